Context: an optimization exercise on an open-source flow, tuned for small area. The choices shown serve that exercise and are no tape-out recipe.
In this exercise RTL edits were held to simulation tests only and were not proved equivalent to the original.
Order is by start time. A run may have started before the one above it ended, and the first run may already hold edits.
Not every run is shown, and edits may drop behaviour that the tests do not exercise.
Power and IR drop assume default switching activity.

[flow/design.v]
package dmem_pkg;
   typedef enum logic {
      CLEAR = 1'b0,
      RUN   = 1'b1
   } dmem_state_e;
   localparam int DMEM_DW = 16;
   localparam int DMEM_AW = 8;
endpackage
module dmem_array #(
   parameter int DW    = 8,
   parameter int AW    = 8,
   parameter int DEPTH = 256
) (
   input  logic          clk,
   input  logic          rst_n,
   input  logic          we_i,
   input  logic [AW-1:0] waddr_i,
   input  logic [DW-1:0] wdata_i,
   input  logic          re_i,
   input  logic          rzero_i,
   input  logic [AW-1:0] raddr_i,
   output logic [DW-1:0] rdata_o
);
   logic [DW-1:0] mem [0:DEPTH-1];
   logic [DW-1:0] rdata_q;
   always_ff @(posedge clk) begin
      if (we_i) begin
         mem[waddr_i] <= wdata_i;
      end
   end
   always_ff @(posedge clk or negedge rst_n) begin
      if (!rst_n) begin
         rdata_q <= '0;
      end else if (re_i) begin
         rdata_q <= rzero_i ? '0 : mem[raddr_i];
      end
   end
   assign rdata_o = rdata_q;
endmodule
module dmem_sync #(
   parameter int DW    = dmem_pkg::DMEM_DW,
   parameter int AW    = dmem_pkg::DMEM_AW,
   parameter int DEPTH = 200
) (
   input  logic          clk,
   input  logic          rst_n,
   input  logic          req_valid,
   output logic          req_ready,
   input  logic          req_we,
   input  logic [AW-1:0] req_addr,
   input  logic [DW-1:0] req_wdata,
   output logic          rsp_valid,
   output logic [DW-1:0] rsp_rdata,
   output logic          rsp_err,
   output logic          init_done
);
   localparam logic [AW:0] DEPTH_W = (AW + 1)'(DEPTH);
   dmem_pkg::dmem_state_e   state_q, state_d;
   logic          accept;
   logic          in_range;
   logic          rsp_valid_q, rsp_valid_d;
   logic          rsp_err_q, rsp_err_d;
   logic          mem_we;
   logic [AW-1:0] mem_waddr;
   logic [DW-1:0] mem_wdata;
   assign req_ready = (state_q == dmem_pkg::RUN);
   assign init_done = (state_q == dmem_pkg::RUN);
   assign accept    = req_valid && req_ready;
   assign in_range  = ({1'b0, req_addr} < DEPTH_W);
   logic [AW-1:0] clr_ptr_q, clr_ptr_d;
   logic          clr_last;
   assign clr_last = ({1'b0, clr_ptr_q} == (DEPTH_W - 1'b1));
   always_comb begin
      state_d   = state_q;
      mem_we    = accept && req_we && in_range;
      mem_waddr = req_addr;
      mem_wdata = req_wdata;
      clr_ptr_d = clr_ptr_q;
      case (state_q)
         dmem_pkg::CLEAR: begin
            mem_we    = 1'b1;
            mem_waddr = clr_ptr_q;
            mem_wdata = '0;
            clr_ptr_d = clr_ptr_q + 1'b1;
            if (clr_last) begin
               state_d = dmem_pkg::RUN;
            end
         end
         dmem_pkg::RUN: begin
            state_d = dmem_pkg::RUN;
         end
         default: begin
            state_d = dmem_pkg::CLEAR;
         end
      endcase
   end
   assign rsp_valid_d = accept && !req_we;
   assign rsp_err_d   = accept && !in_range;
   always_ff @(posedge clk or negedge rst_n) begin
      if (!rst_n) begin
         state_q     <= dmem_pkg::CLEAR;
         rsp_valid_q <= 1'b0;
         rsp_err_q   <= 1'b0;
      end else begin
         state_q     <= state_d;
         rsp_valid_q <= rsp_valid_d;
         rsp_err_q   <= rsp_err_d;
      end
   end
   always_ff @(posedge clk or negedge rst_n) begin
      if (!rst_n) begin
         clr_ptr_q <= '0;
      end else begin
         clr_ptr_q <= clr_ptr_d;
      end
   end
   dmem_array #(
      .DW    (DW),
      .AW    (AW),
      .DEPTH (DEPTH)
   ) u_array (
      .clk     (clk),
      .rst_n   (rst_n),
      .we_i    (mem_we),
      .waddr_i (mem_waddr),
      .wdata_i (mem_wdata),
      .re_i    (rsp_valid_d),
      .rzero_i (!in_range),
      .raddr_i (req_addr),
      .rdata_o (rsp_rdata)
   );
   assign rsp_valid = rsp_valid_q;
   assign rsp_err   = rsp_err_q;
endmodule
[flow/run.sh]
#!/bin/bash
# synth_recipe.tcl (not shown) runs the flow's synth.tcl, then flattens the netlist and writes it again
# the make line also repeats each setting of config.mk as NAME=value (left out here)
make -C /OpenROAD-flow-scripts/flow DESIGN_CONFIG=/design/flow/config.mk WORK_HOME=/design/flow/orfs CLKGATE_MAP_FILE= SYNTH_SCRIPT=/design/flow/synth_recipe.tcl finish
[flow/config.mk]
export PLATFORM = sky130hd
export DESIGN_NAME = dmem_sync
export DESIGN_NICKNAME = dmem_sync
export VERILOG_FILES = /design/flow/design.v
export SDC_FILE = /design/flow/constraint.sdc
export NUM_CORES = 4
export LEC_CHECK = 0
export CAP_MARGIN = 20
export CORE_MARGIN = 2
export CORE_UTILIZATION = 40
export SLEW_MARGIN = 20
[flow/constraint.sdc]
create_clock -name core_clock -period 6.0 [get_ports {clk}]
set_input_delay 1.2000 -clock core_clock [delete_from_list [all_inputs] [get_ports {clk}]]
set_output_delay 1.2000 -clock core_clock [all_outputs]
set_load 0.01 [all_outputs]
==> results of run 1 <==
==> path summary, 6_finish.rpt <==
path	from	to	slack, ns	depth (start not counted)
max	req_addr[0]	u_array.rdata_q[5]	1.23	9
min	rst_n	rsp_err_q	0.42	1
max reg2reg	state_q	u_array.mem[56][7]	1.57	6
min reg2reg	clr_ptr_q[2]	clr_ptr_q[2]	0.56	1
max in group asynchronous	rst_n	state_q	4.91	1
min in group core_clock	clr_ptr_q[2]	clr_ptr_q[2]	0.56	1
==> critical path: cells and delay by family <==
family                 cells  cell delay [ns]
buffers and inverters      2             1.12
and+or+nand+nor            3             1.20
AOI/OAI and AO/OA          3             1.07
muxes                      1             0.57
==> where the power goes <==
part	switching (µW)	internal, µW	total, µW
combinational	953	477	1430
clock	8590	11100	19700
sequential	0	24400	24400
==> area by class of cell <==
type | count | area, µm² | area share, %
flip-flops and latches | 3227 | 96800 | 67.9
multi-input cells | 2116 | 25800 | 18.1
clock buffers | 413 | 8730 | 6.12
well taps | 4120 | 5150 | 3.62
repair buffers | 512 | 4650 | 3.26
clock inverters | 179 | 1460 | 1.02
inverters | 7 | 33.8 | 0.0237
diodes | 11 | 27.5 | 0.0193
==> routing by layer <==
layer | GRT usage [%] | part of all wire (%) | up-vias
met4 | 8.31 | 4.1 | 10
met1 | 32.1 | 40 | 34600
met2 | 34.7 | 46 | 3679
met5 | 0 | 0.019 | -
met3 | 5.03 | 10 | 637
li1 | - | - | 25100
==> registers in the layout (all words and copies together), names as in the netlist <==
register,flops
u_array.mem,3200
u_array.rdata_q,16
clr_ptr_q,8
rsp_err_q,1
rsp_valid_q,1
state_q,1
==> logic make-up (layout without fill, tap and decap cells) <==
group / count (synthesis) / after routing
other: 0 / 11
AO/OA/AOI/OAI: 579 / 579
AND/OR/NAND/NOR: 565 / 565
multiplexers: 964 / 964
buffers and inverters: 356 / 1111
adder cells (fa/ha/maj): 1 / 1
flip-flops: 3227 / 3227
XOR/XNOR: 7 / 7
==> per-stage QoR <==
step	worst slack, ns	utilization, %
after floorplan	1.53	-
after global placement	0.334	42.8
after detailed placement	0.431	42.8
after CTS	1.34	46.1
after global routing	1.08	46.1
final	1.23	46.1
==> cells in the final DEF, fill, tap and decap left out, types with 21 or more instances in the layout <==
cell / n
edfxtp_1: 3200
mux4_2: 724
buf_4: 412
clkbuf_16: 337
mux2i_1: 213
nor2_1: 183
nand2_1: 134
a22oi_1: 129
a21oi_1: 99
clkbuf_1: 75
clkinv_1: 74
a221oi_1: 73
o21ai_0: 68
clkinv_2: 57
nor2_2: 54
buf_12: 50
nor3_1: 43
clkdlybuf4s50_1: 39
nand3_1: 37
o22ai_1: 34
a22o_1: 28
dfrtp_1: 26
mux2_2: 23
a211oi_1: 21
==> key figures, run 1 <==
Floorplan
  – Initial cell density of the core: between 40% and 50%
  – Die W: 561 µm
  – Top Ports: 48
  – Die height: 561 µm
  – DIE AREA: ~0.32 mm²
  – Core area: 0.309 mm²
  – Row cnt: 204

Yosys
  – Mux share of post-synthesis cell area: between 10% and 20%
  – Compound-cell area share of the yosys netlist: 3.32%
  – Asr flop ratio synth: less than 1%
  – Top cell type's share of synthesized area: slightly below 80%
  – EDFF count, synth: 3200
  – Synth Area per Inst: 21.8 µm²
  – Number of warnings issued by yosys: 2
  – Xor/xnor cell area share of the yosys netlist: 0.0493%
  – Largest cells by area after synthesis: edfxtp_1 (77%), mux4_2 (13%), mux2i_1 (1.7%)
  – Sequential-to-total area share from yosys stat: 77.9%
  – Post-synthesis adder-cell area fraction: 0.0101%
  – Synth top cells by count: edfxtp_1 (3200), mux4_2 (724), nor2_1 (239)
  – Netlist cell types: around 70
  – Register bit total from synthesis: 3227
  – Simple-gate area share of the yosys netlist: under 10%
  – Yosys top cell by area: edfxtp_1
  – Dominant cell by count in the synthesized netlist: edfxtp_1
  – Mapped Cells: approximately 5700
  – Commonest register cell after synthesis: edfxtp_1
  – Post-Syn Area: 0.124 mm²
  – Largest family of logic cells by synthesized area: multiplexers

Min path
  – Worst Hold Class: primary input to async pin

Placed design
  – Post-placement cell area: 0.132 mm²
  – Placed cells: 9978
  – Final GP Congestion: 0.888
  – DP Wirelength: 222 mm
  – Port Buf Inserts: 47

Routing
  – Vias per cell: 6.05
  – Starting DRT DRC Count: a little over 10000
  – Drt drc: 0
  – WL per Instance: 34.3 µm
  – Drt pass-1 iters: 8
  – Routed WL: 363 mm
  – Final ANT Viol Nets: 0
  – Via count: about 64000

Flow run
  – Max-cap viol count: 0

Pwr
  – Peak supply drop: roughly 0.00025 V
  – Tot Pwr: approximately 45000 µW
  – Pwr/cell area: 319 mW/mm²
  – Pleak: 0.0384 µW

STA
  – FMAX: 210 MHz
  – Minimum clock period after layout: 4.77 ns
  – Clock skew: 0.0625 ns
  – Final hold violation count: 0
  – Final Cycle Share: 79.5%
  – Slew margin rel.: between 15 and 20%
  – Pins Over Slew Limit: 0
  – RSZ-0062 raised after global routing: false
  – Worst Hold Slack: 0.422 ns
  – Setup_tns: 0 ns
  – Worst Tran Pin Value: 1.26 ns
  – Final setup fails: 0

Finish
  – Share of layout cells above drive strength 1: 27.2%
  – Non-filler cells, final: 10600
  – Number of fillers in the final layout: 25400
  – Fin area: 0.143 mm²
  – Area Overhead vs Synth: 14.7%
  – Final net count: 6223

Global routing
  – GRT Util Overall: 22.7%
  – GRT Residual Overflow: 0
  – Vias in the first global route: 62400
  – First-pass GRT wire length: 505 mm
  – Initial antenna violation count: 18
  – Largest net degree at the start of global routing: 201

Clock network
  – CTS Buffer Depth: 4
  – Root buffer cell: clkbuf_16
  – Clock Latency Late Sink: 0.88 ns
  – Num CTS Buffers: 330
  – Hold-fix buffers, CTS: 0
  – Post-CTS setup repair buffer count: 0
  – TritonCTS clock tree: built
  – Htree depth: 5
  – Post-CTS resize count: 0
  – Clk pin slew, worst setup/hold paths: ~0.06 ns
  – Clock sink total: between 3000 and 4000

Worst setup path
  – CP Launch Type: primary input
  – Critical Path AT: 5.47 ns
  – Worst path cell trace: buf_16, buf_4, mux4_2, nand2_1, nand2_1, a221oi_1, o21ai_0, nor3_1, o31ai_1
  – Setup crit end kind: flop
  – CP max stage cell: nor3_1
  – Most used cell, CP: nand2_1
  – Critical path peak fanout: 83
  – Crit Path Category: primary input to flop
  – Worst EP required: between 6 and 7 ns
  – Slowest stage delay, CP: about 0.96 ns

Run status
  – Status: no timing/DRC/antenna violations
==> run 2: changes to the inputs <==
==> flow/design.v (replaced) <==
package dmem_pkg;
   typedef enum logic {
      CLEAR = 1'b0,
      RUN   = 1'b1
   } dmem_state_e;
   localparam int DMEM_DW = 16;
   localparam int DMEM_AW = 8;
endpackage
module dmem_array #(
   parameter int DW    = 8,
   parameter int DEPTH = 256
) (
   input  logic             clk,
   input  logic [DEPTH-1:0] wr_i,
   input  logic [DEPTH-1:0] wr_n_i,
   input  logic [DW-1:0]    col_i,
   input  logic [DEPTH-1:0] rsel_i,
   output logic [DW-1:0]    rraw_o
);
   localparam int NLEAF = (DEPTH + 2) / 3;
   localparam int DPAD  = NLEAF * 3;
   logic [DEPTH*DW-1:0] st_q;
   logic [DEPTH*DW-1:0] st_d;
   logic [DPAD-1:0]     rsel_pad;
   logic [DPAD*DW-1:0]  st_pad;
   for (genvar w = 0; w < DEPTH; w++) begin : g_row
      for (genvar b = 0; b < DW; b++) begin : g_bit
         dmem_hold u_hold (
            .q_i    (st_q[w*DW+b]),
            .wr_i   (wr_i[w]),
            .wr_n_i (wr_n_i[w]),
            .col_i  (col_i[b]),
            .d_o    (st_d[w*DW+b])
         );
      end
   end
   always_ff @(posedge clk) begin
      st_q <= st_d;
   end
   assign rsel_pad = DPAD'(rsel_i);
   assign st_pad   = (DPAD*DW)'(st_q);
   for (genvar b = 0; b < DW; b++) begin : g_rcol
      logic [NLEAF-1:0] leaf_n;
      for (genvar l = 0; l < NLEAF; l++) begin : g_leaf
         dmem_rd3 u_rd3 (
            .d0_i  (st_pad[(3*l+0)*DW+b]),
            .d1_i  (st_pad[(3*l+1)*DW+b]),
            .d2_i  (st_pad[(3*l+2)*DW+b]),
            .s0_i  (rsel_pad[3*l+0]),
            .s1_i  (rsel_pad[3*l+1]),
            .s2_i  (rsel_pad[3*l+2]),
            .y_n_o (leaf_n[l])
         );
      end
      assign rraw_o[b] = ~&leaf_n;
   end
endmodule
module dmem_hold (
   input  logic q_i,
   input  logic wr_i,
   input  logic wr_n_i,
   input  logic col_i,
   output logic d_o
);
   assign d_o = ~((q_i | wr_i) & (wr_n_i | col_i));
endmodule
module dmem_rd3 (
   input  logic d0_i,
   input  logic d1_i,
   input  logic d2_i,
   input  logic s0_i,
   input  logic s1_i,
   input  logic s2_i,
   output logic y_n_o
);
   assign y_n_o = ~((d0_i & s0_i) | (d1_i & s1_i) | (d2_i & s2_i));
endmodule
module dmem_sync #(
   parameter int DW    = dmem_pkg::DMEM_DW,
   parameter int AW    = dmem_pkg::DMEM_AW,
   parameter int DEPTH = 200
) (
   input  logic          clk,
   input  logic          rst_n,
   input  logic          req_valid,
   output logic          req_ready,
   input  logic          req_we,
   input  logic [AW-1:0] req_addr,
   input  logic [DW-1:0] req_wdata,
   output logic          rsp_valid,
   output logic [DW-1:0] rsp_rdata,
   output logic          rsp_err,
   output logic          init_done
);
   localparam logic [AW:0] DEPTH_W = (AW + 1)'(DEPTH);
   dmem_pkg::dmem_state_e state_q, state_d;
   logic             accept;
   logic             in_range;
   logic             clearing;
   logic             phase_q;
   logic             rsp_valid_q;
   logic             rsp_err_q;
   logic [DW-1:0]    rdata_q;
   logic [DEPTH-1:0] row_hit;
   logic [DEPTH-1:0] wr;
   logic [DEPTH-1:0] wr_n;
   logic [DW-1:0]    col;
   logic [DW-1:0]    rraw;
   assign req_ready = (state_q == dmem_pkg::RUN);
   assign init_done = (state_q == dmem_pkg::RUN);
   assign accept    = req_valid && req_ready;
   assign in_range  = ({1'b0, req_addr} < DEPTH_W);
   logic [AW-1:0] clr_ptr_q;
   logic          clr_last;
   assign clearing = (state_q == dmem_pkg::CLEAR);
   assign clr_last = ({1'b0, clr_ptr_q} == (DEPTH_W - 1'b1));
   always_ff @(posedge clk or negedge rst_n) begin
      if (!rst_n) begin
         clr_ptr_q <= '0;
      end else if (clearing) begin
         clr_ptr_q <= clr_ptr_q + 1'b1;
      end
   end
   always_comb begin
      state_d = state_q;
      if (clearing && clr_last) begin
         state_d = dmem_pkg::RUN;
      end
   end
   always_ff @(posedge clk or negedge rst_n) begin
      if (!rst_n) begin
         phase_q <= 1'b0;
      end else begin
         phase_q <= ~phase_q;
      end
   end
   for (genvar w = 0; w < DEPTH; w++) begin : g_dec
      assign row_hit[w] = (req_addr == AW'(w));
      assign wr[w]      = clearing | (accept & req_we & row_hit[w]);
      assign wr_n[w]    = ~wr[w];
   end
   assign col = (clearing ? '0 : req_wdata) ^ {DW{phase_q}};
   dmem_array #(
      .DW    (DW),
      .DEPTH (DEPTH)
   ) u_array (
      .clk    (clk),
      .wr_i   (wr),
      .wr_n_i (wr_n),
      .col_i  (col),
      .rsel_i (row_hit),
      .rraw_o (rraw)
   );
   always_ff @(posedge clk or negedge rst_n) begin
      if (!rst_n) begin
         state_q     <= dmem_pkg::CLEAR;
         rsp_valid_q <= 1'b0;
         rsp_err_q   <= 1'b0;
         rdata_q     <= '0;
      end else begin
         state_q     <= state_d;
         rsp_valid_q <= accept && !req_we;
         rsp_err_q   <= accept && !in_range;
         if (accept && !req_we) begin
            rdata_q <= in_range ? (rraw ^ {DW{phase_q}}) : '0;
         end
      end
   end
   assign rsp_valid = rsp_valid_q;
   assign rsp_err   = rsp_err_q;
   assign rsp_rdata = rdata_q;
endmodule
--- a/flow/config.mk
+++ b/flow/config.mk
@@ -10,2 +10,4 @@
 export CORE_UTILIZATION = 40
 export SLEW_MARGIN = 20
+export SYNTH_HIERARCHICAL = 1
+export SYNTH_MINIMUM_KEEP_SIZE = 0
==> run 2 against run 1 <==
  * The layout now fails its checks (setup timing)
  * Routed wire length is 18% higher
  * Core utilization up 2.1 points
  * Final cell count rose by 25%
  * Synthesized cell count rose by 55%
  * Sequential cell count increased by 1
  * Clock skew up 0.024 ns
  * Fmax down 23%
  * Register-to-register slack gained 0.55 ns
  * Clock-buffer cell count increased by 66
  * Largest power group is now clock
  * Combinational power decreased by about 50%
==> key figures, run 2 <==
Global routing
  – Vias in the first global route: 89700 (+44%)
  – GRT Residual Overflow: 0 (unchanged)
  – Initial antenna violation count: 26 (+8)
  – Largest net degree at the start of global routing: 181 (-10%)
  – First-pass GRT wire length: 617 mm (+22%)
  – GRT Util Overall: 30.8% (+8.0 points)
  – Most Crowded Layer GR: met2
  – M3 GR Usage: 7.44% (+2.4 points)
  – Met2 GRT Util: 45.3% (+11 points)
  – Met1 usage: 40.6% (+8.5 points)

Yosys
  – Commonest register cell after synthesis: dfxtp_1
  – Mapped Cells: 8807 (+55%)
  – Synth Area per Inst: 11.7 µm² (-46%)
  – Synth top cells by count: dfxtp_1 (3200), o22ai_1 (3200), a222oi_1 (1072)
  – Top cell type's share of synthesized area: 62.2% (-15 points)
  – EDFF count, synth: 0 (-100%)
  – Register bit total from synthesis: 3228 (+0.031%)
  – Sequential-to-total area share from yosys stat: 62.9% (-15 points)
  – Post-Syn Area: 0.103 mm² (-17%)
  – Netlist cell types: 41 (-43%)
  – Asr flop ratio synth: 0.867% (+0.031 points)
  – Number of warnings issued by yosys: 8 (+6)
  – Largest cells by area after synthesis: dfxtp_1 (62%), o22ai_1 (19%), a222oi_1 (10%)
  – Yosys top cell by area: dfxtp_1

Worst setup path
  – Slowest stage delay, CP: 0.96 ns (about the same)
  – Worst path cell trace: clkdlybuf4s50_1, nand4b_1, nor2_1, a222oi_1, nand4_1, or4_1, nor3_1, nand4_1, xnor2_1, o31ai_1
  – Most used cell, CP: nand4_1
  – Critical path peak fanout: 16 (-81%)
  – CP Launch Type: primary input
  – Reg-to-reg startpoint: state_q
  – Critical Path AT: 7.12 ns (+1.65 ns)
  – Crit Path Category: primary input to flop
  – Setup crit end kind: flop
  – R2r worst-path depth: 6 (unchanged)
  – Worst EP required: 6.89 ns (+0.19 ns)
  – CP max stage cell: nand4b_1
  – R2r setup slk: 2.12 ns (+0.55 ns)
  – Worst R2R End: u_array.st_q[3018]

STA
  – Pins Over Slew Limit: 0 (unchanged)
  – RSZ-0062 raised after global routing: false
  – Final setup fails: 4 (+4)
  – Clock skew: 0.0870 ns (+0.0245 ns)
  – Slew margin rel.: 8.92% (-7.3 points)
  – Final Cycle Share: 104% (+24 points)
  – Minimum clock period after layout: 6.23 ns (+1.46 ns)
  – Worst setup margin: -0.229 ns (-1.46 ns)
  – Worst Hold Slack: 0.443 ns (+0.0215 ns)
  – Worst Tran Pin Value: 1.35 ns (+0.0968 ns)
  – Final hold violation count: 0 (unchanged)
  – FMAX: 161 MHz (-23%)
  – Setup_tns: -0.378 ns (-0.378 ns)

Pwr
  – Peak supply drop: 0.000273 V (+11%)
  – Pwr/cell area: 356 mW/mm² (+11%)
  – Pleak: 0.0472 µW (+23%)

Routing
  – Routed WL: 429 mm (+18%)
  – Drt drc: 0 (unchanged)
  – Vias per cell: 7.30 (+21%)
  – Final ANT Viol Nets: 0 (unchanged)
  – Starting DRT DRC Count: 18600 (+85%)
  – WL per Instance: 32.4 µm (-5.6%)
  – Drt pass-1 iters: 17 (+9)
  – Via count: 96600 (+51%)

Placed design
  – Port Buf Inserts: 47 (unchanged)
  – Final GP Congestion: 0.960 (+8.2%)
  – DP Wirelength: 264 mm (+19%)

Clock network
  – Clock sink total: 3228 (+0.031%)
  – CTS Buffer Depth: 4 (unchanged)
  – Post-CTS resize count: 0 (unchanged)
  – Num CTS Buffers: 344 (+4.2%)
  – Root buffer cell: clkbuf_16
  – Htree depth: 5 (unchanged)
  – Post-CTS setup repair buffer count: 0 (unchanged)
  – Hold-fix buffers, CTS: 0 (unchanged)
  – Clk pin slew, worst setup/hold paths: 0.06 ns (about the same)
  – Clock Latency Late Sink: 0.98 ns (+0.10 ns)
  – TritonCTS clock tree: built

Floorplan
  – Top Ports: 48 (unchanged)
  – Core area: 0.256 mm² (-17%)
  – Die height: 511 µm (-8.9%)
  – DIE AREA: 0.262 mm² (-17%)
  – Die W: 511 µm (-8.9%)
  – Row cnt: 186 (-8.8%)
  – Initial cell density of the core: 40.2% (-0.047 points)

Finish
  – Max reg flops: 3200 (unchanged)
  – Largest registers: u_array.st_q (3200), rdata_q (16), clr_ptr_q (8)
  – Area Overhead vs Synth: 20.2%
  – Number of fillers in the final layout: 22800 (-10%)
  – Register bank with the most flops: u_array.st_q
  – Leading cell types in the layout, fill and taps excluded: o22ai_1 (3200), dfxtp_1 (3200), a222oi_1 (1072)
  – Final net count: 9604 (+54%)
  – Share of layout cells above drive strength 1: 12.6% (-15 points)

Run status
  – SO Viols: setup timing
  – Status: complete, but fails checks

Min path
  – Worst hold start: u_array.st_q[2150]
  – Hold Path End: u_array.st_q[2150]
  – Worst Hold Depth: 1
  – Worst Hold Class: flop to flop

Flow run
  – Max-cap viol count: 0 (unchanged)
-- run 2: how the worst max path moves through the flow --
stage,from,endpoint,slack (ns)
5_1_grt,req_addr[1],rdata_q[0],0.11
3_5_place_dp,req_addr[0],rdata_q[1],-0.73
4_1_cts,req_addr[0],rdata_q[1],0.29
2_1_floorplan,req_wdata[12],u_array.st_q[1004],-0.17
3_3_place_gp,req_addr[2],rdata_q[1],-0.83
6_report,req_addr[2],rdata_q[1],-0.23
-- run 2: cells by family (layout without fill, tap and decap cells) --
group                    Yosys count  count (layout)  synth area share, %
AO/OA/AOI/OAI                   4690            4690                 32.5
XOR/XNOR                          39              39                0.332
adder cells (fa/ha/maj)            1               1               0.0121
buffers and inverters            181            1178                0.717
flip-flops                      3228            3228                 62.9
multiplexers                       1               1               0.0109
other                              1              43              0.00364
AND/OR/NAND/NOR                  666             666                 3.60
-- run 2: layout make-up --
class / count / area (µm²) / area share [%]
flip-flops and latches: 3228 / 64800 / 52.3
multi-input cells: 5429 / 38300 / 30.9
clock buffers: 479 / 9870 / 7.97
repair buffers: 570 / 4900 / 3.95
well taps: 3384 / 4230 / 3.42
clock inverters: 127 / 1740 / 1.41
diodes: 11 / 27.5 / 0.0222
inverters: 2 / 7.51 / 0.00606
-- run 2: layer usage --
layer | share of wire, % | vias to the layer above
li1 | - | 40600
met1 | 39 | 48200
met2 | 43 | 6525
met3 | 11 | 1194
met4 | 6.5 | 20
met5 | 0.031 | -
-- run 2: worst max-delay path: cells and delay by family --
family,cells,cell delay [ns]
AO/OA/AOI/OAI,2,0.91
buffers and inverters,1,0.85
AND/OR/NAND/NOR,6,3.92
XOR/XNOR,1,0.21
-- run 2: per-module statistics from Yosys (local to each module, per instance), excerpt --
module     cell area, µm²  copies in the design  flops+latches
dmem_sync            5830                     1             28
dmem_hold            6.26                  3200              0
dmem_rd3             10.0                  1072              0
-- run 2: through the flow --
step	worst slack [ns]	area, µm²	total power, µW	util [%]	instances
after floorplan	-0.167	103000	22100	-	8838
after global placement	-0.828	112000	22600	43.6	12600
after detailed placement	-0.731	112000	22600	43.7	12600
after CTS	0.290	124000	44100	48.2	13200
after global routing	0.113	124000	45000	48.3	13200
final	-0.229	124000	44000	48.3	13200
-- run 2: report_power, final --
| group | leakage (µW) | switching [µW] | internal, µW | total [µW] |
|---|---|---|---|---|
| clock | 0.00573 | 8710 | 13200 | 21900 |
| sequential | 0.0274 | 0 | 21400 | 21400 |
| combinational | 0.0142 | 495 | 218 | 713 |
| total | 0.0472 | 9200 | 34800 | 44000 |
==> run 3: changes to the inputs <==
--- a/flow/design.v
+++ b/flow/design.v
@@ -18,10 +18,9 @@
    output logic [DW-1:0]    rraw_o
 );
-   localparam int NLEAF = (DEPTH + 2) / 3;
-   localparam int DPAD  = NLEAF * 3;
+   localparam int NLEAF3 = DEPTH / 3;
+   localparam int NREM   = DEPTH % 3;
+   localparam int NLEAF  = NLEAF3 + ((NREM != 0) ? 1 : 0);
    logic [DEPTH*DW-1:0] st_q;
    logic [DEPTH*DW-1:0] st_d;
-   logic [DPAD-1:0]     rsel_pad;
-   logic [DPAD*DW-1:0]  st_pad;
    for (genvar w = 0; w < DEPTH; w++) begin : g_row
       for (genvar b = 0; b < DW; b++) begin : g_bit
@@ -38,18 +37,27 @@
       st_q <= st_d;
    end
-   assign rsel_pad = DPAD'(rsel_i);
-   assign st_pad   = (DPAD*DW)'(st_q);
    for (genvar b = 0; b < DW; b++) begin : g_rcol
       logic [NLEAF-1:0] leaf_n;
-      for (genvar l = 0; l < NLEAF; l++) begin : g_leaf
+      for (genvar l = 0; l < NLEAF3; l++) begin : g_leaf
          dmem_rd3 u_rd3 (
-            .d0_i  (st_pad[(3*l+0)*DW+b]),
-            .d1_i  (st_pad[(3*l+1)*DW+b]),
-            .d2_i  (st_pad[(3*l+2)*DW+b]),
-            .s0_i  (rsel_pad[3*l+0]),
-            .s1_i  (rsel_pad[3*l+1]),
-            .s2_i  (rsel_pad[3*l+2]),
+            .d0_i  (st_q[(3*l+0)*DW+b]),
+            .d1_i  (st_q[(3*l+1)*DW+b]),
+            .d2_i  (st_q[(3*l+2)*DW+b]),
+            .s0_i  (rsel_i[3*l+0]),
+            .s1_i  (rsel_i[3*l+1]),
+            .s2_i  (rsel_i[3*l+2]),
             .y_n_o (leaf_n[l])
          );
+      end
+      if (NREM == 2) begin : g_rem2
+         dmem_rd2 u_rd2 (
+            .d0_i  (st_q[(3*NLEAF3+0)*DW+b]),
+            .d1_i  (st_q[(3*NLEAF3+1)*DW+b]),
+            .s0_i  (rsel_i[3*NLEAF3+0]),
+            .s1_i  (rsel_i[3*NLEAF3+1]),
+            .y_n_o (leaf_n[NLEAF3])
+         );
+      end else if (NREM == 1) begin : g_rem1
+         assign leaf_n[NLEAF3] = ~(st_q[(3*NLEAF3)*DW+b] & rsel_i[3*NLEAF3]);
       end
       assign rraw_o[b] = ~&leaf_n;
@@ -75,4 +83,13 @@
 );
    assign y_n_o = ~((d0_i & s0_i) | (d1_i & s1_i) | (d2_i & s2_i));
+endmodule
+module dmem_rd2 (
+   input  logic d0_i,
+   input  logic d1_i,
+   input  logic s0_i,
+   input  logic s1_i,
+   output logic y_n_o
+);
+   assign y_n_o = ~((d0_i & s0_i) | (d1_i & s1_i));
 endmodule
 module dmem_sync #(
@@ -102,5 +119,4 @@
    logic             rsp_err_q;
    logic [DW-1:0]    rdata_q;
-   logic [DEPTH-1:0] row_hit;
    logic [DEPTH-1:0] wr;
    logic [DEPTH-1:0] wr_n;
@@ -135,8 +151,41 @@
       end
    end
+   logic        wen;
+   logic [7:0]  pre_a;
+   logic [7:0]  pre_b;
+   logic [63:0] pre_ab_n;
+   logic [3:0]  pre_c;
+   logic [3:0]  pre_cw_n;
+   logic [3:0]  pre_cr_n;
+   logic [DEPTH-1:0] rsel;
+   assign wen = accept && req_we;
+   for (genvar i = 0; i < 8; i++) begin : g_pre_ab
+      assign pre_a[i] = clearing | (req_addr[2:0] == 3'(i));
+      assign pre_b[i] = clearing | (req_addr[5:3] == 3'(i));
+   end
+   for (genvar j = 0; j < 64; j++) begin : g_pre_ab2
+      dmem_nand2 u_ab (
+         .a_i   (pre_a[j % 8]),
+         .b_i   (pre_b[j / 8]),
+         .y_n_o (pre_ab_n[j])
+      );
+   end
+   for (genvar i = 0; i < 4; i++) begin : g_pre_c
+      assign pre_c[i]    = (req_addr[7:6] == 2'(i));
+      assign pre_cr_n[i] = ~pre_c[i];
+      assign pre_cw_n[i] = ~(clearing | (wen & pre_c[i]));
+   end
    for (genvar w = 0; w < DEPTH; w++) begin : g_dec
-      assign row_hit[w] = (req_addr == AW'(w));
-      assign wr[w]      = clearing | (accept & req_we & row_hit[w]);
-      assign wr_n[w]    = ~wr[w];
+      dmem_rowdec u_wdec (
+         .ab_n_i (pre_ab_n[w % 64]),
+         .c_n_i  (pre_cw_n[w / 64]),
+         .r_o    (wr[w]),
+         .r_n_o  (wr_n[w])
+      );
+      dmem_nor2 u_rdec (
+         .a_n_i (pre_ab_n[w % 64]),
+         .b_n_i (pre_cr_n[w / 64]),
+         .y_o   (rsel[w])
+      );
    end
    assign col = (clearing ? '0 : req_wdata) ^ {DW{phase_q}};
@@ -149,5 +198,5 @@
       .wr_n_i (wr_n),
       .col_i  (col),
-      .rsel_i (row_hit),
+      .rsel_i (rsel),
       .rraw_o (rraw)
    );
@@ -171,2 +220,38 @@
    assign rsp_rdata = rdata_q;
 endmodule
+module dmem_rowdec (
+   input  logic ab_n_i,
+   input  logic c_n_i,
+   output logic r_o,
+   output logic r_n_o
+);
+   dmem_nor2 u_nor (
+      .a_n_i (ab_n_i),
+      .b_n_i (c_n_i),
+      .y_o   (r_o)
+   );
+   dmem_inv u_inv (
+      .a_i   (r_o),
+      .y_n_o (r_n_o)
+   );
+endmodule
+module dmem_inv (
+   input  logic a_i,
+   output logic y_n_o
+);
+   assign y_n_o = ~a_i;
+endmodule
+module dmem_nor2 (
+   input  logic a_n_i,
+   input  logic b_n_i,
+   output logic y_o
+);
+   assign y_o = ~(a_n_i | b_n_i);
+endmodule
+module dmem_nand2 (
+   input  logic a_i,
+   input  logic b_i,
+   output logic y_n_o
+);
+   assign y_n_o = ~(a_i & b_i);
+endmodule
--- a/flow/config.mk
+++ b/flow/config.mk
@@ -9,4 +9,6 @@
 export CORE_MARGIN = 2
 export CORE_UTILIZATION = 40
+export CTS_CLUSTER_DIAMETER = 100
+export CTS_CLUSTER_SIZE = 30
 export SLEW_MARGIN = 20
 export SYNTH_HIERARCHICAL = 1
==> run 3 against run 2 <==
  * Now clean on timing, DRC and antenna
  * Synthesized area is 1.5% lower
  * Non-clock buffer count grew 18
  * Critical endpoint is now rdata_q[2]
  * Clock power fell by 53%
  * Final cell count is 3.6% lower
  * Setup slack better by 0.60 ns
  * Sequential share of layout area up 4.3 points
  * Highest routed layer unchanged
  * Synthesized cell count decreased by 1.3%
==> key figures, run 3 <==
Finish
  – Register bank with the most flops: u_array.st_q
  – Leading cell types in the layout, fill and taps excluded: o22ai_1 (3200), dfxtp_1 (3200), a222oi_1 (1056)
  – Share of layout cells above drive strength 1: 8.80% (-3.8 points)
  – Largest registers: u_array.st_q (3200), rdata_q (16), clr_ptr_q (8)
  – Final net count: 9415 (-2.0%)
  – Fin area: 0.114 mm² (-7.6%)
  – Max reg flops: 3200 (unchanged)
  – Area Overhead vs Synth: 12.7%

Routing
  – Vias per cell: 7.26 (-0.57%)
  – WL per Instance: 32.2 µm (-0.78%)
  – Top routing layer in use: met5
  – Via count: 92600 (-4.1%)
  – Routed met3 length: 43.4 mm (-9.7%)
  – M1 wire length: 162 mm (-2.4%)
  – Routed WL: 411 mm (-4.3%)
  – Met2 wire length: 177 mm (-4.8%)
  – Final ANT Viol Nets: 0 (unchanged)
  – Drt pass-1 iters: 15 (-2)
  – Starting DRT DRC Count: 18600 (+0.17%)
  – Drt drc: 0 (unchanged)

STA
  – Final Cycle Share: 93.8% (-10 points)
  – Worst setup margin: 0.372 ns (+0.601 ns)
  – Clock skew: 0.0763 ns (-0.0107 ns)
  – FMAX: 178 MHz (+11%)
  – Worst Tran Pin Value: 1.28 ns (-0.0741 ns)
  – Final hold violation count: 0 (unchanged)
  – Minimum clock period after layout: 5.63 ns (-0.601 ns)
  – Pins Over Slew Limit: 0 (unchanged)
  – RSZ-0062 raised after global routing: false
  – Final setup fails: 0 (-4)
  – Worst Hold Slack: 0.451 ns (+0.00766 ns)
  – Setup_tns: 0 ns (+0.378 ns)
  – Slew margin rel.: 13.9% (+5.0 points)

Clock network
  – Htree depth: 3 (-2)
  – Clk pin slew, worst setup/hold paths: 0.12 ns (+0.06 ns)
  – Clock Latency Late Sink: 0.92 ns (-0.06 ns)
  – Num CTS Buffers: 119 (-65%)
  – Post-CTS setup repair buffer count: 0 (unchanged)
  – TritonCTS clock tree: built
  – Post-CTS resize count: 0 (unchanged)
  – Root buffer cell: clkbuf_16
  – Clock sink total: 3228 (unchanged)
  – CTS Buffer Depth: 3 (-1)
  – Hold-fix buffers, CTS: 0 (unchanged)

Global routing
  – Largest net degree at the start of global routing: 138 (-24%)
  – GRT Residual Overflow: 0 (unchanged)
  – GRT Util Overall: 30.1% (-0.69 points)
  – Vias in the first global route: 85300 (-4.9%)
  – First-pass GRT wire length: 593 mm (-3.9%)
  – Initial antenna violation count: 15 (-42%)

Worst setup path
  – Slowest stage delay, CP: 1.10 ns (+0.14 ns)
  – CP max stage cell: nor4_1
  – Worst EP required: 6.80 ns (-0.09 ns)
  – Reg-to-reg startpoint: state_q
  – Setup crit end kind: flop
  – Worst path cell trace: clkdlybuf4s50_1, inv_1, o21ai_1, nand2_1, nor2_2, a222oi_1, nand4_1, nor4_1, nand4_1, xnor2_1, o31ai_2
  – Critical Path AT: 6.43 ns (-0.69 ns)
  – Critical path peak fanout: 16 (unchanged)
  – Critical path startpoint: req_addr[2]
  – Most used cell, CP: nand4_1
  – CP Launch Type: primary input
  – R2r setup slk: 0.85 ns (-1.27 ns)
  – Crit Path Category: primary input to flop

Yosys
  – Asr flop ratio synth: 0.867% (unchanged)
  – Yosys top cell by area: dfxtp_1
  – Synth top cells by count: dfxtp_1 (3200), o22ai_1 (3200), a222oi_1 (1056)
  – Sequential-to-total area share from yosys stat: 63.8% (+0.97 points)
  – Synth Area per Inst: 11.7 µm² (-0.21%)
  – Post-Syn Area: 0.101 mm² (-1.5%)
  – Largest cells by area after synthesis: dfxtp_1 (63%), o22ai_1 (20%), a222oi_1 (10%)
  – Mapped Cells: 8691 (-1.3%)
  – Commonest register cell after synthesis: dfxtp_1
  – Netlist cell types: 40 (-2.4%)
  – Number of warnings issued by yosys: 8 (unchanged)
  – Top cell type's share of synthesized area: 63.2% (+0.96 points)
  – Register bit total from synthesis: 3228 (unchanged)
  – EDFF count, synth: 0 (unchanged)

Min path
  – Worst Hold Class: flop to flop
  – Worst hold start: u_array.st_q[2535]

Floorplan
  – DIE AREA: 0.258 mm² (-1.5%)
  – Initial cell density of the core: 40.3% (+0.11 points)
  – Die W: 508 µm (-0.76%)
  – Die height: 508 µm (-0.76%)
  – Core area: 0.252 mm² (-1.8%)
  – Row cnt: 184 (-1.1%)
  – Top Ports: 48 (unchanged)

Placed design
  – Port Buf Inserts: 47 (unchanged)
  – Post-placement cell area: 0.111 mm² (-0.90%)
  – DP Wirelength: 263 mm (about the same)
  – Final GP Congestion: 0.955 (-0.55%)
  – Post-place setup slack: -0.402 ns (+0.328 ns)

Pwr
  – Tot Pwr: 33300 µW (-24%)
  – Sw Pwr: 7720 µW (-16%)
  – Combinational fraction of design power: 4.8% (+3.2 points)
  – Peak supply drop: 0.000246 V (-10%)
  – Internal: 25600 µW (-26%)
  – Sequential share of power: 64.2% (+15 points)
  – Pwr/cell area: 292 mW/mm² (-18%)
  – Clock share of power: 30.9% (-19 points)
  – Pleak: 0.0443 µW (-6.2%)
  – Sw frac: 23.1% (+2.2 points)

Run status
  – Status: no timing/DRC/antenna violations

Flow run
  – Max-cap viol count: 0 (unchanged)
[run 3: Yosys stat by module (local to each module, per instance), a selection]
| module | times used | cells | flip-flops and latches | area, µm² |
|---|---|---|---|---|
| dmem_sync | 1 | 187 | 28 | 1730 |
| dmem_rd2 | 16 | 1 | 0 | 12.5 |
| dmem_rd3 | 1056 | 1 | 0 | 10.0 |
| dmem_hold | 3200 | 1 | 0 | 6.26 |
| dmem_inv | 200 | 1 | 0 | 3.75 |
| dmem_nand2 | 64 | 1 | 0 | 3.75 |
| dmem_nor2 | 400 | 1 | 0 | 3.75 |
[run 3: area by class of cell]
type,count,area [µm²]
sequential,3228,64800
fill,23300,137000
timing repair buffer,588,5000
clock inverter,11,173
tap,3348,4190
multi-input combinational,5241,36400
clock buffer,130,3040
antenna,5,12.5
inverter,208,781
[run 3: metal layers]
metal  global-route usage, %  vias to the layer above
li1                        -                    39200
met1                    41.1                    46600
met2                    44.4                     5869
met3                    5.67                      934
met4                    17.3                       14
met5                       0                        -
[run 3: path summary, 6_finish.rpt]
check	cells past startpoint	endpoint
max	11	rdata_q[2]
min	1	u_array.st_q[2535]
max reg2reg	9	rdata_q[2]
min reg2reg	1	u_array.st_q[2535]
max in group asynchronous	1	phase_q
min in group asynchronous	1	rdata_q[0]
[run 3: stage by stage]
stage                     cells  util (%)
final                     12800      45.4
after global routing      12800      45.4
after CTS                 12800      45.4
after detailed placement  12600      44.1
after global placement    12600      44.0
after floorplan            8691         -
[run 3: cells by family (layout without fill, tap and decap cells)]
family | count (synthesis) | count (layout) | share of synthesized area (%)
mux | 1 | 1 | 0.0111
compound gates | 4307 | 4307 | 30.6
xor+xnor | 39 | 39 | 0.337
flops | 3228 | 3228 | 63.8
simple gates | 893 | 893 | 4.32
other cells | 0 | 5 | 0
buf+inv | 222 | 937 | 0.849
fa+ha+maj | 1 | 1 | 0.0123
[run 3: power groups by stage]
stage	Sequential [µW]	Clock, µW	Combinational [µW]
2_1_floorplan	21900	0	764
3_3_place_gp	21900	0	1520
3_5_place_dp	21900	0	1530
4_1_cts	21400	10400	1530
5_1_grt	21400	11100	1620
6_report	21400	10300	1610
[run 3: worst max-delay path, delay by kind of cell]
| kind | cells | cell delay [ns] |
|---|---|---|
| compound gates | 3 | 1.34 |
| buf+inv | 2 | 0.80 |
| simple gates | 5 | 2.85 |
| xor+xnor | 1 | 0.21 |
==> run 4: changes to the inputs <==
--- a/flow/design.v
+++ b/flow/design.v
@@ -16,9 +16,13 @@
    input  logic [DW-1:0]    col_i,
    input  logic [DEPTH-1:0] rsel_i,
-   output logic [DW-1:0]    rraw_o
+   output logic [DW-1:0]    rraw_n_o
 );
    localparam int NLEAF3 = DEPTH / 3;
    localparam int NREM   = DEPTH % 3;
    localparam int NLEAF  = NLEAF3 + ((NREM != 0) ? 1 : 0);
+   localparam int T1     = (NLEAF + 3) / 4;
+   localparam int T2     = (T1 + 1) / 2;
+   localparam int T3     = (T2 + 2) / 3;
+   localparam int T4     = (T3 + 2) / 3;
    logic [DEPTH*DW-1:0] st_q;
    logic [DEPTH*DW-1:0] st_d;
@@ -61,5 +65,25 @@
          assign leaf_n[NLEAF3] = ~(st_q[(3*NLEAF3)*DW+b] & rsel_i[3*NLEAF3]);
       end
-      assign rraw_o[b] = ~&leaf_n;
+      logic [T1-1:0] t1;
+      logic [T2-1:0] t2;
+      logic [T3-1:0] t3;
+      logic [T4-1:0] t4;
+      for (genvar g = 0; g < T1; g++) begin : g_t1
+         localparam int N = ((g + 1) * 4 <= NLEAF) ? 4 : (NLEAF - g * 4);
+         dmem_red #(.N(N), .NOR(0)) u_red (.a_i(leaf_n[g*4 +: N]), .y_o(t1[g]));
+      end
+      for (genvar g = 0; g < T2; g++) begin : g_t2
+         localparam int N = ((g + 1) * 2 <= T1) ? 2 : (T1 - g * 2);
+         dmem_red #(.N(N), .NOR(1)) u_red (.a_i(t1[g*2 +: N]), .y_o(t2[g]));
+      end
+      for (genvar g = 0; g < T3; g++) begin : g_t3
+         localparam int N = ((g + 1) * 3 <= T2) ? 3 : (T2 - g * 3);
+         dmem_red #(.N(N), .NOR(0)) u_red (.a_i(t2[g*3 +: N]), .y_o(t3[g]));
+      end
+      for (genvar g = 0; g < T4; g++) begin : g_t4
+         localparam int N = ((g + 1) * 3 <= T3) ? 3 : (T3 - g * 3);
+         dmem_red #(.N(N), .NOR(1)) u_red (.a_i(t3[g*3 +: N]), .y_o(t4[g]));
+      end
+      assign rraw_n_o[b] = t4[0];
    end
 endmodule
@@ -92,4 +116,17 @@
 );
    assign y_n_o = ~((d0_i & s0_i) | (d1_i & s1_i));
+endmodule
+module dmem_red #(
+   parameter int N   = 2,
+   parameter bit NOR = 1'b0
+) (
+   input  logic [N-1:0] a_i,
+   output logic         y_o
+);
+   if (NOR) begin : g_nor
+      assign y_o = ~|a_i;
+   end else begin : g_nand
+      assign y_o = ~&a_i;
+   end
 endmodule
 module dmem_sync #(
@@ -122,9 +159,21 @@
    logic [DEPTH-1:0] wr_n;
    logic [DW-1:0]    col;
-   logic [DW-1:0]    rraw;
+   logic [DW-1:0]    rraw_n;
+   logic             rphase_q;
+   logic [AW-1:0] addr, addr_n;
+   logic          valid, valid_n;
+   logic          we, we_n;
+   for (genvar i = 0; i < AW; i++) begin : g_addr_buf
+      dmem_inv u_inv0 (.a_i(req_addr[i]), .y_n_o(addr_n[i]));
+      dmem_inv u_inv1 (.a_i(addr_n[i]),   .y_n_o(addr[i]));
+   end
+   dmem_inv u_valid_inv0 (.a_i(req_valid), .y_n_o(valid_n));
+   dmem_inv u_valid_inv1 (.a_i(valid_n),   .y_n_o(valid));
+   dmem_inv u_we_inv0    (.a_i(req_we),    .y_n_o(we_n));
+   dmem_inv u_we_inv1    (.a_i(we_n),      .y_n_o(we));
    assign req_ready = (state_q == dmem_pkg::RUN);
    assign init_done = (state_q == dmem_pkg::RUN);
-   assign accept    = req_valid && req_ready;
-   assign in_range  = ({1'b0, req_addr} < DEPTH_W);
+   assign accept    = valid && req_ready;
+   assign in_range  = ({1'b0, addr} < DEPTH_W);
    logic [AW-1:0] clr_ptr_q;
    logic          clr_last;
@@ -159,8 +208,8 @@
    logic [3:0]  pre_cr_n;
    logic [DEPTH-1:0] rsel;
-   assign wen = accept && req_we;
+   assign wen = accept && we;
    for (genvar i = 0; i < 8; i++) begin : g_pre_ab
-      assign pre_a[i] = clearing | (req_addr[2:0] == 3'(i));
-      assign pre_b[i] = clearing | (req_addr[5:3] == 3'(i));
+      assign pre_a[i] = clearing | (addr[2:0] == 3'(i));
+      assign pre_b[i] = clearing | (addr[5:3] == 3'(i));
    end
    for (genvar j = 0; j < 64; j++) begin : g_pre_ab2
@@ -172,5 +221,5 @@
    end
    for (genvar i = 0; i < 4; i++) begin : g_pre_c
-      assign pre_c[i]    = (req_addr[7:6] == 2'(i));
+      assign pre_c[i]    = (addr[7:6] == 2'(i));
       assign pre_cr_n[i] = ~pre_c[i];
       assign pre_cw_n[i] = ~(clearing | (wen & pre_c[i]));
@@ -199,5 +248,5 @@
       .col_i  (col),
       .rsel_i (rsel),
-      .rraw_o (rraw)
+      .rraw_n_o (rraw_n)
    );
    always_ff @(posedge clk or negedge rst_n) begin
@@ -207,10 +256,12 @@
          rsp_err_q   <= 1'b0;
          rdata_q     <= '0;
+         rphase_q    <= 1'b0;
       end else begin
          state_q     <= state_d;
-         rsp_valid_q <= accept && !req_we;
+         rsp_valid_q <= accept && !we;
          rsp_err_q   <= accept && !in_range;
-         if (accept && !req_we) begin
-            rdata_q <= in_range ? (rraw ^ {DW{phase_q}}) : '0;
+         if (accept && !we) begin
+            rdata_q  <= ~rraw_n;
+            rphase_q <= in_range & phase_q;
          end
       end
@@ -218,5 +269,5 @@
    assign rsp_valid = rsp_valid_q;
    assign rsp_err   = rsp_err_q;
-   assign rsp_rdata = rdata_q;
+   assign rsp_rdata = rdata_q ^ {DW{rphase_q}};
 endmodule
 module dmem_rowdec (
==> run 4 against run 3 <==
  * Combinational power is 3% lower
  * Final cell count increased by 0.82%
  * Synthesized area rose by 0.44%
  * Die area up 0.44%
  * Sequential power is essentially flat
  * Synthesized cell count up 1.7%
  * Clock-buffer cell count down 2
  * Design area barely moved
  * Core utilization fell by 0.32 points
  * Critical path depth grew 3
  * Critical path type unchanged
  * Critical endpoint is now rdata_q[8]
  * Largest power group unchanged
  * Highest routed layer unchanged
==> key figures, run 4 <==
Min path
  – Hold Path End: u_array.st_q[3130]
  – Worst hold start: u_array.st_q[3130]
  – Worst Hold Depth: 1 (unchanged)
  – Worst Hold Class: flop to flop

Worst setup path
  – Critical Path AT: 6.23 ns (-0.20 ns)
  – CP max stage cell: o21ai_0
  – Worst R2R End: rdata_q[13]
  – R2r worst-path depth: 10 (+1)
  – R2r setup slk: 0.66 ns (-0.19 ns)
  – Worst EP required: 6.78 ns (-0.02 ns)
  – Reg-to-reg startpoint: state_q
  – Critical path peak fanout: 12 (-4)
  – Setup crit end kind: flop
  – Crit Path Category: primary input to flop
  – Crit-path leading delay family: simple AND/OR/NAND/NOR gates
  – Worst path cell trace: clkdlybuf4s50_1, inv_1, inv_1, o21ai_0, nand2_1, buf_4, nor2_1, buf_4, a222oi_1, nand4_1, nor2_1, nand3_1, nor3_2, o21ai_0
  – Slowest stage delay, CP: 0.84 ns (-0.26 ns)
  – CP Launch Type: primary input
  – WP buf/inv: 5 (+3)

STA
  – Setup_tns: 0 ns (unchanged)
  – Worst Tran Pin Value: 1.33 ns (+0.0530 ns)
  – Final setup fails: 0 (unchanged)
  – Final Cycle Share: 91.0% (-2.8 points)
  – FMAX: 183 MHz (+3.1%)
  – Worst Hold Slack: 0.449 ns (-0.00147 ns)
  – Slew margin rel.: 11.2% (-2.7 points)
  – Minimum clock period after layout: 5.46 ns (-0.170 ns)
  – Pins Over Slew Limit: 0 (unchanged)
  – Clock skew: 0.0753 ns (-0.000995 ns)
  – Final hold violation count: 0 (unchanged)
  – RSZ-0062 raised after global routing: false

Finish
  – Number of fillers in the final layout: 23500 (+1.3%)
  – Area taken by flip-flops and latches: 0.0648 mm² (about the same)
  – Leading cell types in the layout, fill and taps excluded: o22ai_1 (3200), dfxtp_1 (3200), a222oi_1 (1056)
  – Area Overhead vs Synth: 12.3%
  – Register bank with the most flops: u_array.st_q
  – Area occupied by multi-input gates: 0.0366 mm² (+0.46%)
  – Largest registers: u_array.st_q (3200), rdata_q (16), clr_ptr_q (8)
  – Max reg flops: 3200 (unchanged)
  – Non-filler cells, final: 12900 (+0.82%)
  – Share of layout cells above drive strength 1: 8.40% (-0.41 points)
  – Final net count: 9502 (+0.92%)
  – Fin area: 0.114 mm² (about the same)

Pwr
  – Combinational fraction of design power: 4.7% (about the same)
  – Clock share of power: 31.0% (about the same)
  – Internal: 25700 µW (+0.34%)
  – Sw frac: 22.8% (-0.29 points)
  – Pleak: 0.0445 µW (+0.43%)
  – Pwr/cell area: 291 mW/mm² (about the same)
  – Sw Pwr: 7610 µW (-1.3%)
  – Peak supply drop: 0.000336 V (+37%)
  – Sequential share of power: 64.3% (about the same)

Placed design
  – Port Buf Inserts: 47 (unchanged)
  – Placed cells: 12700 (+0.82%)
  – Final GP Congestion: 0.953 (-0.23%)
  – Post-placement cell area: 0.111 mm² (about the same)
  – DP Wirelength: 258 mm (-2.0%)

Routing
  – Drt pass-1 iters: 15 (unchanged)
  – Vias per cell: 7.22 (-0.46%)
  – Starting DRT DRC Count: 18900 (+1.7%)
  – Drt drc: 0 (unchanged)
  – Via count: 92900 (+0.35%)
  – Routed WL: 404 mm (-1.5%)
  – Final ANT Viol Nets: 0 (unchanged)
  – WL per Instance: 31.4 µm (-2.3%)

Yosys
  – Synth top cells by count: dfxtp_1 (3200), o22ai_1 (3200), a222oi_1 (1056)
  – Post-Syn Area: 0.102 mm² (+0.44%)
  – Number of warnings issued by yosys: 8 (unchanged)
  – Largest cells by area after synthesis: dfxtp_1 (63%), o22ai_1 (20%), a222oi_1 (10%)
  – Top cell type's share of synthesized area: 62.9% (-0.28 points)
  – Synth Area per Inst: 11.5 µm² (-1.2%)
  – Mapped Cells: 8840 (+1.7%)
  – Netlist cell types: 30 (-25%)
  – Asr flop ratio synth: 0.898% (+0.031 points)
  – EDFF count, synth: 0 (unchanged)
  – Yosys top cell by area: dfxtp_1
  – Commonest register cell after synthesis: dfxtp_1
  – Sequential-to-total area share from yosys stat: 63.6% (-0.26 points)
  – Register bit total from synthesis: 3229 (+0.031%)

Floorplan
  – Initial cell density of the core: 40.2% (-0.11 points)
  – Row cnt: 185 (+0.54%)
  – Top Ports: 48 (unchanged)
  – DIE AREA: 0.259 mm² (+0.44%)
  – Die W: 509 µm (+0.22%)
  – Die height: 509 µm (+0.22%)
  – Core area: 0.254 mm² (+0.73%)

Flow run
  – Max-cap viol count: 0 (unchanged)

Global routing
  – Initial antenna violation count: 11 (-4)
  – M3 GR Usage: 5.22% (-0.45 points)
  – GRT Util Overall: 29.4% (-0.65 points)
  – First-pass GRT wire length: 585 mm (-1.3%)
  – Most Crowded Layer GR: met2
  – Vias in the first global route: 85200 (-0.080%)
  – Met2 GRT Util: 43.8% (-0.64 points)
  – GRT Residual Overflow: 0 (unchanged)
  – Largest net degree at the start of global routing: 144 (+4.3%)
  – Met1 usage: 40.7% (-0.38 points)

Clock network
  – Post-CTS setup repair buffer count: 0 (unchanged)
  – Clock Latency Late Sink: 0.87 ns (-0.05 ns)
  – TritonCTS clock tree: built
  – Hold-fix buffers, CTS: 0 (unchanged)
  – Post-CTS resize count: 0 (unchanged)
  – Clk pin slew, worst setup/hold paths: 0.11 ns (about the same)
  – Num CTS Buffers: 118 (-0.84%)
  – Clock sink total: 3229 (+0.031%)
  – Root buffer cell: clkbuf_16
  – CTS Buffer Depth: 3 (unchanged)
  – Htree depth: 3 (unchanged)

Run status
  – Status: no timing/DRC/antenna violations
run 4: area by class of cell:
class,instances,area share (%)
diodes,4,0.00875
clock buffers,128,2.68
repair buffers,542,4.07
flip-flops and latches,3229,56.6
multi-input cells,5339,32.0
well taps,3366,3.68
inverters,243,0.797
clock inverters,12,0.160
run 4: worst max path at each step:
stage | from | cells past startpoint | to | slack (ns)
floorplan | req_wdata[0] | 3 | u_array.st_q[0] | -0.15
global placement | req_addr[3] | 14 | rdata_q[8] | -0.24
detailed placement | req_addr[3] | 14 | rdata_q[8] | -0.08
CTS | req_addr[3] | 14 | rdata_q[13] | 0.81
global route | req_addr[3] | 14 | rdata_q[5] | 0.67
finish | req_addr[3] | 14 | rdata_q[8] | 0.54
run 4: logic make-up (layout without fill, tap and decap cells):
kind of cell | after synthesis | after routing | synth area share [%]
fa+ha+maj | 1 | 1 | 0.0123
xor+xnor | 39 | 39 | 0.335
other cells | 0 | 4 | 0
simple gates | 988 | 988 | 4.52
compound gates | 4310 | 4310 | 30.4
flops | 3229 | 3229 | 63.6
mux | 1 | 1 | 0.0111
buf+inv | 272 | 925 | 1.10
run 4: power groups by stage:
stage	Sequential, µW	Clock (µW)	Combinational, µW
after global routing	21400	11200	1570
after floorplan	21900	0	760
after CTS	21400	10400	1480
after detailed placement	21900	0	1480
final	21400	10300	1560
after global placement	21900	0	1480
run 4: stage by stage:
step                      util [%]  worst slack (ns)  total power (µW)
after floorplan                  -            -0.148             22700
after global placement        43.7            -0.239             23400
after detailed placement      43.7           -0.0759             23400
after CTS                     45.0             0.814             33400
after global routing          45.1             0.668             34200
final                         45.1             0.542             33300
run 4: worst reg2reg max path, cell delays in order, from the launching register on:
cell and delay (ns):
dfrtp_1 0.83, o21ai_1 0.62, nand2_1 0.72, nor2_1 0.35, buf_4 0.27, a222oi_1 0.60, nand4_1 0.50, nor2_1 0.60
nand3_1 0.35, nor3_2 0.22, o21ai_0 0.12
run 4: per-module statistics from Yosys, one instance, submodules excluded, excerpt:
module	copies in the design	cells inside	cell area, µm²	flops+latches
dmem_inv	220	1	3.75	0
dmem_hold	3200	1	6.26	0
dmem_sync	1	188	1730	29
dmem_rd2	16	1	12.5	0
dmem_nor2	400	1	3.75	0
dmem_nand2	64	1	3.75	0
dmem_rd3	1056	1	10.0	0
run 4: per-layer routing:
layer	part of all wire, %	vias to the layer above	routed length [µm]
met4	6.0	2	24300
li1	-	39400	-
met5	0.0032	-	13
met1	40	46800	163000
met2	43	5808	175000
met3	10	877	41400
==> run 5: changes to the inputs <==
--- a/flow/design.v
+++ b/flow/design.v
@@ -201,39 +201,37 @@
    end
    logic        wen;
-   logic [7:0]  pre_a;
-   logic [7:0]  pre_b;
-   logic [63:0] pre_ab_n;
-   logic [3:0]  pre_c;
-   logic [3:0]  pre_cw_n;
-   logic [3:0]  pre_cr_n;
+   logic [7:0]  pre_a_n;
+   logic [7:0]  pre_b_n;
+   logic [63:0] pre_ab;
+   logic [3:0]  pre_cr;
+   logic [3:0]  pre_cw;
    logic [DEPTH-1:0] rsel;
    assign wen = accept && we;
    for (genvar i = 0; i < 8; i++) begin : g_pre_ab
-      assign pre_a[i] = clearing | (addr[2:0] == 3'(i));
-      assign pre_b[i] = clearing | (addr[5:3] == 3'(i));
+      assign pre_a_n[i] = ~(clearing | (addr[2:0] == 3'(i)));
+      assign pre_b_n[i] = ~(clearing | (addr[5:3] == 3'(i)));
    end
    for (genvar j = 0; j < 64; j++) begin : g_pre_ab2
-      dmem_nand2 u_ab (
-         .a_i   (pre_a[j % 8]),
-         .b_i   (pre_b[j / 8]),
-         .y_n_o (pre_ab_n[j])
+      dmem_nor2 u_ab (
+         .a_n_i (pre_a_n[j % 8]),
+         .b_n_i (pre_b_n[j / 8]),
+         .y_o   (pre_ab[j])
       );
    end
    for (genvar i = 0; i < 4; i++) begin : g_pre_c
-      assign pre_c[i]    = (addr[7:6] == 2'(i));
-      assign pre_cr_n[i] = ~pre_c[i];
-      assign pre_cw_n[i] = ~(clearing | (wen & pre_c[i]));
+      assign pre_cr[i] = (addr[7:6] == 2'(i));
+      assign pre_cw[i] = clearing | (wen & pre_cr[i]);
    end
    for (genvar w = 0; w < DEPTH; w++) begin : g_dec
       dmem_rowdec u_wdec (
-         .ab_n_i (pre_ab_n[w % 64]),
-         .c_n_i  (pre_cw_n[w / 64]),
-         .r_o    (wr[w]),
-         .r_n_o  (wr_n[w])
+         .ab_i  (pre_ab[w % 64]),
+         .c_i   (pre_cw[w / 64]),
+         .r_o   (wr[w]),
+         .r_n_o (wr_n[w])
       );
-      dmem_nor2 u_rdec (
-         .a_n_i (pre_ab_n[w % 64]),
-         .b_n_i (pre_cr_n[w / 64]),
-         .y_o   (rsel[w])
+      dmem_and2 u_rdec (
+         .a_i (pre_ab[w % 64]),
+         .b_i (pre_cr[w / 64]),
+         .y_o (rsel[w])
       );
    end
@@ -272,17 +270,17 @@
 endmodule
 module dmem_rowdec (
-   input  logic ab_n_i,
-   input  logic c_n_i,
+   input  logic ab_i,
+   input  logic c_i,
    output logic r_o,
    output logic r_n_o
 );
-   dmem_nor2 u_nor (
-      .a_n_i (ab_n_i),
-      .b_n_i (c_n_i),
-      .y_o   (r_o)
+   dmem_nand2 u_nand (
+      .a_i   (ab_i),
+      .b_i   (c_i),
+      .y_n_o (r_n_o)
    );
    dmem_inv u_inv (
-      .a_i   (r_o),
-      .y_n_o (r_n_o)
+      .a_i   (r_n_o),
+      .y_n_o (r_o)
    );
 endmodule
@@ -307,2 +305,9 @@
    assign y_n_o = ~(a_i & b_i);
 endmodule
+module dmem_and2 (
+   input  logic a_i,
+   input  logic b_i,
+   output logic y_o
+);
+   assign y_o = a_i & b_i;
+endmodule
--- a/flow/config.mk
+++ b/flow/config.mk
@@ -6,10 +6,10 @@
 export NUM_CORES = 4
 export LEC_CHECK = 0
-export CAP_MARGIN = 20
+export CAP_MARGIN = 10
 export CORE_MARGIN = 2
 export CORE_UTILIZATION = 40
 export CTS_CLUSTER_DIAMETER = 100
-export CTS_CLUSTER_SIZE = 30
-export SLEW_MARGIN = 20
+export CTS_CLUSTER_SIZE = 26
+export SLEW_MARGIN = 10
 export SYNTH_HIERARCHICAL = 1
 export SYNTH_MINIMUM_KEEP_SIZE = 0
==> run 5 against run 4 <==
  * Clock skew decreased by 0.028 ns
  * Die area increased by 0.43%
  * Synthesized area increased by 0.43%
  * Sequential cell count unchanged
  * Clock-buffer cell count increased by 29
  * Synthesized cell count about the same
  * First-iteration DRC count increased by 0.19%
  * Worst hold slack got worse by 0.00071 ns
  * Routed wire length increased by 1.6%
  * Global-route usage increased by 0.42 points
  * Via count increased by 0.32%
  * Final cell count increased by 0.17%
  * Highest routed layer unchanged
==> key figures, run 5 <==
Yosys
  – EDFF count, synth: 0 (unchanged)
  – Top cell type's share of synthesized area: 62.6% (-0.27 points)
  – Asr flop ratio synth: 0.898% (unchanged)
  – Number of warnings issued by yosys: 8 (unchanged)
  – Netlist cell types: 32 (+6.7%)
  – Sequential-to-total area share from yosys stat: 63.3% (-0.27 points)
  – Commonest register cell after synthesis: dfxtp_1
  – Synth Area per Inst: 11.6 µm² (+0.48%)
  – Register bit total from synthesis: 3229 (unchanged)
  – Mapped Cells: 8836 (-0.045%)
  – Yosys top cell by area: dfxtp_1
  – Largest cells by area after synthesis: dfxtp_1 (63%), o22ai_1 (20%), a222oi_1 (10%)
  – Synth top cells by count: dfxtp_1 (3200), o22ai_1 (3200), a222oi_1 (1056)
  – Post-Syn Area: 0.102 mm² (+0.43%)

Min path
  – Worst Hold Class: flop to flop
  – Worst Hold Depth: 1 (unchanged)

Placed design
  – Port Buf Inserts: 47 (unchanged)
  – DP Wirelength: 266 mm (+3.0%)
  – Final GP Congestion: 0.968 (+1.6%)
  – Placed cells: 12700 (-0.087%)

Global routing
  – Initial antenna violation count: 16 (+5)
  – Vias in the first global route: 85700 (+0.55%)
  – First-pass GRT wire length: 590 mm (+0.92%)
  – Largest net degree at the start of global routing: 112 (-22%)
  – Met2 GRT Util: 44.7% (+0.90 points)
  – Met1 usage: 40.1% (-0.56 points)
  – GRT Residual Overflow: 0 (unchanged)
  – GRT Util Overall: 29.9% (+0.42 points)
  – Most Crowded Layer GR: met2
  – M3 GR Usage: 6.51% (+1.3 points)

Finish
  – Area Overhead vs Synth: 12.7%
  – Area taken by flip-flops and latches: 0.0648 mm² (about the same)
  – Max reg flops: 3200 (unchanged)
  – Area occupied by multi-input gates: 0.0368 mm² (+0.62%)
  – Leading cell types in the layout, fill and taps excluded: o22ai_1 (3200), dfxtp_1 (3200), a222oi_1 (1056)
  – Number of fillers in the final layout: 23400 (-0.76%)
  – Non-filler cells, final: 12900 (+0.17%)
  – Largest registers: u_array.st_q (3200), rdata_q (16), clr_ptr_q (8)
  – Final net count: 9512 (+0.11%)
  – Register bank with the most flops: u_array.st_q
  – Share of layout cells above drive strength 1: 7.47% (-0.92 points)

Pwr
  – Internal: 26300 µW (+2.4%)
  – Peak supply drop: 0.000314 V (-6.4%)
  – Tot Pwr: 34200 µW (+2.7%)
  – Pwr/cell area: 297 mW/mm² (+1.9%)
  – Sw Pwr: 7910 µW (+3.8%)
  – Sw frac: 23.1% (+0.24 points)
  – Sequential share of power: 62.5% (-1.8 points)
  – Clock share of power: 33.0% (+2.0 points)
  – Combinational fraction of design power: 4.5% (-0.2 points)
  – Pleak: 0.0439 µW (-1.4%)

STA
  – Final hold violation count: 0 (unchanged)
  – RSZ-0062 raised after global routing: false
  – Pins Over Slew Limit: 0 (unchanged)
  – FMAX: 173 MHz (-5.7%)
  – Final setup fails: 0 (unchanged)
  – Clock skew: 0.0468 ns (-0.0285 ns)
  – Minimum clock period after layout: 5.79 ns (+0.330 ns)
  – Slew margin rel.: 10.3% (-0.84 points)
  – Final Cycle Share: 96.5% (+5.5 points)
  – Worst Tran Pin Value: 1.34 ns (+0.00761 ns)

Floorplan
  – Core area: 0.254 mm² (+0.18%)
  – Top Ports: 48 (unchanged)
  – Die W: 510 µm (+0.21%)
  – Initial cell density of the core: 40.3% (+0.10 points)
  – DIE AREA: 0.260 mm² (+0.43%)
  – Row cnt: 185 (unchanged)
  – Die height: 510 µm (+0.21%)

Worst setup path
  – Crit Path Category: primary input to flop
  – Setup crit end kind: flop
  – Worst EP required: 6.74 ns (-0.04 ns)
  – Critical path peak fanout: 16 (+4)
  – CP Launch Type: primary input
  – R2r worst-path depth: 11 (+1)
  – Critical Path AT: 6.52 ns (+0.29 ns)
  – R2r setup slk: 0.63 ns (-0.03 ns)

Routing
  – Final ANT Viol Nets: 0 (unchanged)
  – WL per Instance: 31.9 µm (+1.4%)
  – Via count: 93200 (+0.32%)
  – Starting DRT DRC Count: 19000 (+0.19%)
  – Drt pass-1 iters: 17 (+2)
  – Drt drc: 0 (unchanged)
  – Vias per cell: 7.23 (+0.15%)
  – Routed WL: 411 mm (+1.6%)

Clock network
  – Num CTS Buffers: 142 (+20%)
  – Clk pin slew, worst setup/hold paths: 0.10 ns (about the same)
  – TritonCTS clock tree: built
  – Htree depth: 4 (+1)
  – Hold-fix buffers, CTS: 0 (unchanged)
  – CTS Buffer Depth: 3 (unchanged)
  – Clock Latency Late Sink: 0.88 ns (about the same)
  – Post-CTS setup repair buffer count: 0 (unchanged)
  – Root buffer cell: clkbuf_16
  – Clock sink total: 3229 (unchanged)
  – Post-CTS resize count: 0 (unchanged)

Run status
  – Status: no timing/DRC/antenna violations

Flow run
  – Max-cap viol count: 0 (unchanged)
[run 5: power by group through the flow]
| stage | Combinational, µW | Clock [µW] | Sequential, µW |
|---|---|---|---|
| 6_report | 1530 | 11300 | 21400 |
| 5_1_grt | 1540 | 12100 | 21400 |
| 4_1_cts | 1460 | 11400 | 21400 |
| 3_5_place_dp | 1450 | 0 | 21900 |
| 3_3_place_gp | 1450 | 0 | 21900 |
| 2_1_floorplan | 767 | 0 | 21900 |
[run 5: cells by family (layout without fill, tap and decap cells)]
family	after synthesis	count (layout)	share of synthesized area, %
buf+inv	275	952	1.09
compound gates	4309	4309	30.3
mux	1	1	0.0110
simple gates	982	982	4.92
flops	3229	3229	63.3
other cells	0	6	0
xor+xnor	39	39	0.334
fa+ha+maj	1	1	0.0122
[run 5: cell type report]
type | instances | share of cell area (%)
Antenna cell | 6 | 0.0130
Clock buffer | 157 | 3.14
Tap cell | 3366 | 3.65
Inverter | 245 | 0.798
Clock inverter | 17 | 0.259
Multi-Input combinational cell | 5332 | 31.9
Timing Repair Buffer | 533 | 4.02
Sequential cell | 3229 | 56.2
[run 5: modules after synthesis (local to each module, per instance), excerpt]
module	flops+latches	cell area, µm²	cells inside	copies in the design
dmem_and2	0	6.26	1	200
dmem_hold	0	6.26	1	3200
dmem_inv	0	3.75	1	220
dmem_nand2	0	3.75	1	200
dmem_nor2	0	3.75	1	64
dmem_rd2	0	12.5	1	16
dmem_rd3	0	10.0	1	1056
dmem_sync	29	1670	184	1
[run 5: worst max-delay path, stage by stage]
cell             delay [ns]
clkdlybuf4s50_1        0.54
inv_1                  0.18
inv_1                  0.30
o31a_1                 0.59
nor2_2                 0.26
buf_4                  0.27
and2_1                 0.40
a222oi_1               0.58
nand4_1                0.51
nor2_1                 1.07
nand3_1                0.20
nor3_2                 0.24
o21ai_0                0.14
[run 5: layer usage]
layer  part of all wire [%]  wire length, µm  vias to the layer above
met5                  0.012               48                        -
met3                     11            44900                      954
li1                       -                -                    39400
met2                     43           178000                     6094
met4                    6.3            26000                        8
met1                     39           162000                    46700
[run 5: per-stage QoR]
stage	utilization [%]	instance area (µm²)	TNS [ns]	hold slack, ns	worst slack, ns
floorplan	-	103000	-301.89	0.421	-0.151
global placement	43.8	111000	-3.58	0.428	-0.748
detailed placement	43.8	111000	-2.55	0.436	-0.579
CTS	45.4	115000	0	0.451	0.335
global route	45.4	115000	0	0.459	0.362
finish	45.4	115000	0	0.449	0.212
[run 5: path summary, 6_finish.rpt]
| kind | startpoint | to |
|---|---|---|
| setup / recovery | req_addr[1] | rdata_q[4] |
| hold / removal | u_array.st_q[894] | u_array.st_q[894] |
| setup reg to reg | state_q | rdata_q[4] |
| hold reg to reg | u_array.st_q[894] | u_array.st_q[894] |
| max in group asynchronous | rst_n | phase_q |
| min in group asynchronous | rst_n | rdata_q[13] |

separate check: timing with driven ports:
No port has a modelled driver above. Below, the same layouts with a new extraction and two added sets of constraints.
Step 1 sets driving cells, clkbuf_16 on the clock port and buf_2 on the other inputs (assumed; they add their load-dependent delay and slew).
Step 2, shift: input delay + t, output delay - t, t = (earliest + latest rising clock arrival at the registers) / 2. This alone moves slack from input paths to output paths.
Three values: no drivers, after step 1, after step 2; two values: the first two.
run	t (ns)	slack for setup (ns)	hold WS [ns]	worst setup path at the end	latest minus earliest clock arrival (ns)
run 1	0.951	1.229 / 1.234 / 0.283	0.422 / 0.351 / 0.562	input to register	0.070 / 0.070
run 2	1.046	-0.229 / -0.154 / -1.200	0.443 / 0.443 / 0.443	input to register	0.095 / 0.096
run 3	0.964	0.372 / 0.382 / -0.582	0.451 / 0.449 / 0.451	input to register	0.078 / 0.078
run 4	0.928	0.542 / 0.526 / -0.402	0.449 / 0.449 / 0.449	input to register	0.076 / 0.076
run 5	0.945	0.212 / 0.275 / -0.670	0.449 / 0.449 / 0.449	input to register	0.057 / 0.057
Met with ideal ports but missed after step 2: setup timing in run 3, run 4 and run 5. For run 2, which loses most, drivers alone change the setup slack by +0.075 ns; drivers and shift together by -0.971 ns.
